This is an optimization exercise on Yosys and OpenROAD, whose aim is small area, a short achievable clock period and few clock cycles, not a production implementation.
Function was checked by simulation only, so behaviour that the tests miss may differ from the original.
The runs stand in the order in which they began. Some may have run side by side, so a run need not build on the results above it, and the first need not be the original design.
Not every run is shown, and edits may drop behaviour that the tests do not exercise.

--- design/flow/run.sh ---
#!/bin/bash
# synth_recipe.tcl (not shown) runs the flow's synth.tcl, then flattens the netlist and writes it again
# the make line also repeats each setting of config.mk as NAME=value (left out here)
make -C /OpenROAD-flow-scripts/flow DESIGN_CONFIG=/design/flow/config.mk WORK_HOME=/design/flow/orfs CLKGATE_MAP_FILE= SYNTH_SCRIPT=/design/flow/synth_recipe.tcl finish
--- design/flow/config.mk ---
export PLATFORM = sky130hd
export DESIGN_NAME = mips_top
export DESIGN_NICKNAME = mips_top
export VERILOG_FILES = /design/flow/design.v
export SDC_FILE = /design/flow/constraint.sdc
export NUM_CORES = 4
export LEC_CHECK = 0
export CAP_MARGIN = 20
export CORE_MARGIN = 2
export CORE_UTILIZATION = 40
export SLEW_MARGIN = 20
--- design/flow/constraint.sdc ---
create_clock -name core_clock -period 12.0 [get_ports {clk}]
set_input_delay 2.4000 -clock core_clock [delete_from_list [all_inputs] [get_ports {clk}]]
set_output_delay 2.4000 -clock core_clock [all_outputs]
set_load 0.01 [all_outputs]
--- design/flow/design.v ---
`default_nettype none
package mips_pkg;
   typedef logic [31:0] word_t;        
   typedef logic [4:0]  reg_idx_t;     
   typedef logic [29:0] wb_adr_t;      
   typedef logic [3:0]  byte_sel_t;    
   typedef logic [5:0]  opcode_t;      
   typedef logic [5:0]  funct_t;       
   localparam opcode_t OP_RTYPE = 6'h00;
   localparam opcode_t OP_J     = 6'h02;
   localparam opcode_t OP_JAL   = 6'h03;
   localparam opcode_t OP_BEQ   = 6'h04;
   localparam opcode_t OP_BNE   = 6'h05;
   localparam opcode_t OP_ADDIU = 6'h09;
   localparam opcode_t OP_ORI   = 6'h0d;
   localparam opcode_t OP_LUI   = 6'h0f;
   localparam opcode_t OP_LB    = 6'h20;
   localparam opcode_t OP_LH    = 6'h21;
   localparam opcode_t OP_LW    = 6'h23;
   localparam opcode_t OP_LBU   = 6'h24;
   localparam opcode_t OP_LHU   = 6'h25;
   localparam opcode_t OP_SB    = 6'h28;
   localparam opcode_t OP_SH    = 6'h29;
   localparam opcode_t OP_SW    = 6'h2b;
   localparam funct_t FN_SLL     = 6'h00;
   localparam funct_t FN_JR      = 6'h08;
   localparam funct_t FN_SYSCALL = 6'h0c;
   localparam funct_t FN_ADDU    = 6'h21;
   localparam funct_t FN_SUBU    = 6'h23;
   localparam funct_t FN_AND     = 6'h24;
   localparam funct_t FN_OR      = 6'h25;
   localparam funct_t FN_SLT     = 6'h2a;
   localparam reg_idx_t REG_RA = 5'd31;    
   typedef enum logic [1:0] {
      SIZE_BYTE = 2'b00,
      SIZE_HALF = 2'b01,
      SIZE_WORD = 2'b11
   } mem_size_e;
   typedef enum logic [2:0] {ADD, SUB, AND, OR, SLT, SLL, LUI} alu_op_e;
   typedef enum logic [1:0] {REG, ZERO, SIGN, SHAMT} alu_src_e;
   typedef enum logic [2:0] {FETCH, EXEC, MEM, WB, HALT} ctrl_state_e;
   typedef struct packed {
      alu_op_e   alu_op;
      alu_src_e  alu_src;
      logic      reg_write;
      reg_idx_t  dest;         
      logic      link;         
      logic      mem_read;
      logic      mem_write;
      mem_size_e mem_size;
      logic      mem_signed;
      logic      branch;
      logic      branch_ne;    
      logic      jump;
      logic      jump_reg;     
   } decode_t;
   typedef struct packed {
      logic      cyc;
      logic      stb;
      logic      we;
      wb_adr_t   adr;
      byte_sel_t sel;
      word_t     dat;
   } wb_m2s_t;
   typedef struct packed {
      logic  ack;
      word_t dat;
   } wb_s2m_t;
endpackage
`default_nettype wire
`timescale 1ns/1ps
`default_nettype none
module mips_alu (
   input  mips_pkg::decode_t dec_i,
   input  mips_pkg::word_t   instr_i,
   input  mips_pkg::word_t   rs_dat_i,
   input  mips_pkg::word_t   rt_dat_i,
   output mips_pkg::word_t   result_o,
   output logic              equal_o
);
   mips_pkg::word_t op_a;
   mips_pkg::word_t op_b;
   mips_pkg::word_t imm_zx;
   mips_pkg::word_t imm_sx;
   assign imm_zx = {16'h0000, instr_i[15:0]};
   assign imm_sx = {{16{instr_i[15]}}, instr_i[15:0]};
   always_comb begin
      op_a = rs_dat_i;
      op_b = rt_dat_i;
      case (dec_i.alu_src)
         mips_pkg::ZERO:  op_b = imm_zx;
         mips_pkg::SIGN:  op_b = imm_sx;
         mips_pkg::SHAMT: op_a = {27'd0, instr_i[10:6]};    
         default: ;
      endcase
   end
   always_comb begin
      case (dec_i.alu_op)
         mips_pkg::ADD: result_o = op_a + op_b;
         mips_pkg::SUB: result_o = op_a - op_b;
         mips_pkg::AND: result_o = op_a & op_b;
         mips_pkg::OR:  result_o = op_a | op_b;
         mips_pkg::SLT: result_o = {31'd0, $signed(op_a) < $signed(op_b)};
         mips_pkg::SLL: result_o = op_b << op_a[4:0];
         mips_pkg::LUI: result_o = {op_b[15:0], 16'h0000};
         default:       result_o = '0;
      endcase
   end
   assign equal_o = (rs_dat_i == rt_dat_i);
endmodule
`default_nettype wire
`timescale 1ns/1ps
`default_nettype none
module mips_regfile (
   input  logic               clk,
   input  logic               rst,
   input  mips_pkg::reg_idx_t rs_idx_i,
   input  mips_pkg::reg_idx_t rt_idx_i,
   output mips_pkg::word_t    rs_dat_o,
   output mips_pkg::word_t    rt_dat_o,
   input  logic               we_i,
   input  mips_pkg::reg_idx_t rd_idx_i,
   input  mips_pkg::word_t    rd_dat_i
);
   mips_pkg::word_t regs [0:31];
   always_ff @(posedge clk) begin
      if (rst) begin
         for (int i = 0; i < 32; i++)
            regs[i] <= '0;
      end else if (we_i && rd_idx_i != 5'd0) begin    
         regs[rd_idx_i] <= rd_dat_i;
      end
   end
   assign rs_dat_o = regs[rs_idx_i];
   assign rt_dat_o = regs[rt_idx_i];
endmodule
`default_nettype wire
`timescale 1ns/1ps
`default_nettype none
module mem_align (
   input  mips_pkg::decode_t   dec_i,
   input  logic [1:0]          addr_lsb_i,
   input  mips_pkg::word_t     rt_dat_i,
   input  mips_pkg::word_t     load_word_i,
   output mips_pkg::word_t     store_dat_o,
   output mips_pkg::byte_sel_t store_sel_o,
   output mips_pkg::word_t     load_dat_o
);
   mips_pkg::word_t lane;       
   logic [7:0]      ld_byte;
   logic [15:0]     ld_half;
   always_comb begin
      case (dec_i.mem_size)
         mips_pkg::SIZE_BYTE: begin
            store_dat_o = {24'd0, rt_dat_i[7:0]} << {addr_lsb_i, 3'b000};
            store_sel_o = 4'b0001 << addr_lsb_i;
         end
         mips_pkg::SIZE_HALF: begin
            store_dat_o = {16'd0, rt_dat_i[15:0]} << {addr_lsb_i[1], 4'b0000};
            store_sel_o = addr_lsb_i[1] ? 4'b1100 : 4'b0011;
         end
         default: begin                  
            store_dat_o = rt_dat_i;
            store_sel_o = 4'b1111;
         end
      endcase
   end
   assign lane    = load_word_i >> {addr_lsb_i, 3'b000};
   assign ld_byte = lane[7:0];
   assign ld_half = addr_lsb_i[1] ? load_word_i[31:16] : load_word_i[15:0];
   always_comb begin
      case (dec_i.mem_size)
         mips_pkg::SIZE_BYTE: begin
            if (dec_i.mem_signed)
               load_dat_o = {{24{ld_byte[7]}}, ld_byte};    
            else
               load_dat_o = {24'd0, ld_byte};               
         end
         mips_pkg::SIZE_HALF: begin
            if (dec_i.mem_signed)
               load_dat_o = {{16{ld_half[15]}}, ld_half};   
            else
               load_dat_o = {16'd0, ld_half};               
         end
         default: load_dat_o = load_word_i;
      endcase
   end
endmodule
`default_nettype wire
`timescale 1ns/1ps
`default_nettype none
module pc_unit #(
   parameter mips_pkg::word_t RESET_PC = 32'h0000_0000
) (
   input  logic              clk,
   input  logic              rst,
   input  logic              load_i,
   input  mips_pkg::decode_t dec_i,
   input  mips_pkg::word_t   instr_i,
   input  mips_pkg::word_t   rs_dat_i,
   input  logic              equal_i,
   output mips_pkg::word_t   pc_o,
   output mips_pkg::word_t   pc_plus4_o
);
   mips_pkg::word_t pc_q;
   mips_pkg::word_t pc_plus4;
   mips_pkg::word_t br_target;
   mips_pkg::word_t jmp_target;
   mips_pkg::word_t next_pc;
   logic            take_branch;
   assign pc_plus4    = pc_q + 32'd4;
   assign br_target   = pc_plus4 + {{14{instr_i[15]}}, instr_i[15:0], 2'b00};
   assign jmp_target  = {pc_plus4[31:28], instr_i[25:0], 2'b00};    
   assign take_branch = dec_i.branch & (equal_i ^ dec_i.branch_ne);
   assign next_pc = dec_i.jump_reg ? rs_dat_i   :    
                    dec_i.jump     ? jmp_target :
                    take_branch    ? br_target  :
                    pc_plus4;
   always_ff @(posedge clk) begin
      if (rst)
         pc_q <= RESET_PC;
      else if (load_i)
         pc_q <= next_pc;
   end
   assign pc_o       = pc_q;
   assign pc_plus4_o = pc_plus4;
endmodule
`default_nettype wire
`timescale 1ns/1ps
`default_nettype none
module core_ctrl (
   input  logic                clk,
   input  logic                rst,
   output mips_pkg::wb_m2s_t   wb_o,
   input  mips_pkg::wb_s2m_t   wb_i,
   input  mips_pkg::word_t     pc_i,
   input  mips_pkg::word_t     pc_plus4_i,
   input  mips_pkg::word_t     alu_result_i,
   input  mips_pkg::word_t     store_dat_i,
   input  mips_pkg::byte_sel_t store_sel_i,
   input  mips_pkg::word_t     load_dat_i,
   output mips_pkg::decode_t   dec_o,
   output mips_pkg::word_t     instr_o,
   output logic                pc_load_o,
   output logic                rd_we_o,
   output mips_pkg::reg_idx_t  rd_idx_o,
   output mips_pkg::word_t     rd_dat_o,
   output mips_pkg::word_t     load_word_o,
   output logic                halted_o
);
   mips_pkg::ctrl_state_e state;
   logic                  cyc_q;          
   logic                  we_q;
   mips_pkg::wb_adr_t     adr_q;
   mips_pkg::byte_sel_t   sel_q;
   mips_pkg::word_t       dat_q;
   mips_pkg::word_t       instr_q;
   mips_pkg::word_t       load_word_q;
   mips_pkg::decode_t     dec;
   logic                  syscall;
   logic                  mem_op;
   logic                  bus_done;       
   mips_pkg::opcode_t     op;
   mips_pkg::funct_t      fn;
   assign op       = instr_q[31:26];
   assign fn       = instr_q[5:0];
   assign mem_op   = dec.mem_read | dec.mem_write;
   assign bus_done = cyc_q & wb_i.ack;
   always_comb begin
      dec     = '0;
      syscall = 1'b0;
      case (op)
         mips_pkg::OP_RTYPE: begin
            dec.dest      = instr_q[15:11];    
            dec.reg_write = 1'b1;
            case (fn)
               mips_pkg::FN_ADDU: dec.alu_op = mips_pkg::ADD;
               mips_pkg::FN_SUBU: dec.alu_op = mips_pkg::SUB;
               mips_pkg::FN_AND:  dec.alu_op = mips_pkg::AND;
               mips_pkg::FN_OR:   dec.alu_op = mips_pkg::OR;
               mips_pkg::FN_SLT:  dec.alu_op = mips_pkg::SLT;
               mips_pkg::FN_SLL: begin
                  dec.alu_op  = mips_pkg::SLL;
                  dec.alu_src = mips_pkg::SHAMT;
               end
               mips_pkg::FN_JR: begin
                  dec.reg_write = 1'b0;
                  dec.jump      = 1'b1;
                  dec.jump_reg  = 1'b1;
               end
               mips_pkg::FN_SYSCALL: begin
                  dec.reg_write = 1'b0;
                  syscall       = 1'b1;
               end
               default: dec.reg_write = 1'b0;
            endcase
         end
         mips_pkg::OP_ADDIU, mips_pkg::OP_ORI, mips_pkg::OP_LUI: begin
            dec.dest      = instr_q[20:16];    
            dec.reg_write = 1'b1;
            dec.alu_src   = (op == mips_pkg::OP_ADDIU) ? mips_pkg::SIGN : mips_pkg::ZERO;
            dec.alu_op    = (op == mips_pkg::OP_ADDIU) ? mips_pkg::ADD :
                            (op == mips_pkg::OP_ORI)   ? mips_pkg::OR  : mips_pkg::LUI;
         end
         mips_pkg::OP_LB, mips_pkg::OP_LH, mips_pkg::OP_LW,
         mips_pkg::OP_LBU, mips_pkg::OP_LHU: begin
            dec.dest       = instr_q[20:16];
            dec.reg_write  = 1'b1;
            dec.mem_read   = 1'b1;
            dec.alu_src    = mips_pkg::SIGN;             
            dec.mem_size   = mips_pkg::mem_size_e'(op[1:0]);
            dec.mem_signed = ~op[2];                     
         end
         mips_pkg::OP_SB, mips_pkg::OP_SH, mips_pkg::OP_SW: begin
            dec.mem_write = 1'b1;
            dec.alu_src   = mips_pkg::SIGN;
            dec.mem_size  = mips_pkg::mem_size_e'(op[1:0]);
         end
         mips_pkg::OP_BEQ, mips_pkg::OP_BNE: begin
            dec.branch    = 1'b1;
            dec.branch_ne = op[0];
         end
         mips_pkg::OP_J: dec.jump = 1'b1;
         mips_pkg::OP_JAL: begin
            dec.jump      = 1'b1;
            dec.link      = 1'b1;
            dec.reg_write = 1'b1;
            dec.dest      = mips_pkg::REG_RA;
         end
         default: ;
      endcase
   end
   always_ff @(posedge clk) begin
      if (rst) begin
         state <= mips_pkg::FETCH;
         cyc_q <= 1'b0;
         we_q  <= 1'b0;
      end else begin
         case (state)
            mips_pkg::FETCH: begin
               if (!cyc_q) begin
                  cyc_q <= 1'b1;         
                  we_q  <= 1'b0;
               end else if (wb_i.ack) begin
                  cyc_q <= 1'b0;
                  state <= mips_pkg::EXEC;
               end
            end
            mips_pkg::EXEC: begin
               if (syscall) begin
                  state <= mips_pkg::HALT;
               end else if (mem_op) begin
                  cyc_q <= 1'b1;         
                  we_q  <= dec.mem_write;
                  state <= mips_pkg::MEM;
               end else begin
                  state <= mips_pkg::FETCH;
               end
            end
            mips_pkg::MEM: begin
               if (wb_i.ack) begin
                  cyc_q <= 1'b0;
                  we_q  <= 1'b0;
                  state <= dec.mem_write ? mips_pkg::FETCH : mips_pkg::WB;
               end
            end
            mips_pkg::WB:   state <= mips_pkg::FETCH;
            mips_pkg::HALT: state <= mips_pkg::HALT;    
            default:        state <= mips_pkg::FETCH;
         endcase
      end
   end
   always_ff @(posedge clk) begin
      if (state == mips_pkg::FETCH && !cyc_q) begin
         adr_q <= pc_i[31:2];
         sel_q <= '1;
         dat_q <= '0;
      end else if (state == mips_pkg::EXEC) begin
         adr_q <= alu_result_i[31:2];
         sel_q <= store_sel_i;
         dat_q <= store_dat_i;
      end
      if (state == mips_pkg::FETCH && bus_done)
         instr_q <= wb_i.dat;
      if (state == mips_pkg::MEM && bus_done && !we_q)
         load_word_q <= wb_i.dat;
   end
   assign wb_o.cyc = cyc_q;
   assign wb_o.stb = cyc_q;
   assign wb_o.we  = we_q;
   assign wb_o.adr = adr_q;
   assign wb_o.sel = sel_q;
   assign wb_o.dat = dat_q;
   assign pc_load_o = (state == mips_pkg::EXEC && !syscall && !mem_op) ||
                      (state == mips_pkg::MEM && bus_done && dec.mem_write) ||
                      (state == mips_pkg::WB);
   assign rd_we_o  = (state == mips_pkg::EXEC && dec.reg_write && !dec.mem_read) ||
                     (state == mips_pkg::WB);
   assign rd_idx_o = dec.dest;
   assign rd_dat_o = dec.link     ? pc_plus4_i :    
                     dec.mem_read ? load_dat_i :    
                     alu_result_i;
   assign dec_o       = dec;
   assign instr_o     = instr_q;
   assign load_word_o = load_word_q;
   assign halted_o    = (state == mips_pkg::HALT);
endmodule
`default_nettype wire
`timescale 1ns/1ps
`default_nettype none
module mips_core #(
   parameter mips_pkg::word_t RESET_PC = 32'h0000_0000
) (
   input  logic              clk,
   input  logic              rst,
   output mips_pkg::wb_m2s_t wb_o,
   input  mips_pkg::wb_s2m_t wb_i,
   output logic              halted_o
);
   mips_pkg::decode_t   dec;
   mips_pkg::word_t     instr;
   mips_pkg::word_t     pc;
   mips_pkg::word_t     pc_plus4;
   mips_pkg::word_t     alu_result;
   logic                equal;
   mips_pkg::word_t     rs_dat;
   mips_pkg::word_t     rt_dat;
   logic                pc_load;
   logic                rd_we;
   mips_pkg::reg_idx_t  rd_idx;
   mips_pkg::word_t     rd_dat;
   mips_pkg::word_t     store_dat;
   mips_pkg::byte_sel_t store_sel;
   mips_pkg::word_t     load_word;    
   mips_pkg::word_t     load_dat;     
   core_ctrl u_ctrl (
      .clk          (clk),
      .rst          (rst),
      .wb_o         (wb_o),
      .wb_i         (wb_i),
      .pc_i         (pc),
      .pc_plus4_i   (pc_plus4),
      .alu_result_i (alu_result),
      .store_dat_i  (store_dat),
      .store_sel_i  (store_sel),
      .load_dat_i   (load_dat),
      .dec_o        (dec),
      .instr_o      (instr),
      .pc_load_o    (pc_load),
      .rd_we_o      (rd_we),
      .rd_idx_o     (rd_idx),
      .rd_dat_o     (rd_dat),
      .load_word_o  (load_word),
      .halted_o     (halted_o)
   );
   pc_unit #(.RESET_PC(RESET_PC)) u_pc (
      .clk        (clk),
      .rst        (rst),
      .load_i     (pc_load),
      .dec_i      (dec),
      .instr_i    (instr),
      .rs_dat_i   (rs_dat),
      .equal_i    (equal),
      .pc_o       (pc),
      .pc_plus4_o (pc_plus4)
   );
   mips_alu u_alu (
      .dec_i    (dec),
      .instr_i  (instr),
      .rs_dat_i (rs_dat),
      .rt_dat_i (rt_dat),
      .result_o (alu_result),
      .equal_o  (equal)
   );
   mips_regfile u_regs (
      .clk      (clk),
      .rst      (rst),
      .rs_idx_i (instr[25:21]),    
      .rt_idx_i (instr[20:16]),    
      .rs_dat_o (rs_dat),
      .rt_dat_o (rt_dat),
      .we_i     (rd_we),
      .rd_idx_i (rd_idx),
      .rd_dat_i (rd_dat)
   );
   mem_align u_align (
      .dec_i       (dec),
      .addr_lsb_i  (alu_result[1:0]),    
      .rt_dat_i    (rt_dat),
      .load_word_i (load_word),
      .store_dat_o (store_dat),
      .store_sel_o (store_sel),
      .load_dat_o  (load_dat)
   );
endmodule
`default_nettype wire
`timescale 1ns/1ps
`default_nettype none
module mips_top (
   input  wire        clk,
   input  wire        rst,
   output wire        wb_cyc_o,
   output wire        wb_stb_o,
   output wire        wb_we_o,
   output wire [29:0] wb_adr_o,
   output wire [3:0]  wb_sel_o,
   output wire [31:0] wb_dat_o,
   input  wire        wb_ack_i,
   input  wire [31:0] wb_dat_i,
   output wire        halted_o
);
   mips_pkg::wb_m2s_t wb_o;
   mips_pkg::wb_s2m_t wb_i;
   assign wb_i.ack = wb_ack_i;
   assign wb_i.dat = wb_dat_i;
   mips_core #(.RESET_PC(32'h0000_0000)) u_core (
      .clk      (clk),
      .rst      (rst),
      .wb_o     (wb_o),
      .wb_i     (wb_i),
      .halted_o (halted_o)
   );
   assign wb_cyc_o = wb_o.cyc;
   assign wb_stb_o = wb_o.stb;
   assign wb_we_o  = wb_o.we;
   assign wb_adr_o = wb_o.adr;
   assign wb_sel_o = wb_o.sel;
   assign wb_dat_o = wb_o.dat;
endmodule
`default_nettype wire
==> summary.txt, run 1 <==
status=no timing/DRC/antenna violations; asr flop ratio synth=0%; DIE AREA=about 180000 um2; worst slew pin tran=around 1200 ps; Worst Hold Class=reg2reg; worst-case clock skew=67.1 ps; Reg clk slew, reported paths=60 ps; CTS tree=done; most frequent cells in the layout=edfxtp_1, nor2_1, mux4_2, a21oi_1, nor3_1; syn_area_per_cell=12.3 um2; clock root buffer=clkbuf_16; DRT Wirelength=307 mm; metal3 WL=43.5 mm; WP data arrival=about 10000 ps; fmax=101 MHz; Final Hold Vio Count=0; CP dominant cell by count=ha_1; commonest non-fill, non-tap cell in the layout=edfxtp_1; Placement Setup Slack=2640 ps; Synth top area share=47.9%; Inserted Clock Buffers=134; Slowest-stage cell, CP=nor2_1; Distinct cells, synth=90; Vias/cell=6.88; drt initial violations=between 9000 and 10000; clock sinks=1201; max-slew violation count=0; M1 wire length=104 mm; post-CTS setup buffer count=0; DR top layer=met5; endpoint class of the critical path=flip-flop; area growth from synthesis to final layout=12.5%; Post-DRT Antenna Nets=0; post-route minimum period=between 9000 and 10000 ps; Mapped Cells=5713; I/O pins=105; die width=between 400 and 500 um; setup TNS=0 ps; Setup WS post-layout=2050 ps; CP Launch Type=flip-flop; Final period util=82.9%; area leader, netlist=edfxtp_1; CP max stage delay=920 ps; Longest Clk Path Bufs=3; Nets=5861; mapped cell area=about 70000 um2; Vias=56000; largest net degree at the start of global routing=between 100 and 150; wire length on met2=134 mm; RSZ-0062 raised after global routing=no; Slew Limit Headroom=between 10% and 20%; top cells by area, synth=edfxtp_1, mux4_2, nor2_1; CP Cell Sequence=nor4_1 -> nand3_1 -> or4_1 -> o21ai_0 -> ha_1 -> nor2_1 -> a22oi_1 -> inv_1 -> ha_1 -> inv_1 -> ha_1 -> a22o_1 -> a211oi_1 -> o41ai_4 -> mux2i_1 -> o22ai_1 -> buf_4 -> a221oi_1 -> o221a_2 -> nor2_1; routed wire length per instance=37.7 um; All-Layer GR Usage=33.6%; max-capacitance violation count=0; 1st-pass router iterations=8; Worst-Skew Late Latency=820 ps; fraction of layout cells with a size suffix above 1=21.2%; critical path buffer and inverter count=3; count of input and output buffers=about 100; hpwl dp=just under 200 mm; first-pass GRT wire length=approximately 420 mm; predominant post-synthesis flop cell=edfxtp_1; crit path max fanout=31; Seq cells post-synth=1201; CORE AREA=approximately 170000 um2; setup violators final=0; Die H=423 um; number of enable flip-flop cells after synthesis=1118; number of cell rows=153; # H-tree levels=4; sequential element share of the synthesized area=50.2%; cts repair resizes=0; initial antenna violation count=8; GP Congestion=1.05; GRT Residual Overflow=0; vias in the first global route=53600; Ys Warns=5; DRC viols=0; Req. time, crit path=12510 ps; # hold bufs at CTS=0; WS Path Type=reg2reg; CP delay by family, top=compound AO/OA/AOI/OAI gates; Initial Util=40.3%
## worst register-to-register path: stages, from the launching register on
cell      delay (ps)
edfxtp_1         570
nor4_1           570
nand3_1          520
or4_1            860
o21ai_0          290
ha_1             640
nor2_1           920
a22oi_1          380
inv_1            210
ha_1             190
inv_1             60
ha_1             280
a22o_1           200
a211oi_1         810
o41ai_4          470
mux2i_1          430
o22ai_1          140
buf_4            190
a221oi_1         870
o221a_2          910
nor2_1           140
## final timing paths
kind | start | end | slack [ps] | cells after the start
setup / recovery | u_core.u_ctrl.instr_q[29] | u_core.u_regs.regs[11][11] | 2050 | 20
hold / removal | u_core.u_ctrl.dat_q[7] | u_core.u_ctrl.dat_q[7] | 480 | 1
setup reg to reg | u_core.u_ctrl.instr_q[29] | u_core.u_regs.regs[11][11] | 2050 | 20
hold reg to reg | u_core.u_ctrl.dat_q[7] | u_core.u_ctrl.dat_q[7] | 480 | 1
## logic make-up after synthesis
group / count (synthesis) / share of synthesized area (%)
and+or+nand+nor: 1695 / 10.6
DFF: 1201 / 50.2
AOI/OAI and AO/OA: 1173 / 10.7
muxes: 727 / 20.5
buffers and inverters: 675 / 4.24
adders and majority gates: 132 / 2.38
xor gates and xnor gates: 109 / 1.36
other: 1 / 0.00535
## state kept, by name (all words and copies together) (netlist names), named ones only
name                       flops
u_core.u_regs.regs          1024
u_core.u_ctrl.dat_q           32
u_core.u_ctrl.instr_q         32
u_core.u_ctrl.load_word_q     32
u_core.u_pc.pc_q              32
u_core.u_ctrl.adr_q           30
u_core.u_ctrl.sel_q            4
u_core.u_ctrl.state            3
u_core.u_ctrl.cyc_q            1
u_core.u_ctrl.we_q             1
## area by class of cell
cell class	instances	area (um2)
fillers	15800	95100
clock buffers	157	3480
multi-input cells	3868	32700
well taps	2325	2910
diodes	5	12.5
repair buffers	351	3000
clock inverters	88	1010
flip-flops and latches	1201	35300
inverters	138	520
## synth_stat cells (all sizes together), types with 50 or more instances
master,number
buf,161
a21oi,461
edfxtp,1118
xnor2,73
clkbuf,376
dfxtp,83
nor4,58
nand3,50
a221oi,57
nor2,847
inv,134
o22ai,138
nand2,288
mux4,564
nor3,269
o21ai,152
mux2i,134
ha,130
## metrics by stage
step / instance area [um2] / std cells / hold slack [ps] / utilization, %
3_5_place_dp: 74400 / 7883 / 469 / 42.8
5_1_grt: 78900 / 8130 / 490 / 45.3
4_1_cts: 78900 / 8128 / 482 / 45.3
2_1_floorplan: 70300 / 5744 / 442 / -
6_report: 78900 / 8133 / 482 / 45.3
3_3_place_gp: 74400 / 7880 / 466 / 42.7
## per-layer routing
layer / GRT usage (%) / vias up
met2: 50.1 / 4704
met5: 0 / -
met3: 11.4 / 1133
met1: 41.2 / 28000
met4: 23.0 / 7
li1: - / 22100
Testbench counts, summed over its fixed seeds: cycles 118,472.
Power of run 1 is not shown: the default activity estimate is doubtful for this run.
==> run 2, diff against run 1 <==
==> design/flow/design.v (replaced) <==
`default_nettype none
package mips_pkg;
   typedef logic [31:0] word_t;
   localparam logic [5:0] OP_RTYPE = 6'h00;
   localparam logic [5:0] OP_J     = 6'h02;
   localparam logic [5:0] OP_JAL   = 6'h03;
   localparam logic [5:0] OP_BEQ   = 6'h04;
   localparam logic [5:0] OP_BNE   = 6'h05;
   localparam logic [5:0] OP_ADDIU = 6'h09;
   localparam logic [5:0] OP_ORI   = 6'h0d;
   localparam logic [5:0] OP_LUI   = 6'h0f;
   localparam logic [5:0] FN_SLL     = 6'h00;
   localparam logic [5:0] FN_JR      = 6'h08;
   localparam logic [5:0] FN_SYSCALL = 6'h0c;
   localparam logic [5:0] FN_ADDU    = 6'h21;
   localparam logic [5:0] FN_SUBU    = 6'h23;
   localparam logic [5:0] FN_AND     = 6'h24;
   localparam logic [5:0] FN_OR      = 6'h25;
   localparam logic [5:0] FN_SLT     = 6'h2a;
endpackage
`default_nettype wire
`timescale 1ns/1ps
`default_nettype none
module mips_regfile (
   input  logic        clk,
   input  logic        rst,
   input  logic [4:0]  ra_i,
   input  logic [4:0]  rb_i,
   output logic [31:0] ra_o,
   output logic [31:0] rb_o,
   input  logic        we_i,
   input  logic [4:0]  wa_i,
   input  logic [31:0] wd_i,
   output logic [31:0] r31_o        
);
   logic [31:0] regs [1:31];
   logic [31:1] valid;
   always_ff @(posedge clk) begin
      for (int i = 1; i < 32; i++)
         if (we_i && wa_i == 5'(i))
            regs[i] <= wd_i;
   end
   always_ff @(posedge clk) begin
      if (rst)
         valid <= '0;
      else if (we_i && wa_i != 5'd0)
         valid[wa_i] <= 1'b1;
   end
   assign r31_o = valid[31] ? regs[31] : '0;
   always_comb begin
      ra_o = '0;
      rb_o = '0;
      for (int i = 1; i < 32; i++) begin
         if (ra_i == 5'(i) && valid[i]) ra_o = regs[i];
         if (rb_i == 5'(i) && valid[i]) rb_o = regs[i];
      end
   end
endmodule
`default_nettype wire
`timescale 1ns/1ps
`default_nettype none
module mips_core (
   input  logic        clk,
   input  logic        rst,
   output logic        cyc_o,
   output logic        stb_o,
   output logic        we_o,
   output logic [29:0] adr_o,
   output logic [3:0]  sel_o,
   output logic [31:0] dat_o,
   input  logic        ack_i,
   input  logic [31:0] dat_i,
   output logic        halted_o
);
   function automatic logic is_br(input logic [31:0] i);
      is_br = (i[31:26] == mips_pkg::OP_BEQ || i[31:26] == mips_pkg::OP_BNE);
   endfunction
   function automatic logic is_jmp(input logic [31:0] i);
      is_jmp = (i[31:26] == mips_pkg::OP_J || i[31:26] == mips_pkg::OP_JAL);
   endfunction
   function automatic logic is_jr(input logic [31:0] i);
      is_jr = (i[31:26] == mips_pkg::OP_RTYPE && i[5:0] == mips_pkg::FN_JR);
   endfunction
   function automatic logic is_sys(input logic [31:0] i);
      is_sys = (i[31:26] == mips_pkg::OP_RTYPE && i[5:0] == mips_pkg::FN_SYSCALL);
   endfunction
   function automatic logic [29:0] pred(input logic [31:0] i, input logic [29:0] pc4);
      if (is_jmp(i))
         pred = {pc4[29:26], i[25:0]};
      else if (is_br(i))
         pred = {pc4[29:10], pc4[9:0] + i[9:0]};
      else
         pred = pc4;
   endfunction
   logic        cyc_q;       
   logic        dk_q;        
   logic        we_q;
   logic [29:0] adr_q;
   logic [3:0]  sel_q;
   logic [31:0] dat_q;
   logic [1:0]  pclo_q;      
   logic        chk_q;       
   logic        bok_q;
   logic [31:0] ir_q;        
   logic [31:0] pc4_q;       
   logic        irv_q;       
   logic        x1_q;        
   logic        boot_q;      
   logic        halt_q;
   logic        x2_q;        
   logic [31:0] opa_q;
   logic [31:0] opb_q;       
   logic        f_add, f_cin, f_and, f_or, f_slt, f_sll, f_lui, f_jal;
   logic [4:0]  f_sh;
   logic        x2_wr;       
   logic [4:0]  x2_dest;     
   logic        m_st, m_ld, m_sign;
   logic [1:0]  m_size;      
   logic [1:0]  m_lsb;       
   logic        x2m_q;       
   logic        memp_q;      
   logic        dwait_q;     
   logic [31:0] res_q;       
   logic        x3_wr;
   logic [4:0]  x3_dest;
   logic [5:0] op, fn;
   logic [4:0] rs, rt, rd;
   assign op = ir_q[31:26];
   assign fn = ir_q[5:0];
   assign rs = ir_q[25:21];
   assign rt = ir_q[20:16];
   assign rd = ir_q[15:11];
   logic d_r, d_addu, d_subu, d_and, d_or, d_slt, d_sll, d_jr, d_sys;
   logic d_addiu, d_ori, d_lui, d_ld, d_st, d_jal;
   assign d_r     = (op == mips_pkg::OP_RTYPE);
   assign d_addu  = d_r && fn == mips_pkg::FN_ADDU;
   assign d_subu  = d_r && fn == mips_pkg::FN_SUBU;
   assign d_and   = d_r && fn == mips_pkg::FN_AND;
   assign d_or    = d_r && fn == mips_pkg::FN_OR;
   assign d_slt   = d_r && fn == mips_pkg::FN_SLT;
   assign d_sll   = d_r && fn == mips_pkg::FN_SLL;
   assign d_jr    = d_r && fn == mips_pkg::FN_JR;
   assign d_sys   = d_r && fn == mips_pkg::FN_SYSCALL;
   assign d_addiu = (op == mips_pkg::OP_ADDIU);
   assign d_ori   = (op == mips_pkg::OP_ORI);
   assign d_lui   = (op == mips_pkg::OP_LUI);
   assign d_ld    = (op == 6'h20 || op == 6'h21 || op == 6'h23 || op == 6'h24 || op == 6'h25);
   assign d_st    = (op == 6'h28 || op == 6'h29 || op == 6'h2b);
   assign d_jal   = (op == mips_pkg::OP_JAL);
   logic [31:0] ra, rb, wd, r31;
   logic [4:0]  wa;
   logic        we, ldw;
   mips_regfile u_regs (
      .clk  (clk),
      .rst  (rst),
      .ra_i (rs),
      .rb_i (rt),
      .ra_o (ra),
      .rb_o (rb),
      .we_i (we),
      .wa_i (wa),
      .wd_i (wd),
      .r31_o(r31)
   );
   logic [31:0] imm_sx;
   logic [4:0]  dest;
   logic [31:0] fa, fb;         
   logic [31:0] opa_d, opb_d;
   assign imm_sx = {{16{ir_q[15]}}, ir_q[15:0]};
   assign dest   = d_r ? rd : d_jal ? 5'd31 : rt;
   assign fa = (x3_wr && x3_dest == rs) ? res_q : ra;
   assign fb = (x3_wr && x3_dest == rt) ? res_q : rb;
   always_comb begin
      opa_d = fa;
      opb_d = fb;
      if (d_addiu) opb_d = imm_sx;
      else if (d_ori) opb_d = {16'h0000, ir_q[15:0]};
      else if (d_lui) opb_d = {ir_q[15:0], 16'h0000};
      else if (d_subu | d_slt) opb_d = ~fb;
   end
   logic [31:0] sum, alu;
   logic        lt;
   logic [31:0] daddr;
   assign sum = opa_q + opb_q + {31'd0, f_cin};
   assign lt  = (opa_q[31] == opb_q[31]) ? opa_q[31] : sum[31];
   assign alu = ({32{f_add}} & sum) |
                ({32{f_lui}} & opb_q) |
                ({32{f_jal}} & pc4_q) |
                ({32{f_and}} & (opa_q & opb_q)) |
                ({32{f_or}}  & (opa_q | opb_q)) |
                ({32{f_slt}} & {31'd0, lt}) |
                ({32{f_sll}} & (opb_q << f_sh));
   assign daddr = opa_q + imm_sx;
   logic [3:0]  st_sel;
   logic [31:0] st_dat;
   always_comb begin
      case (m_size)
         2'b00: begin
            st_sel = 4'b0001 << daddr[1:0];
            st_dat = {4{opb_q[7:0]}};
         end
         2'b01: begin
            st_sel = daddr[1] ? 4'b1100 : 4'b0011;
            st_dat = {2{opb_q[15:0]}};
         end
         default: begin
            st_sel = 4'b1111;
            st_dat = opb_q;
         end
      endcase
   end
   logic [7:0]  ld_b;
   logic [15:0] ld_h;
   logic [31:0] ld_val;
   always_comb begin
      case (m_lsb)
         2'd0: ld_b = dat_i[7:0];
         2'd1: ld_b = dat_i[15:8];
         2'd2: ld_b = dat_i[23:16];
         default: ld_b = dat_i[31:24];
      endcase
      ld_h = m_lsb[1] ? dat_i[31:16] : dat_i[15:0];
      case (m_size)
         2'b00:   ld_val = {{24{m_sign & ld_b[7]}}, ld_b};
         2'b01:   ld_val = {{16{m_sign & ld_h[15]}}, ld_h};
         default: ld_val = dat_i;
      endcase
   end
   assign ldw = dack & m_ld;
   assign we  = x3_wr | ldw;
   assign wa  = x3_dest;
   assign wd  = ldw ? ld_val : res_q;
   logic fack, dack, bus_free, squash;
   logic memp_d, x1_d, irv_d;
   logic dreq, open_data, f_new, f_old, open_fetch;
   logic [29:0] fadr;
   logic [29:0] adr1;
   assign adr1 = adr_q + 30'd1;
   logic [1:0]  fpclo;
   logic        fchk;
   assign fack     = cyc_q & ~dk_q & ack_i;
   assign dack     = cyc_q &  dk_q & ack_i;
   assign bus_free = ~cyc_q | ack_i;           
   logic [29:0] btgt;
   logic        c10, bok, taken;
   assign btgt  = pc4_q[31:2] + imm_sx[29:0];
   assign c10   = ({1'b0, pc4_q[11:2]} + {1'b0, ir_q[9:0]}) >> 10;
   assign bok   = (ir_q[15:10] == 6'h00 && !c10) || (ir_q[15:10] == 6'h3f && c10);
   assign taken = (opa_q == opb_q) != op[0];
   assign squash = fack & chk_q & (d_jr ? (opa_q != {adr_q, pclo_q}) : (~taken | ~bok_q));
   assign memp_d = (memp_q & ~dack) | (x1_q & (d_ld | d_st));
   assign irv_d  = (fack & ~squash) | (irv_q & ~x1_q);
   assign x1_d   = irv_d & ~memp_d & ~halt_q;
   assign dreq      = x2m_q | dwait_q;
   assign open_data = dreq & bus_free;
   assign f_new = fack & ~squash & x1_d & ~is_sys(dat_i);
   assign f_old = ~fack & irv_q & ~x1_q & x1_d & ~d_sys;
   assign open_fetch = ~halt_q & (f_new | f_old | squash | boot_q);
   always_comb begin
      fadr  = 30'd0;
      fpclo = pclo_q;
      fchk  = 1'b0;
      if (squash) begin
         if (d_jr) begin
            fadr  = opa_q[31:2];
            fpclo = opa_q[1:0];
         end else begin
            fadr  = taken ? btgt : pc4_q[31:2];
         end
      end else if (f_new) begin
         fadr = pred(dat_i, adr1);
         fchk = is_br(dat_i) | is_jr(dat_i);
         if (is_jmp(dat_i)) fpclo = 2'b00;
         if (is_jr(dat_i)) begin             
            fadr  = r31[31:2];
            fpclo = r31[1:0];
         end
      end else if (f_old) begin
         fadr = pred(ir_q, pc4_q[31:2]);
         fchk = is_br(ir_q) | d_jr;
         if (is_jmp(ir_q)) fpclo = 2'b00;
         if (d_jr) begin
            fadr  = r31[31:2];
            fpclo = r31[1:0];
         end
      end
   end
   always_ff @(posedge clk) begin
      if (rst) begin
         cyc_q   <= 1'b0;
         dk_q    <= 1'b0;
         we_q    <= 1'b0;
         chk_q   <= 1'b0;
         adr_q   <= '0;
         pclo_q  <= 2'b00;
         irv_q   <= 1'b0;
         x1_q    <= 1'b0;
         x2_q    <= 1'b0;
         x2m_q   <= 1'b0;
         x3_wr   <= 1'b0;
         memp_q  <= 1'b0;
         dwait_q <= 1'b0;
         halt_q  <= 1'b0;
         boot_q  <= 1'b1;
      end else begin
         boot_q  <= 1'b0;
         cyc_q   <= (cyc_q & ~ack_i) | open_fetch | open_data;
         if (open_data) begin
            dk_q  <= 1'b1;
            we_q  <= m_st;
            chk_q <= 1'b0;
            adr_q <= daddr[31:2];
         end else if (open_fetch) begin
            dk_q   <= 1'b0;
            we_q   <= 1'b0;
            chk_q  <= fchk;
            adr_q  <= fadr;
            pclo_q <= fpclo;
         end
         irv_q   <= irv_d;
         x1_q    <= x1_d;
         x2_q    <= x1_q;
         x2m_q   <= x1_q & (d_ld | d_st);
         x3_wr   <= x2_q & x2_wr;
         memp_q  <= memp_d;
         dwait_q <= dreq & ~bus_free;
         if (x1_q & d_sys)
            halt_q <= 1'b1;
      end
   end
   always_ff @(posedge clk) begin
      if (fack) begin
         ir_q  <= dat_i;
         pc4_q <= {adr1, pclo_q};
      end
      opa_q <= opa_d;
      opb_q <= opb_d;
      f_add <= d_addu | d_addiu | d_subu;
      f_cin <= d_subu | d_slt;
      f_and <= d_and;
      f_or  <= d_or | d_ori;
      f_lui <= d_lui;
      f_jal <= d_jal;
      f_slt <= d_slt;
      f_sll <= d_sll;
      f_sh  <= ir_q[10:6];
      bok_q <= bok;
      if (x1_q) begin
         x2_wr   <= (d_addu | d_subu | d_and | d_or | d_slt | d_sll |
                     d_addiu | d_ori | d_lui | d_jal) && dest != 5'd0;
         x2_dest <= dest;
         m_st    <= d_st;
         m_ld    <= d_ld;
         m_size  <= op[1:0];
         m_sign  <= ~op[2];
      end
      res_q   <= alu;
      x3_dest <= x2_dest;
      if (open_data) begin
         m_lsb <= daddr[1:0];
         sel_q <= st_sel;
         dat_q <= st_dat;
      end
   end
   assign cyc_o    = cyc_q;
   assign stb_o    = cyc_q;
   assign we_o     = we_q;
   assign adr_o    = adr_q;
   assign sel_o    = sel_q;
   assign dat_o    = dat_q;
   assign halted_o = halt_q;
endmodule
`default_nettype wire
`timescale 1ns/1ps
`default_nettype none
module mips_top (
   input  wire        clk,
   input  wire        rst,
   output wire        wb_cyc_o,
   output wire        wb_stb_o,
   output wire        wb_we_o,
   output wire [29:0] wb_adr_o,
   output wire [3:0]  wb_sel_o,
   output wire [31:0] wb_dat_o,
   input  wire        wb_ack_i,
   input  wire [31:0] wb_dat_i,
   output wire        halted_o
);
   mips_core u_core (
      .clk      (clk),
      .rst      (rst),
      .cyc_o    (wb_cyc_o),
      .stb_o    (wb_stb_o),
      .we_o     (wb_we_o),
      .adr_o    (wb_adr_o),
      .sel_o    (wb_sel_o),
      .dat_o    (wb_dat_o),
      .ack_i    (wb_ack_i),
      .dat_i    (wb_dat_i),
      .halted_o (halted_o)
   );
endmodule
`default_nettype wire
==> design/flow/flow/run.sh (new file) <==
#!/bin/bash
# Standard layout (standard synthesis unchanged), with repair_timing aiming for
# a setup slack margin so the achieved period shrinks. Full make output goes to
# flow_make.log; each ORFS step also keeps its own log under orfs/logs.
set -euo pipefail
MARGIN=$(cat flow/margin.txt)
bash standard.sh SETUP_SLACK_MARGIN=$MARGIN finish > flow_make.log 2>&1
==> design/flow/flow/margin.txt (new file) <==
8.2
==> design/flow/standard.sh (new file) <==
#!/bin/bash
# synth_recipe.tcl (not shown) runs the flow's synth.tcl, then flattens the netlist and writes it again
# the make line also repeats each setting of config.mk as NAME=value (left out here)
make -C /OpenROAD-flow-scripts/flow DESIGN_CONFIG=/design/flow/config.mk WORK_HOME=/design/flow/orfs CLKGATE_MAP_FILE= SYNTH_SCRIPT=/design/flow/synth_recipe.tcl "${@:-finish}"
--- a/design/flow/config.mk
+++ b/design/flow/config.mk
@@ -9,3 +9,4 @@
 export CORE_MARGIN = 2
-export CORE_UTILIZATION = 40
+export CORE_UTILIZATION = 30
+export PLACE_DENSITY = 0.4
 export SLEW_MARGIN = 20
removed: design/flow/run.sh
==> summary.txt, run 2 <==
status=no timing/DRC/antenna violations; Slowest-stage cell, CP=nor4b_4; Seq cells post-synth=1296 (+7.9%); Largest Register=u_core.u_regs.regs; Vias/cell=6.62 (-3.8%); Initial Util=30.3% (-10 points); CP max stage delay=320 ps (-600 ps); CORE AREA=218000 um2 (+25%); max-capacitance violation count=0 (unchanged); sequential element share of the synthesized area=56.2% (+6.0 points); RSZ-0062 raised after global routing=yes; clock sinks=1296 (+7.9%); area growth from synthesis to final layout=25.3%; hpwl dp=253 mm (+30%); CP endpoint=u_core.adr_q[22]; Vias=61900 (+11%); number of cells on the critical path=14 (-30%); worst-case clock skew=64.0 ps (-3.11 ps); Commonest cells post-synth=edfxtp_1, a22oi_1, nand2_1, a21oi_1, nor2_1; top-count cell post-synth=edfxtp_1; Worst-Skew Late Latency=870 ps (+50 ps); syn_area_per_cell=11.0 um2 (-10%); Slew Limit Headroom=13.5% (-6.1 points); reg-to-reg startpoint=u_core.ir_q[5]; number of cell rows=171 (+12%); max reg flops=992 (-3.1%); GP Congestion=0.956 (-8.8%); Synth top area share=50.4% (+2.5 points); Longest Clk Path Bufs=3 (unchanged); Core Util, Final=37.9% (-7.4 points); post-route minimum period=3940 ps (-6000 ps); CP Launch Point=wb_dat_i[0]; crit path max fanout=5 (-84%); Die H=472 um (+12%); largest net degree at the start of global routing=70 (-42%); CP delay by family, top=simple AND/OR/NAND/NOR gates; drt initial violations=10600 (+14%); most frequent cells in the layout=edfxtp_1, a22oi_1, nand2_1, nor2_1, a21oi_1; first-pass GRT wire length=544 mm (+30%); DRT Wirelength=418 mm (+36%); setup TNS=0 ps (unchanged); DIE AREA=223000 um2 (+25%); All-Layer GR Usage=36.1% (+2.5 points); setup slack, reg-to-reg=8100 ps (+6050 ps); fraction of layout cells with a size suffix above 1=21.5% (+0.20 points); # H-tree levels=4 (unchanged); predominant post-synthesis flop cell=edfxtp_1; CP dominant cell by count=nand2_4; number of enable flip-flop cells after synthesis=1105 (-1.2%); worst reg2reg path depth=12 (-40%); 1st-pass router iterations=8 (unchanged); mapped cell area=65800 um2 (-6.2%); endpoint class of the critical path=flip-flop; GRT Residual Overflow=0 (unchanged); asr flop ratio synth=0% (unchanged); worst slew pin tran=1300 ps (+104 ps); routed wire length per instance=44.7 um (+18%); WP data arrival=4640 ps (-5810 ps); area leader, netlist=edfxtp_1; Distinct cells, synth=98 (+8.9%); Inserted Clock Buffers=155 (+16%); I/O pins=105 (unchanged); Req. time, crit path=12700 ps (+190 ps); Final Hold Vio Count=0 (unchanged); # hold bufs at CTS=0 (unchanged); clock root buffer=clkbuf_16; Ys Warns=3 (-2); CTS tree=done; CP Launch Type=input port; Post-DRT Antenna Nets=0 (unchanged); worst reg2reg endpoint=u_core.adr_q[29]; commonest non-fill, non-tap cell in the layout=edfxtp_1; vias in the first global route=57500 (+7.3%); CP Cell Sequence=buf_12 -> buf_4 -> buf_8 -> nor4b_4 -> and3_4 -> nand2_4 -> a21o_1 -> nand2_4 -> buf_12 -> a31oi_4 -> nand2_4 -> a211o_1 -> a21oi_2 -> a2111oi_2; die width=472 um (+12%); WS Path Type=in2reg; DRC viols=0 (unchanged); count of input and output buffers=104 (unchanged); setup violators final=0 (unchanged); Reg clk slew, reported paths=60 ps (about the same); top cells by area, synth=edfxtp_1, dfxtp_1, a22oi_1; Min Hold Slack=346 ps (-136 ps); Final period util=32.8% (-50 points); Mapped Cells=5959 (+4.3%); critical path buffer and inverter count=4 (+1); max-slew violation count=0 (unchanged); Worst Hold Class=reg2reg; initial antenna violation count=34 (+26); fmax=254 MHz (+150%); Nets=6555 (+12%)
[run 2: changes by cell type after synthesis, moves of 46 or more]
cell | previous run | this run
nor3_1 | 266 | 124
nor2_1 | 847 | 409
a221oi_1 | 56 | 102
a22oi_1 | 32 | 478
and3_1 | 19 | 128
dfxtp_1 | 83 | 191
xor2_1 | 36 | 109
a21oi_1 | 461 | 410
nand3_1 | 50 | 205
nand4_1 | 23 | 76
a222oi_1 | 2 | 55
nand2_1 | 287 | 425
o21ai_0 | 151 | 349
mux4_2 | 564 | 15
[run 2: stage by stage]
stage,worst slack (ps),cell area [um2],cells
final,8060,82500,9356
after global routing,7940,82500,9344
after CTS,8030,80700,9241
after detailed placement,5730,71500,8708
after global placement,5790,71400,8706
after floorplan,6820,66700,5959
[run 2: per-layer routing]
layer	global-route usage, %	vias to the layer above	wire (um)
met5	0	-	391
met4	23.0	28	33500
met3	12.6	1313	52500
met2	53.3	4827	176000
met1	44.7	31300	156000
li1	-	24400	-
[run 2: what timing repair did]
item	CTS	global route
pin swaps	106	63
resized for setup	912	206
endpoints found under the setup margin	2203	836
cloned	46	7
setup buffers	210	95
[run 2: worst register-to-register path: stages, from the launching register on]
cell      delay, ps
edfxtp_1        600
ha_1            440
o21a_1          160
and4_1          240
a211oi_2        330
o41ai_2         150
buf_4           200
a31o_2          280
a211oi_1        410
a21oi_2         160
mux2i_2         320
xor2_1          370
o21ai_1         100
[run 2: worst min path at each step]
stage                                    to         startpoint  cells past startpoint
final                     u_core.x3_dest[3]  u_core.x2_dest[3]                      0
after CTS                 u_core.x3_dest[3]  u_core.x2_dest[3]                      0
after global routing      u_core.x3_dest[3]  u_core.x2_dest[3]                      0
after global placement    u_core.x3_dest[4]  u_core.x2_dest[4]                      0
after floorplan           u_core.x3_dest[0]  u_core.x2_dest[0]                      0
after detailed placement  u_core.x3_dest[3]  u_core.x2_dest[3]                      0
[run 2: layout make-up]
class,count,area (um2)
fillers,21100,135000
flip-flops and latches,1296,37300
multi-input cells,4157,29900
repair buffers,645,6360
clock buffers,189,4070
well taps,2854,3570
clock inverters,88,873
inverters,114,460
diodes,13,32.5
[run 2: kinds of logic after synthesis]
kind of cell    count (synthesis)  share of synthesized area (%)
buf+inv                       544                           3.21
compound gates               2062                           21.3
simple gates                 1614                           11.9
mux                           120                           2.12
fa+ha+maj                     151                           2.93
xor+xnor                      172                           2.29
flops                        1296                           56.2
Testbench counts for the RTL of run 2, summed over its fixed seeds: cycles 65,900.
Power of run 2 is not shown: the default activity estimate is doubtful for this run.
==> run 3, diff against run 2 <==
--- a/design/flow/design.v
+++ b/design/flow/design.v
@@ -228,3 +228,3 @@
    end
-   assign ldw = dack & m_ld;
+   assign ldw = cyc_q & dk_q & ~we_q;
    assign we  = x3_wr | ldw;
==> summary.txt, run 3 <==
crit path max fanout=15 (+10); setup TNS=0 ps (unchanged); GRT Residual Overflow=0 (unchanged); count of input and output buffers=104 (unchanged); fmax=244 MHz (-3.9%); DRT Wirelength=414 mm (-1.0%); CP Launch Type=flip-flop; CP max stage delay=950 ps (+630 ps); initial antenna violation count=37 (+8.8%); predominant post-synthesis flop cell=edfxtp_1; Reg clk slew, reported paths=60 ps (about the same); All-Layer GR Usage=35.5% (-0.62 points); sequential element share of the synthesized area=56.3% (+0.057 points); Slowest-stage cell, CP=and2_2; hpwl dp=248 mm (-2.2%); status=no timing/DRC/antenna violations; critical path buffer and inverter count=0 (-4); # H-tree levels=4 (unchanged); Inserted Clock Buffers=153 (-1.3%); Initial Util=30.2% (about the same); Longest Clk Path Bufs=3 (unchanged); Worst Hold Class=reg2reg; drt initial violations=9763 (-7.7%); syn_area_per_cell=11.0 um2 (-0.33%); Vias/cell=6.59 (-0.36%); worst slew pin tran=1150 ps (-146 ps); RSZ-0062 raised after global routing=yes; number of cell rows=171 (unchanged); most frequent cells in the layout=edfxtp_1, a22oi_1, nand2_1, nor2_1, buf_4; max-slew violation count=0 (unchanged); largest net degree at the start of global routing=68 (-2.9%); Largest Register=u_core.u_regs.regs; Post-DRT Antenna Nets=0 (unchanged); Commonest cells post-synth=edfxtp_1, a22oi_1, nor2_1, nand2_1, a21oi_1; CORE AREA=217000 um2 (about the same); Die H=472 um (about the same); CP delay by family, top=simple AND/OR/NAND/NOR gates; Synth top area share=50.5% (about the same); commonest non-fill, non-tap cell in the layout=edfxtp_1; top-count cell post-synth=edfxtp_1; WP data arrival=4880 ps (+240 ps); FF+latch area=37200 um2 (-0.15%); post-route minimum period=4100 ps (+162 ps); WS Path Type=reg2reg; area of the multi-input gates=29200 um2 (-2.4%); Nets=6466 (-1.4%); clock root buffer=clkbuf_16; Layout fillers=21300 (+0.94%); max reg flops=992 (unchanged); setup violators final=0 (unchanged); Final period util=34.2% (+1.3 points); endpoint class of the critical path=flip-flop; worst-case clock skew=38.9 ps (-25.1 ps); first-pass GRT wire length=533 mm (-2.0%); Core Util, Final=37.2% (-0.74 points); DRC viols=0 (unchanged); mapped cell area=65700 um2 (-0.18%); Vias=61100 (-1.2%); Req. time, crit path=12780 ps (+80 ps); Final Hold Vio Count=0 (unchanged); clock sinks=1295 (-0.077%); 1st-pass router iterations=8 (unchanged); DIE AREA=223000 um2 (-0.18%); Mapped Cells=5968 (+0.15%); # hold bufs at CTS=0 (unchanged); area growth from synthesis to final layout=23.0%; vias in the first global route=56800 (-1.3%); number of enable flip-flop cells after synthesis=1104 (-0.090%); CTS tree=done; Distinct cells, synth=98 (unchanged); die width=472 um (about the same); CP Cell Sequence=nor3b_2 -> and2_2 -> a22oi_1 -> nand3_1 -> nor4_4 -> a2bb2oi_2 -> o21ai_2 -> xnor2_1 -> nor2_1 -> o21ai_1; I/O pins=105 (unchanged); top cells by area, synth=edfxtp_1, dfxtp_1, a22oi_1; area leader, netlist=edfxtp_1; Seq cells post-synth=1295 (-0.077%); Slew Limit Headroom=23.2% (+9.7 points); asr flop ratio synth=0% (unchanged); routed wire length per instance=44.6 um (-0.15%); max-capacitance violation count=0 (unchanged); fraction of layout cells with a size suffix above 1=19.7% (-1.7 points); Worst-Skew Late Latency=870 ps (about the same); GP Congestion=0.982 (+2.8%); Ys Warns=3 (unchanged)
==> run 3: changes by cell type in the layout (fill, tap and decap cells not counted), moves of 27 or more <==
cell / before / now
xnor2_1: 60 / 117
o22ai_1: 135 / 177
o21ai_0: 303 / 245
xor2_1: 109 / 52
nor2_1: 362 / 389
buf_6: 97 / 47
a22o_1: 44 / 86
o21ai_1: 30 / 62
a222oi_1: 55 / 27
a211oi_1: 48 / 18
==> run 3: through the flow <==
stage,cell area (um2),hold slack (ps),cells,setup WS [ps]
floorplan,66300,323,5968,6930
global placement,71300,326,8702,5260
detailed placement,71300,331,8702,5200
CTS,79200,341,9171,8030
global route,80800,343,9262,8020
finish,80800,337,9274,7900
==> run 3: cell type report <==
cell class              instances  share of cell area, %
multi-input cells            4151                   36.1
diodes                         13                 0.0403
flip-flops and latches       1295                   46.0
clock buffers                 200                   5.12
inverters                     116                  0.561
well taps                    2854                   4.42
clock inverters                82                   1.23
repair buffers                563                   6.51
==> run 3: repair_timing <==
action                                   CTS  global route
gates resized for setup                  702           193
gates cloned                              31            13
setup buffers                            156            76
endpoints found under the setup margin  1248           714
pin swaps                                 63            72
==> run 3: metal layers <==
layer	vias up	global-route usage, %	routed length, um
met5	-	0	92
met4	14	24.5	35300
met3	1266	10.3	47900
met2	4945	53.8	179000
met1	30700	43.4	152000
li1	24200	-	-
==> run 3: final timing paths <==
check,end,cells past startpoint,from,slack (ps)
max,u_core.opb_q[18],10,u_core.u_regs.valid[4],7900
min,u_core.x3_dest[0],0,u_core.x2_dest[0],340
max reg2reg,u_core.opb_q[18],10,u_core.u_regs.valid[4],7900
min reg2reg,u_core.x3_dest[0],0,u_core.x2_dest[0],340
==> run 3: logic make-up (layout without fill, tap and decap cells) <==
family / after synthesis / in the layout / synth area share (%)
AO/OA/AOI/OAI: 2050 / 2070 / 21.2
XOR/XNOR: 173 / 173 / 2.31
adder cells (fa/ha/maj): 151 / 151 / 2.93
buffers and inverters: 549 / 961 / 3.29
flip-flops: 1295 / 1295 / 56.3
multiplexers: 104 / 104 / 1.94
other: 0 / 13 / 0
AND/OR/NAND/NOR: 1646 / 1653 / 12.1
Testbench counts for the RTL of run 3, summed over its fixed seeds: cycles 65,900.
Power of run 3 is not shown: the default activity estimate is doubtful for this run.
==> run 4, diff against run 3 <==
--- a/design/flow/design.v
+++ b/design/flow/design.v
@@ -175,3 +175,3 @@
       opb_d = fb;
-      if (d_addiu) opb_d = imm_sx;
+      if (d_addiu | d_ld | d_st) opb_d = imm_sx;
       else if (d_ori) opb_d = {16'h0000, ir_q[15:0]};
@@ -192,3 +192,3 @@
                 ({32{f_sll}} & (opb_q << f_sh));
-   assign daddr = opa_q + imm_sx;
+   assign daddr = sum;
    logic [3:0]  st_sel;
@@ -199,3 +199,3 @@
             st_sel = 4'b0001 << daddr[1:0];
-            st_dat = {4{opb_q[7:0]}};
+            st_dat = {4{rb[7:0]}};
          end
@@ -203,3 +203,3 @@
             st_sel = daddr[1] ? 4'b1100 : 4'b0011;
-            st_dat = {2{opb_q[15:0]}};
+            st_dat = {2{rb[15:0]}};
          end
@@ -207,3 +207,3 @@
             st_sel = 4'b1111;
-            st_dat = opb_q;
+            st_dat = rb;
          end
--- a/design/flow/config.mk
+++ b/design/flow/config.mk
@@ -9,3 +9,3 @@
 export CORE_MARGIN = 2
-export CORE_UTILIZATION = 30
+export CORE_UTILIZATION = 35
 export PLACE_DENSITY = 0.4
==> summary.txt, run 4 <==
status=no timing/DRC/antenna violations; CTS tree=done; GP Congestion=0.994 (+1.2%); Vias=60400 (-1.2%); DRC viols=0 (unchanged); Inserted Clock Buffers=153 (unchanged); XOR/XNOR Fraction of Synth Area=2.26% (-0.049 points); max-capacitance violation count=0 (unchanged); Initial Util=35.3% (+5.1 points); routed wire length per instance=47.0 um (+5.3%); Die H=434 um (-8.0%); setup TNS=0 ps (unchanged); area leader, netlist=edfxtp_1; endpoint class of the critical path=flip-flop; initial antenna violation count=29 (-22%); RSZ-0062 raised after global routing=yes; CP delay by family, top=compound AO/OA/AOI/OAI gates; CP max stage delay=360 ps (-590 ps); asr flop ratio synth=0% (unchanged); DRT Wirelength=415 mm (+0.38%); compound-cell area share of the yosys netlist=20.7% (-0.44 points); 1st-pass router iterations=9 (+1); most frequent cells in the layout=edfxtp_1, a22oi_1, buf_4, nor2_1, nand2_1; clock sinks=1295 (unchanged); crit path max fanout=2 (-13); top-count cell post-synth=edfxtp_1; Adder-Cell Fraction of Synth Area=2.34% (-0.59 points); Ys Warns=3 (unchanged); I/O pins=105 (unchanged); post-route minimum period=4010 ps (-93.8 ps); WS Path Type=in2reg; hpwl dp=263 mm (+5.9%); Final period util=33.4% (-0.78 points); clock root buffer=clkbuf_16; max-slew violation count=0 (unchanged); fmax=249 MHz (+2.3%); Reg clk slew, reported paths=60 ps (about the same); Longest Clk Path Bufs=3 (unchanged); Req. time, crit path=12750 ps (-30 ps); commonest non-fill, non-tap cell in the layout=edfxtp_1; DP Cell Count=8184 (-6.0%); Distinct cells, synth=93 (-5.1%); area growth from synthesis to final layout=25.3%; CP Launch Type=input port; Synth top area share=51.1% (+0.70 points); multiplexer area fraction after synthesis=2.16% (+0.22 points); Post-Layout Cell Count=8845 (-4.6%); Slew Limit Headroom=10.6% (-13 points); Nets=6392 (-1.1%); Final Hold Vio Count=0 (unchanged); All-Layer GR Usage=42.8% (+7.4 points); Largest Register=u_core.u_regs.regs; Mapped Cells=5830 (-2.3%); vias in the first global route=56000 (-1.3%); first-pass GRT wire length=536 mm (+0.57%); CORE AREA=183000 um2 (-16%); syn_area_per_cell=11.1 um2 (+0.97%); fraction of layout cells with a size suffix above 1=23.4% (+3.7 points); sequential element share of the synthesized area=57.0% (+0.78 points); Worst-Skew Late Latency=840 ps (-30 ps); post-synthesis simple-gate area fraction=11.9% (-0.16 points); # H-tree levels=4 (unchanged); DIE AREA=189000 um2 (-15%); worst-case clock skew=32.2 ps (-6.75 ps); design area=81200 um2 (+0.52%); Commonest cells post-synth=edfxtp_1, a22oi_1, nor2_1, nand2_1, a21oi_1; top cells by area, synth=edfxtp_1, a22oi_1, dfxtp_1; Placed Area=69800 um2 (-2.1%); mapped cell area=64800 um2 (-1.4%); combinational family with the most area after synthesis=compound AO/OA/AOI/OAI gates; GRT Residual Overflow=0 (unchanged); max reg flops=992 (unchanged); CP Cell Sequence=buf_12 -> ha_4 -> fa_2 -> a21o_1 -> a21oi_2 -> buf_4 -> buf_6 -> buf_6 -> buf_6 -> xnor2_2 -> nand2_1 -> o21ai_2 -> a211oi_2 -> a211oi_2 -> a21oi_1 -> a21oi_1 -> nor2_1; Seq cells post-synth=1295 (unchanged); predominant post-synthesis flop cell=edfxtp_1; Vias/cell=6.83 (+3.6%); number of enable flip-flop cells after synthesis=1104 (unchanged); Slowest-stage cell, CP=fa_2; critical path buffer and inverter count=5 (+5); number of cell rows=157 (-8.2%); CP dominant cell by count=buf_6; setup violators final=0 (unchanged); largest net degree at the start of global routing=62 (-8.8%); Worst Hold Class=reg2reg; die width=434 um (-8.0%); Post-DRT Antenna Nets=0 (unchanged); count of input and output buffers=104 (unchanged); drt initial violations=9656 (-1.1%); WP data arrival=4760 ps (-120 ps); worst slew pin tran=1330 ps (+180 ps)
## run 4: final cells by class
class | instances | area [um2]
timing repair buffer | 668 | 6470
clock buffer | 212 | 4330
inverter | 127 | 499
sequential | 1295 | 37200
fill | 17400 | 102000
clock inverter | 71 | 661
antenna | 15 | 37.5
multi-input combinational | 3993 | 29000
tap | 2464 | 3080
## run 4: worst paths after layout
kind                                         from           endpoint  slack [ps]  depth (start not counted)
worst min register to register  u_core.x2_dest[1]  u_core.x3_dest[1]         340                          0
worst min-delay path            u_core.x2_dest[1]  u_core.x3_dest[1]         340                          0
worst max register to register    u_core.ir_q[25]    u_core.opa_q[2]        8080                         12
worst max-delay path                  wb_dat_i[0]    u_core.adr_q[4]        7990                         17
## run 4: stage by stage
stage	util [%]	setup WS, ps	hold WS [ps]
after floorplan	-	6850	323
after global placement	38.0	5540	324
after detailed placement	38.0	5520	330
after CTS	43.1	8040	345
after global routing	44.3	7930	362
final	44.3	7990	341
## run 4: per-layer routing
metal / routed length, um / part of all wire, % / GRT usage (%)
met2: 182000 / 44 / 65.3
met5: 13 / 0.0031 / 0
met3: 42900 / 10 / 11.2
met4: 37400 / 9.0 / 32.1
met1: 153000 / 37 / 52.1
## run 4: repair_timing
| item | CTS | global route |
|---|---|---|
| gates resized for setup | 872 | 283 |
| setup buffers | 232 | 90 |
| hold buffers | 0 | 0 |
| pin swaps | 144 | 123 |
| endpoints found under the setup margin | 1224 | 876 |
| gates cloned | 31 | 7 |
## run 4: cells by family (layout without fill, tap and decap cells)
family	Yosys count	after routing
xor gates and xnor gates	167	167
adders and majority gates	119	119
buffers and inverters	569	1078
muxes	118	118
other	0	15
AOI/OAI and AO/OA	1965	1990
and+or+nand+nor	1597	1599
DFF	1295	1295
Testbench counts for the RTL of run 4, summed over its fixed seeds: cycles 65,900.
Power of run 4 is not shown: the default activity estimate is doubtful for this run.
==> run 5, diff against run 4 <==
--- a/design/flow/config.mk
+++ b/design/flow/config.mk
@@ -9,3 +9,6 @@
 export CORE_MARGIN = 2
-export CORE_UTILIZATION = 35
+export CORE_UTILIZATION = 30
+export CTS_BUF_LIST = sky130_fd_sc_hd__clkbuf_8 sky130_fd_sc_hd__clkbuf_16
+export CTS_CLUSTER_DIAMETER = 60
+export CTS_CLUSTER_SIZE = 20
 export PLACE_DENSITY = 0.4
==> summary.txt, run 5 <==
top cells by area, synth=edfxtp_1, a22oi_1, dfxtp_1; count of input and output buffers=104 (unchanged); Largest Register=u_core.u_regs.regs; die width=469 um (+7.9%); CTS tree=done; max-slew violation count=0 (unchanged); Vias=60700 (+0.39%); DRC viols=0 (unchanged); Nets=6357 (-0.55%); fmax=251 MHz (+0.57%); setup violators final=0 (unchanged); Final Hold Vio Count=0 (unchanged); CP Cell Sequence=buf_12 -> ha_4 -> fa_2 -> a21o_1 -> a21oi_2 -> o21bai_2 -> a2111oi_4 -> nor3_1 -> xnor2_1 -> a21oi_1 -> a32oi_1 -> a31oi_1 -> a21o_1; Min Hold Slack=351 ps (+10.1 ps); first-pass GRT wire length=540 mm (+0.73%); largest net degree at the start of global routing=66 (+6.5%); WS Path Type=in2reg; asr flop ratio synth=0% (unchanged); endpoint class of the critical path=flip-flop; DRT Wirelength=419 mm (+0.83%); clock root buffer=clkbuf_16; hpwl dp=263 mm (+0.23%); Slowest-stage cell, CP=fa_2; top-count cell post-synth=edfxtp_1; Initial Util=30.2% (-5.1 points); Ys Warns=3 (unchanged); max reg flops=992 (unchanged); Inserted Clock Buffers=146 (-4.6%); mapped cell area=64800 um2 (unchanged); CP Launch Type=input port; Die H=469 um (+7.9%); area leader, netlist=edfxtp_1; CORE AREA=215000 um2 (+17%); worst slew pin tran=1300 ps (-35.0 ps); WP data arrival=4700 ps (-60 ps); number of enable flip-flop cells after synthesis=1104 (unchanged); # H-tree levels=4 (unchanged); Post-DRT Antenna Nets=0 (unchanged); Final period util=33.2% (-0.19 points); Mapped Cells=5830 (unchanged); syn_area_per_cell=11.1 um2 (unchanged); CP dominant cell by count=a21o_1; DIE AREA=220000 um2 (+17%); Distinct cells, synth=93 (unchanged); # hold bufs at CTS=0 (unchanged); area growth from synthesis to final layout=25.9%; routed wire length per instance=45.7 um (-2.8%); most frequent cells in the layout=edfxtp_1, a22oi_1, nor2_1, nand2_1, buf_4; Seq cells post-synth=1295 (unchanged); Worst Hold Class=reg2reg; post-route minimum period=3990 ps (-22.6 ps); setup TNS=0 ps (unchanged); Slew Limit Headroom=13.5% (+3.0 points); Core Util, Final=38.0% (-6.2 points); RSZ-0062 raised after global routing=yes; worst-case clock skew=57.6 ps (+25.5 ps); number of cell rows=170 (+8.3%); Reg clk slew, reported paths=60 ps (about the same); commonest non-fill, non-tap cell in the layout=edfxtp_1; Longest Clk Path Bufs=3 (unchanged); Commonest cells post-synth=edfxtp_1, a22oi_1, nor2_1, nand2_1, a21oi_1; drt initial violations=10700 (+11%); critical path buffer and inverter count=1 (-4); predominant post-synthesis flop cell=edfxtp_1; clock sinks=1295 (unchanged); crit path max fanout=2 (unchanged); Worst-Skew Late Latency=870 ps (+30 ps); Synth top area share=51.1% (unchanged); GRT Residual Overflow=0 (unchanged); CP max stage delay=340 ps (-20 ps); fraction of layout cells with a size suffix above 1=23.4% (+0.049 points); CP delay by family, top=compound AO/OA/AOI/OAI gates; I/O pins=105 (unchanged); max-capacitance violation count=0 (unchanged); All-Layer GR Usage=36.8% (-6.0 points); setup slack, reg-to-reg=8050 ps (-30 ps); sequential element share of the synthesized area=57.0% (unchanged); status=no timing/DRC/antenna violations; Vias/cell=6.61 (-3.2%); initial antenna violation count=30 (+3.4%); 1st-pass router iterations=9 (unchanged); vias in the first global route=56200 (+0.22%); GP Congestion=0.981 (-1.3%); Req. time, crit path=12720 ps (-30 ps)
run 5: cell types whose count changed in the layout (fill, tap and decap cells not counted), moves of 7 or more:
cell	previous run	this run
o21ai_0	219	229
clkinv_1	29	8
o21ai_1	45	38
clkinv_8	2	9
inv_6	3	26
clkinv_4	0	14
inv_8	0	15
buf_4	413	381
clkbuf_1	43	0
clkinv_2	21	6
run 5: logic make-up after synthesis:
kind of cell / count (synthesis) / share of synthesized area, %
adder cells (fa/ha/maj): 119 / 2.34
buffers and inverters: 569 / 3.53
flip-flops: 1295 / 57.0
AO/OA/AOI/OAI: 1965 / 20.7
AND/OR/NAND/NOR: 1597 / 11.9
XOR/XNOR: 167 / 2.26
multiplexers: 118 / 2.16
run 5: path summary, 6_finish.rpt:
path | start | end | cells past startpoint
worst max register to register | u_core.opa_q[3] | u_core.adr_q[6] | 17
worst min register to register | u_core.x2_dest[0] | u_core.x3_dest[0] | 0
worst min-delay path | u_core.x2_dest[0] | u_core.x3_dest[0] | 0
worst max-delay path | wb_dat_i[0] | u_core.adr_q[8] | 13
run 5: timing repair:
action / CTS / global route
pin swaps: 118 / 99
gates resized for setup: 825 / 264
setup endpoints to repair: 1188 / 661
setup buffers: 202 / 82
gates cloned: 32 / 10
run 5: per-layer routing:
metal | track usage [%] | wire length (um) | vias up
met5 | 0 | 117 | -
met4 | 25.7 | 36000 | 12
met3 | 10.6 | 46200 | 1274
met2 | 55.6 | 181000 | 4746
met1 | 45.0 | 155000 | 30800
li1 | - | - | 23800
run 5: layout make-up:
cell class	instances	area, um2
inverters	127	494
multi-input cells	3995	28700
repair buffers	638	6270
fillers	20800	133000
flip-flops and latches	1295	37200
diodes	10	25.0
clock buffers	161	3980
well taps	2838	3550
clock inverters	111	1400
run 5: per-stage QoR:
step,instance area [um2],instances,setup slack [ps]
detailed placement,70300,8566,5770
CTS,79600,9072,8060
finish,81600,9175,8010
global placement,70300,8566,5830
floorplan,65300,5830,6850
global route,81600,9168,7950
run 5: worst register-to-register path: stages (launching register included):
cell,delay (ps)
dfxtp_2,620
inv_1,110
ha_1,370
nor4_2,330
nand4_1,130
buf_4,180
or3_4,400
a21oi_4,160
buf_12,150
or2_4,190
buf_6,120
a31oi_4,110
buf_12,180
buf_6,120
buf_12,130
nor2_4,330
a22oi_1,130
o21ai_1,120
Power of run 5 is not shown: the default activity estimate is doubtful for this run.
==> run 6, diff against run 5 <==
--- a/design/flow/config.mk
+++ b/design/flow/config.mk
@@ -10,4 +10,4 @@
 export CORE_UTILIZATION = 30
-export CTS_BUF_LIST = sky130_fd_sc_hd__clkbuf_8 sky130_fd_sc_hd__clkbuf_16
-export CTS_CLUSTER_DIAMETER = 60
+export CTS_BUF_LIST = sky130_fd_sc_hd__clkbuf_16
+export CTS_CLUSTER_DIAMETER = 100
 export CTS_CLUSTER_SIZE = 20
==> summary.txt, run 6 <==
Slew Limit Headroom=12.3% (-1.3 points); setup slack, reg-to-reg=8030 ps (-20 ps); Core Util, Final=36.9% (-1.2 points); vias in the first global route=55500 (-1.2%); DRC viols=0 (unchanged); Worst-Skew Late Latency=780 ps (-90 ps); Die H=469 um (unchanged); routed wire length per instance=46.1 um (+0.88%); number of cell rows=170 (unchanged); Worst Hold Class=reg2reg; worst-case clock skew=45.3 ps (-12.3 ps); count of input and output buffers=104 (unchanged); All-Layer GR Usage=36.5% (-0.25 points); hold depth=0 (unchanged); worst reg2reg path depth=11 (-6); drt initial violations=10100 (-5.8%); Nets=6300 (-0.90%); 1st-pass router iterations=10 (+1); GP Congestion=0.981 (unchanged); hpwl dp=263 mm (unchanged); fraction of layout cells with a size suffix above 1=21.8% (-1.6 points); Reg clk slew, reported paths=90 ps (+30 ps); Synth top area share=51.1% (unchanged); WS Path Type=in2reg; worst reg2reg endpoint=u_core.pclo_q[0]; CP Launch Type=input port; sequential element share of the synthesized area=57.0% (unchanged); asr flop ratio synth=0% (unchanged); RSZ-0062 raised after global routing=yes; GRT Residual Overflow=0 (unchanged); Post-DRT Antenna Nets=0 (unchanged); Longest Clk Path Bufs=3 (unchanged); Distinct cells, synth=93 (unchanged); area growth from synthesis to final layout=22.1%; Min-Delay Startpoint=u_core.x2_dest[0]; endpoint class of the critical path=flip-flop; top-count cell post-synth=edfxtp_1; commonest non-fill, non-tap cell in the layout=edfxtp_1; setup violators final=0 (unchanged); setup TNS=0 ps (unchanged); Mapped Cells=5830 (unchanged); top cells by area, synth=edfxtp_1, a22oi_1, dfxtp_1; Hold Path End=u_core.x3_dest[0]; reg-to-reg startpoint=u_core.ir_q[28]; DRT Wirelength=417 mm (-0.50%); die width=469 um (unchanged); first-pass GRT wire length=537 mm (-0.59%); Ys Warns=3 (unchanged); syn_area_per_cell=11.1 um2 (unchanged); DIE AREA=220000 um2 (unchanged); Seq cells post-synth=1295 (unchanged); worst slew pin tran=1310 ps (+9.67 ps); Placed Area=70300 um2 (unchanged); Vias/cell=6.65 (+0.53%); fmax=250 MHz (-0.55%); most frequent cells in the layout=edfxtp_1, a22oi_1, nor2_1, nand2_1, buf_4; post-route minimum period=4010 ps (+22.1 ps); CTS tree=done; initial antenna violation count=24 (-20%); mapped cell area=64800 um2 (unchanged); max reg flops=992 (unchanged); # H-tree levels=3 (-1); Min Hold Slack=357 ps (+5.90 ps); Largest Register=u_core.u_regs.regs; max-capacitance violation count=0 (unchanged); Final Hold Vio Count=0 (unchanged); largest net degree at the start of global routing=66 (unchanged); Req. time, crit path=12630 ps (-90 ps); CORE AREA=215000 um2 (unchanged); Inserted Clock Buffers=84 (-42%); clock root buffer=clkbuf_16; Vias=60100 (-0.84%); max-slew violation count=0 (unchanged); I/O pins=105 (unchanged); Final period util=33.4% (+0.18 points); status=no timing/DRC/antenna violations; number of enable flip-flop cells after synthesis=1104 (unchanged); Initial Util=30.2% (unchanged); WP data arrival=4640 ps (-60 ps); design area=79100 um2 (-3.1%); clock sinks=1295 (unchanged); area leader, netlist=edfxtp_1; Commonest cells post-synth=edfxtp_1, a22oi_1, nor2_1, nand2_1, a21oi_1; crit path max fanout=8 (+6); Layout fillers=21000 (+0.99%); predominant post-synthesis flop cell=edfxtp_1
run 6: cell count changes in the layout (fill, tap and decap cells not counted), sizes merged, moves of 13 or more:
cell	previous run	this run
clkinv	39	12
clkdlybuf4s15	0	22
bufinv	17	1
inv	170	157
clkbuf	171	98
buf	609	595
run 6: cell type report:
cell class                      instances  area [um2]  share of cell area [%]
Antenna cell                           18        45.0                  0.0569
Clock buffer                           86        2150                    2.72
Clock inverter                         48         372                   0.470
Inverter                              127         498                   0.629
Multi-Input combinational cell       3994       28800                    36.4
Sequential cell                      1295       37200                    47.0
Tap cell                             2838        3550                    4.49
Timing Repair Buffer                  644        6510                    8.23
run 6: how the worst max path moves through the flow:
stage | startpoint | end | slack (ps) | cells past startpoint
after detailed placement | wb_dat_i[31] | u_core.adr_q[7] | 5770 | 11
final | wb_ack_i | u_core.pclo_q[0] | 7990 | 14
after floorplan | wb_ack_i | u_core.adr_q[17] | 6850 | 14
after global placement | wb_dat_i[31] | u_core.adr_q[19] | 5830 | 11
after global routing | wb_dat_i[0] | u_core.adr_q[6] | 7870 | 14
after CTS | wb_dat_i[1] | u_core.adr_q[9] | 7960 | 12
run 6: cell families after synthesis:
family / synth area share, %
mux: 2.16
buf+inv: 3.53
xor+xnor: 2.26
compound gates: 20.7
flops: 57.0
fa+ha+maj: 2.34
simple gates: 11.9
run 6: critical path, stage by stage:
cell        delay, ps
buf_8              80
nand2_4            30
or2_4             260
clkinvlp_4         80
nand2_2            70
a31o_4            240
or2_4             290
buf_6             140
a31oi_4           220
buf_12            180
nand2_8           110
nor3_4            250
o221a_2           230
nor3_2             40
run 6: routing by layer:
metal	wire length [um]	GRT usage, %	part of all wire (%)
met5	20	0	0.0048
met4	35500	25.3	8.5
met3	45100	9.87	11
met2	181000	55.7	44
met1	155000	44.8	37
run 6: timing repair:
action	in CTS	in global routing
hold buffers	0	0
gates cloned	35	9
pin swaps	103	93
setup buffers	211	75
endpoints found under the setup margin	1283	723
gates resized for setup	806	324
run 6: metrics by stage:
step	setup WS, ps	std cells
after CTS	7960	8946
final	7990	9050
after global placement	5830	8566
after detailed placement	5770	8566
after global routing	7870	9038
after floorplan	6850	5830
Power of run 6 is not shown: the default activity estimate is doubtful for this run.
==> run 7, diff against run 6 <==
--- a/design/flow/config.mk
+++ b/design/flow/config.mk
@@ -11,4 +11,4 @@
 export CTS_BUF_LIST = sky130_fd_sc_hd__clkbuf_16
-export CTS_CLUSTER_DIAMETER = 100
-export CTS_CLUSTER_SIZE = 20
+export CTS_CLUSTER_DIAMETER = 80
+export CTS_CLUSTER_SIZE = 24
 export PLACE_DENSITY = 0.4
==> summary.txt, run 7 <==
WP data arrival=4530 ps (-110 ps); post-route minimum period=3980 ps (-32.4 ps); CP Launch Type=flip-flop; CP endpoint=u_core.dat_q[27]; setup slack, reg-to-reg=8020 ps (about the same); worst reg2reg path depth=11 (unchanged); GRT Residual Overflow=0 (unchanged); most frequent cells in the layout=edfxtp_1, a22oi_1, buf_4, nor2_1, nand2_1; Reg clk slew, reported paths=80 ps (about the same); Distinct cells, synth=93 (unchanged); I/O pins=105 (unchanged); Largest Register=u_core.u_regs.regs; mapped cell area=64800 um2 (unchanged); drt initial violations=11100 (+9.6%); area growth from synthesis to final layout=24.5%; Core Util, Final=37.6% (+0.74 points); setup TNS=0 ps (unchanged); top-count cell post-synth=edfxtp_1; Seq cells post-synth=1295 (unchanged); GP Congestion=0.981 (unchanged); reg-to-reg startpoint=u_core.ir_q[19]; WS Path Type=reg2reg; Inserted Clock Buffers=105 (+25%); Post-DRT Antenna Nets=0 (unchanged); Vias/cell=6.67 (+0.32%); setup violators final=0 (unchanged); Vias=61000 (+1.4%); Commonest cells post-synth=edfxtp_1, a22oi_1, nor2_1, nand2_1, a21oi_1; CP Launch Point=u_core.ir_q[19]; commonest non-fill, non-tap cell in the layout=edfxtp_1; hpwl dp=263 mm (unchanged); status=no timing/DRC/antenna violations; routed wire length per instance=45.9 um (-0.24%); Final Hold Vio Count=0 (unchanged); fmax=252 MHz (+0.82%); count of input and output buffers=104 (unchanged); top cells by area, synth=edfxtp_1, a22oi_1, dfxtp_1; CTS tree=done; Req. time, crit path=12550 ps (-80 ps); initial antenna violation count=25 (+4.2%); max-slew violation count=0 (unchanged); 1st-pass router iterations=9 (-1); Slew Limit Headroom=14.1% (+1.8 points); Worst-Skew Late Latency=830 ps (+50 ps); Initial Util=30.2% (unchanged); worst-case clock skew=51.5 ps (+6.25 ps); DIE AREA=220000 um2 (unchanged); area leader, netlist=edfxtp_1; endpoint class of the critical path=flip-flop; die width=469 um (unchanged); RSZ-0062 raised after global routing=yes; Longest Clk Path Bufs=3 (unchanged); vias in the first global route=55900 (+0.78%); largest net degree at the start of global routing=66 (unchanged); Mapped Cells=5830 (unchanged); Nets=6354 (+0.86%); Final period util=33.1% (-0.27 points); asr flop ratio synth=0% (unchanged); syn_area_per_cell=11.1 um2 (unchanged); worst reg2reg endpoint=u_core.dat_q[27]; CORE AREA=215000 um2 (unchanged); Worst Hold Class=reg2reg; Synth top area share=51.1% (unchanged); Setup WS post-layout=8020 ps (+32.4 ps); # H-tree levels=3 (unchanged); clock root buffer=clkbuf_16; DRC viols=0 (unchanged); Ys Warns=3 (unchanged); crit path max fanout=24 (+16); All-Layer GR Usage=36.8% (+0.30 points); DRT Wirelength=420 mm (+0.84%); Die H=469 um (unchanged); DP Cell Count=8566 (unchanged); first-pass GRT wire length=541 mm (+0.82%); max reg flops=992 (unchanged); sequential element share of the synthesized area=57.0% (unchanged); max-capacitance violation count=0 (unchanged); number of enable flip-flop cells after synthesis=1104 (unchanged); worst slew pin tran=1290 ps (-18.2 ps); number of cell rows=170 (unchanged); fraction of layout cells with a size suffix above 1=23.4% (+1.6 points); Post-Layout Cell Count=9148 (+1.1%); predominant post-synthesis flop cell=edfxtp_1; Placement Setup Slack=5770 ps (unchanged); clock sinks=1295 (unchanged)
run 7: cell counts after synthesis:
No cell type changed its count.
run 7: area by class of cell:
class	count	area, um2
diodes	18	45.0
clock buffers	105	2630
clock inverters	94	1140
fillers	20900	134000
inverters	127	498
multi-input cells	3994	28800
flip-flops and latches	1295	37200
well taps	2838	3550
repair buffers	677	6820
run 7: per-stage QoR:
| step | hold slack [ps] | cell area (um2) |
|---|---|---|
| after CTS | 358 | 78400 |
| after global placement | 327 | 70300 |
| final | 356 | 80700 |
| after floorplan | 323 | 65300 |
| after global routing | 367 | 80700 |
| after detailed placement | 332 | 70300 |
run 7: worst max-delay path: stages, from the launching register on:
cell and delay (ps):
edfxtp_1 430, buf_12 170, nor3b_4 370, and3_4 470
buf_12 340, a222oi_1 190, nand4_1 440, o221ai_2 200
a21oi_2 210, o22a_2 340, a21oi_2 100, mux2i_2 410
run 7: per-layer routing:
layer | up-vias | track usage, % | share of wire (%) | wire length, um
li1 | 23800 | - | - | -
met1 | 31200 | 45.6 | 37 | 156000
met2 | 4854 | 55.3 | 43 | 182000
met3 | 1173 | 9.96 | 11 | 46800
met4 | 8 | 26.3 | 8.4 | 35200
met5 | - | 0.628 | 0.055 | 233
run 7: logic make-up after synthesis:
logic type / after synthesis / share of synthesized area [%]
multiplexers: 118 / 2.16
buffers and inverters: 569 / 3.53
AO/OA/AOI/OAI: 1965 / 20.7
AND/OR/NAND/NOR: 1597 / 11.9
adder cells (fa/ha/maj): 119 / 2.34
flip-flops: 1295 / 57.0
XOR/XNOR: 167 / 2.26
run 7: repair_timing:
| item | in CTS | in global routing |
|---|---|---|
| hold buffers | 0 | 0 |
| cloned | 37 | 10 |
| endpoints found under the setup margin | 1229 | 708 |
| pin swaps | 123 | 93 |
| setup buffers | 227 | 89 |
| gates resized for setup | 865 | 290 |
run 7: worst min path at each step:
| stage | start | to | slack (ps) | depth (start not counted) |
|---|---|---|---|---|
| after floorplan | u_core.x2_dest[0] | u_core.x3_dest[0] | 320 | 0 |
| after global placement | u_core.x2_dest[1] | u_core.x3_dest[1] | 330 | 0 |
| after detailed placement | u_core.x2_dest[0] | u_core.x3_dest[0] | 330 | 0 |
| after CTS | u_core.x2_dest[0] | u_core.x3_dest[0] | 360 | 0 |
| after global routing | u_core.x2_dest[1] | u_core.x3_dest[1] | 370 | 0 |
| final | u_core.x2_dest[0] | u_core.x3_dest[0] | 360 | 0 |
Power of run 7 is not shown: the default activity estimate is doubtful for this run.
==> run 8, diff against run 7 <==
==> design/flow/flow/margin.txt (replaced) <==
8.0
--- a/design/flow/config.mk
+++ b/design/flow/config.mk
@@ -11,4 +11,4 @@
 export CTS_BUF_LIST = sky130_fd_sc_hd__clkbuf_16
-export CTS_CLUSTER_DIAMETER = 80
-export CTS_CLUSTER_SIZE = 24
+export CTS_CLUSTER_DIAMETER = 100
+export CTS_CLUSTER_SIZE = 20
 export PLACE_DENSITY = 0.4
==> summary.txt, run 8 <==
fraction of layout cells with a size suffix above 1=17.9% (-5.5 points); Reg clk slew, reported paths=100 ps (+20 ps); I/O pins=105 (unchanged); GRT Residual Overflow=0 (unchanged); Post-DRT Antenna Nets=0 (unchanged); 1st-pass router iterations=10 (+1); CORE AREA=215000 um2 (unchanged); Inserted Clock Buffers=81 (-23%); sequential element share of the synthesized area=57.0% (unchanged); All-Layer GR Usage=36.4% (-0.39 points); # H-tree levels=3 (unchanged); mapped cell area=64800 um2 (unchanged); XOR/XNOR Fraction of Synth Area=2.26% (unchanged); Final Hold Vio Count=0 (unchanged); max-capacitance violation count=0 (unchanged); multiplexer area fraction after synthesis=2.16% (unchanged); Commonest cells post-synth=edfxtp_1, a22oi_1, nor2_1, nand2_1, a21oi_1; first-pass GRT wire length=535 mm (-1.1%); post-route minimum period=4210 ps (+239 ps); fmax=237 MHz (-5.7%); endpoint class of the critical path=flip-flop; DP Cell Count=8556 (-0.12%); status=no timing/DRC/antenna violations; commonest non-fill, non-tap cell in the layout=edfxtp_1; hpwl dp=265 mm (+0.55%); CTS tree=done; syn_area_per_cell=11.1 um2 (unchanged); compound-cell area share of the yosys netlist=20.7% (unchanged); Final period util=35.1% (+2.0 points); vias in the first global route=54700 (-2.1%); combinational family with the most area after synthesis=compound AO/OA/AOI/OAI gates; Ys Warns=3 (unchanged); Longest Clk Path Bufs=3 (unchanged); Mapped Cells=5830 (unchanged); top-count cell post-synth=edfxtp_1; drt initial violations=9820 (-11%); Placed Area=70300 um2 (-0.11%); max-slew violation count=0 (unchanged); Nets=6175 (-2.8%); Distinct cells, synth=93 (unchanged); number of enable flip-flop cells after synthesis=1104 (unchanged); Initial Util=30.2% (unchanged); initial antenna violation count=32 (+28%); Worst-Skew Late Latency=800 ps (-30 ps); Req. time, crit path=12670 ps (+120 ps); predominant post-synthesis flop cell=edfxtp_1; worst-case clock skew=68.3 ps (+16.8 ps); WS Path Type=reg2reg; worst slew pin tran=1180 ps (-108 ps); routed wire length per instance=46.5 um (+1.2%); clock root buffer=clkbuf_16; most frequent cells in the layout=edfxtp_1, a22oi_1, nor2_1, nand2_1, a21oi_1; Layout fillers=21100 (+1.0%); DIE AREA=220000 um2 (unchanged); Vias=59300 (-2.8%); design area=77400 um2 (-4.1%); Seq cells post-synth=1295 (unchanged); Largest Register=u_core.u_regs.regs; WP data arrival=4880 ps (+350 ps); Worst Hold Class=reg2reg; DRT Wirelength=415 mm (-1.3%); number of cell rows=170 (unchanged); GP Congestion=1.00 (+2.3%); crit path max fanout=29 (+21%); area growth from synthesis to final layout=19.4%; Synth top area share=51.1% (unchanged); RSZ-0062 raised after global routing=yes; DRC viols=0 (unchanged); max reg flops=992 (unchanged); setup TNS=0 ps (unchanged); die width=469 um (unchanged); post-synthesis simple-gate area fraction=11.9% (unchanged); Post-Layout Cell Count=8927 (-2.4%); Adder-Cell Fraction of Synth Area=2.34% (unchanged); Vias/cell=6.64 (-0.40%); area leader, netlist=edfxtp_1; clock sinks=1295 (unchanged); Die H=469 um (unchanged); count of input and output buffers=104 (unchanged); largest net degree at the start of global routing=65 (-1.5%); top cells by area, synth=edfxtp_1, a22oi_1, dfxtp_1; CP Launch Type=flip-flop; setup violators final=0 (unchanged); asr flop ratio synth=0% (unchanged); Slew Limit Headroom=20.7% (+6.6 points)
run 8: cell counts after synthesis:
No cell type changed its count.
run 8: logic make-up after synthesis:
group	count (synthesis)
and+or+nand+nor	1597
DFF	1295
muxes	118
AOI/OAI and AO/OA	1965
xor gates and xnor gates	167
adders and majority gates	119
buffers and inverters	569
run 8: worst max-delay path, cell delays in order, from the launching register on:
cell and delay [ps]:
edfxtp_1 600, and2_1 250, buf_4 200, and3_1 330
nor3_2 260, buf_6 510, nand3_1 130, a21oi_1 750
o21ai_0 310, a21oi_1 250, o21ai_0 140, a31o_2 290
run 8: cell type report:
cell class / count / area (um2) / share of cell area [%]
Timing Repair Buffer: 524 / 5330 / 6.89
Clock inverter: 54 / 418 / 0.540
Multi-Input combinational cell: 3992 / 28400 / 36.7
Inverter: 127 / 488 / 0.630
Clock buffer: 82 / 2050 / 2.65
Antenna cell: 15 / 37.5 / 0.0485
Tap cell: 2838 / 3550 / 4.59
Sequential cell: 1295 / 37100 / 47.9
run 8: routing by layer:
layer  share of wire, %  global-route usage (%)  wire [um]
met4                8.0                    24.4      33400
met3                 10                    8.73      41700
met1                 38                    45.5     158000
met5              0.014                       0         60
met2                 44                    55.9     182000
run 8: what timing repair did:
item | CTS | global route
endpoints found under the setup margin | 1153 | 621
resized for setup | 527 | 204
hold buffers | 0 | 0
gates cloned | 30 | 6
setup buffers | 132 | 52
pin swaps | 89 | 70
run 8: worst paths after layout:
check | start | to | slack, ps | cells past startpoint
setup / recovery | u_core.ir_q[23] | u_core.opa_q[7] | 7790 | 11
hold / removal | u_core.x2_dest[3] | u_core.x3_dest[3] | 350 | 0
setup reg to reg | u_core.ir_q[23] | u_core.opa_q[7] | 7790 | 11
hold reg to reg | u_core.x2_dest[3] | u_core.x3_dest[3] | 350 | 0
run 8: per-stage QoR:
step | setup WS, ps | util, % | hold WS [ps]
after floorplan | 6850 | - | 323
after global placement | 5050 | 32.7 | 326
after detailed placement | 4980 | 32.7 | 327
after CTS | 7790 | 35.4 | 351
after global routing | 7850 | 36.1 | 361
final | 7790 | 36.1 | 347
Power of run 8 is not shown: the default activity estimate is doubtful for this run.
==> run 9, diff against run 8 <==
==> design/flow/flow/margin.txt (replaced) <==
8.2
--- a/design/flow/config.mk
+++ b/design/flow/config.mk
@@ -15 +15,2 @@
 export SLEW_MARGIN = 20
+export TNS_END_PERCENT = 30
==> summary.txt, run 9 <==
crit path max fanout=2 (-93%); die width=469 um (unchanged); worst-case clock skew=48.1 ps (-20.2 ps); Ys Warns=3 (unchanged); All-Layer GR Usage=35.6% (-0.83 points); drt initial violations=9632 (-1.9%); Mapped Cells=5830 (unchanged); largest net degree at the start of global routing=65 (unchanged); FF+latch area=37200 um2 (+0.17%); worst reg2reg endpoint=u_core.dat_q[29]; CP Launch Point=wb_dat_i[0]; initial antenna violation count=33 (+3.1%); Synth top area share=51.1% (unchanged); Slew Limit Headroom=17.1% (-3.6 points); Req. time, crit path=12670 ps (about the same); Initial Util=30.2% (unchanged); DRC viols=0 (unchanged); commonest non-fill, non-tap cell in the layout=edfxtp_1; max-capacitance violation count=0 (unchanged); CP endpoint=u_core.adr_q[8]; max-slew violation count=0 (unchanged); clock sinks=1295 (unchanged); mapped cell area=64800 um2 (unchanged); number of enable flip-flop cells after synthesis=1104 (unchanged); CP Launch Type=input port; reg-to-reg startpoint=u_core.ir_q[19]; setup slack, reg-to-reg=8000 ps (+210 ps); post-route minimum period=4040 ps (-172 ps); worst reg2reg path depth=12 (+1); clock root buffer=clkbuf_16; vias in the first global route=55300 (+0.97%); top-count cell post-synth=edfxtp_1; syn_area_per_cell=11.1 um2 (unchanged); Longest Clk Path Bufs=3 (unchanged); Distinct cells, synth=93 (unchanged); Vias/cell=6.66 (+0.25%); DRT Wirelength=411 mm (-1.0%); Largest Register=u_core.u_regs.regs; Reg clk slew, reported paths=100 ps (about the same); number of cell rows=170 (unchanged); setup violators final=0 (unchanged); first-pass GRT wire length=526 mm (-1.7%); asr flop ratio synth=0% (unchanged); Die H=469 um (unchanged); 1st-pass router iterations=8 (-2); RSZ-0062 raised after global routing=yes; fraction of layout cells with a size suffix above 1=20.7% (+2.7 points); CORE AREA=215000 um2 (unchanged); area of the multi-input gates=28500 um2 (+0.21%); WS Path Type=in2reg; count of input and output buffers=104 (unchanged); status=no timing/DRC/antenna violations; top cells by area, synth=edfxtp_1, a22oi_1, dfxtp_1; Post-DRT Antenna Nets=0 (unchanged); predominant post-synthesis flop cell=edfxtp_1; setup TNS=0 ps (unchanged); Seq cells post-synth=1295 (unchanged); Nets=6274 (+1.6%); Final Hold Vio Count=0 (unchanged); sequential element share of the synthesized area=57.0% (unchanged); Worst Hold Class=reg2reg; Commonest cells post-synth=edfxtp_1, a22oi_1, nor2_1, nand2_1, a21oi_1; Final period util=33.7% (-1.4 points); Inserted Clock Buffers=81 (unchanged); CTS tree=done; Worst-Skew Late Latency=790 ps (about the same); worst slew pin tran=1240 ps (+63.1 ps); I/O pins=105 (unchanged); fmax=247 MHz (+4.2%); DIE AREA=220000 um2 (unchanged); Layout fillers=21000 (-0.75%); max reg flops=992 (unchanged); GRT Residual Overflow=0 (unchanged); WP data arrival=4710 ps (-170 ps); endpoint class of the critical path=flip-flop; hpwl dp=260 mm (-2.0%); area leader, netlist=edfxtp_1; GP Congestion=1.03 (+3.1%); Vias=60100 (+1.4%); area growth from synthesis to final layout=21.6%; routed wire length per instance=45.5 um (-2.1%); most frequent cells in the layout=edfxtp_1, a22oi_1, nor2_1, nand2_1, buf_4; # hold bufs at CTS=0 (unchanged); # H-tree levels=3 (unchanged)
run 9: cell types whose count changed in the layout (fill, tap and decap cells not counted), sizes merged, moves of 2 or more:
cell           before  now
diode              15   19
clkdlybuf4s15       9    0
inv               164  155
buf               420  533
clkdlybuf4s50       9    7
bufbuf              6    1
dlymetal6s2s        5   11
clkbuf             90  107
dlygate4sd2        67   60
a21oi             409  397
run 9: cell families after synthesis:
| logic type | after synthesis | share of synthesized area (%) |
|---|---|---|
| buffers and inverters | 569 | 3.53 |
| DFF | 1295 | 57.0 |
| adders and majority gates | 119 | 2.34 |
| muxes | 118 | 2.16 |
| AOI/OAI and AO/OA | 1965 | 20.7 |
| xor gates and xnor gates | 167 | 2.26 |
| and+or+nand+nor | 1597 | 11.9 |
run 9: how the worst min path moves through the flow:
stage / slack, ps / cells after the start / to / startpoint
floorplan: 320 / 0 / u_core.x3_dest[0] / u_core.x2_dest[0]
global placement: 350 / 0 / u_core.x3_dest[2] / u_core.x2_dest[2]
detailed placement: 330 / 0 / u_core.x3_dest[2] / u_core.x2_dest[2]
CTS: 370 / 0 / u_core.x3_dest[0] / u_core.x2_dest[0]
global route: 370 / 0 / u_core.x3_dest[0] / u_core.x2_dest[0]
finish: 370 / 0 / u_core.x3_dest[0] / u_core.x2_dest[0]
run 9: timing repair:
item,4_1_cts,5_1_grt
pin swaps,107,98
gates resized for setup,681,300
gates cloned,22,17
setup buffers,171,101
setup endpoints to repair,1194,976
run 9: cell type report:
type | count | area share, %
sequential | 1295 | 47.2
multi-input combinational | 3980 | 36.1
timing repair buffer | 635 | 8.34
tap | 2838 | 4.51
clock buffer | 84 | 2.67
inverter | 127 | 0.627
clock inverter | 47 | 0.483
antenna | 19 | 0.0603
run 9: metal layers:
metal  vias up  share of wire, %  GRT usage, %
li1      23500                 -             -
met1     30600                38          44.8
met2      4777                43          53.9
met3      1236                10          8.43
met4        12               9.0          24.7
met5         -             0.021        0.0866
run 9: per-stage QoR:
| step | setup WS [ps] | hold slack, ps | instance area (um2) | instances | utilization, % |
|---|---|---|---|---|---|
| 6_report | 7960 | 367 | 78800 | 9025 | 36.7 |
| 5_1_grt | 7890 | 369 | 78800 | 9006 | 36.7 |
| 4_1_cts | 7970 | 369 | 76400 | 8888 | 35.6 |
| 3_5_place_dp | 5970 | 327 | 70200 | 8564 | 32.7 |
| 3_3_place_gp | 5930 | 353 | 70200 | 8563 | 32.7 |
| 2_1_floorplan | 6850 | 323 | 65100 | 5830 | - |
run 9: worst max-delay path, stage by stage:
cell and delay [ps]:
buf_8 100, ha_4 160, fa_2 340, a21o_1 210
a21oi_2 180, o21bai_2 130, a2111oi_4 330, nor3_2 70
xnor2_1 230, a21oi_2 100, a32oi_1 200, a31oi_1 110
a21o_1 160
Power of run 9 is not shown: the default activity estimate is doubtful for this run.

-- separate check: timing with driven ports --
How much do the figures lean on ideal ports? The routed layouts below were timed once more, with nothing changed but the port constraints.
Step 1, drivers: a clkbuf_16 drives clk and a buf_2 each remaining input, both assumed.
Step 2 times the ports against the registers' clock, not the clock port: input delays grow and output delays shrink by t, the midpoint of the rising clock arrivals with the driver on.
a / b / c = ideal ports / drivers / drivers and shift; a / b = the first two.
| run | t (ns) | setup slack, ns | worst slew at a driven data input, ns |
|---|---|---|---|
| run 1 | 0.877 | 2.055 / 2.055 / 2.055 | 0.08 |
| run 2 | 0.926 | 8.059 / 8.089 / 7.173 | 0.11 |
| run 3 | 0.935 | 7.898 / 7.898 / 7.148 | 0.13 |
| run 4 | 0.918 | 7.992 / 7.994 / 7.121 | 0.07 |
| run 5 | 0.939 | 8.014 / 8.020 / 7.082 | 0.17 |
| run 6 | 0.845 | 7.992 / 7.996 / 7.150 | 0.16 |
| run 7 | 0.901 | 8.025 / 8.025 / 7.151 | 0.16 |
| run 8 | 0.854 | 7.785 / 7.785 / 7.082 | 0.15 |
| run 9 | 0.858 | 7.957 / 7.950 / 7.092 | 0.17 |
After both steps setup and hold are still met in every run listed. For run 5, which loses most, drivers alone change the setup slack by +0.006 ns; drivers and shift together by -0.932 ns.
